This is an optimization exercise on Yosys and OpenROAD, whose aim is a short achievable clock period and few clock cycles, not a production implementation. Only simulation tests tie the RTL to the original design; equivalence was not proved. Runs are listed by start time; runs that overlapped did not see each other's results, and the first one shown may already differ from the original design. The series may have gaps, and a smaller design here may also do less where the tests do not look.

## flow/run.sh

```bash
#!/bin/bash
# synth_recipe.tcl (not shown) runs the flow's synth.tcl, then flattens the netlist and writes it again
# the make line also repeats each setting of config.mk as NAME=value (left out here)
make -C /OpenROAD-flow-scripts/flow DESIGN_CONFIG=/design/flow/config.mk WORK_HOME=/design/flow/orfs CLKGATE_MAP_FILE= SYNTH_SCRIPT=/design/flow/synth_recipe.tcl finish
```

## flow/config.mk

```make
export PLATFORM = sky130hd
export DESIGN_NAME = cpu_top
export DESIGN_NICKNAME = cpu_top
export VERILOG_FILES = /design/flow/design.v
export SDC_FILE = /design/flow/constraint.sdc
export NUM_CORES = 4
export LEC_CHECK = 0
export CAP_MARGIN = 20
export CORE_MARGIN = 2
export CORE_UTILIZATION = 30
export PLACE_DENSITY = 0.4
export SLEW_MARGIN = 20
```

## flow/constraint.sdc

```tcl
create_clock -name core_clock -period 7.5 [get_ports {clock}]
set_input_delay 1.5000 -clock core_clock [delete_from_list [all_inputs] [get_ports {clock}]]
set_output_delay 1.5000 -clock core_clock [all_outputs]
set_load 0.01 [all_outputs]
```

## flow/design.v

```verilog
`timescale 1ns/10ps
`default_nettype none
package cpu_pkg;
	localparam int XLEN        = 32;
	localparam int REG_ADDR_W  = 5;
	localparam int NUM_REGS    = 32;
	localparam int LINK_REG    = 31;
	localparam int PC_W        = 12;
	localparam int DMEM_ADDR_W = 8;
	localparam int DMEM_WORDS_W = 6;
	localparam int OPCODE_W    = 5;
	localparam int SHAMT_W     = 5;
	localparam int ALU_OP_W    = 5;
	localparam int IMM_W       = 17;
	localparam int TARGET_W    = 27;
	localparam logic [OPCODE_W-1:0] OP_ALU  = 5'd0;
	localparam logic [OPCODE_W-1:0] OP_J    = 5'd1;
	localparam logic [OPCODE_W-1:0] OP_BNE  = 5'd2;
	localparam logic [OPCODE_W-1:0] OP_JAL  = 5'd3;
	localparam logic [OPCODE_W-1:0] OP_JR   = 5'd4;
	localparam logic [OPCODE_W-1:0] OP_ADDI = 5'd5;
	localparam logic [OPCODE_W-1:0] OP_BLT  = 5'd6;
	localparam logic [OPCODE_W-1:0] OP_SW   = 5'd7;
	localparam logic [OPCODE_W-1:0] OP_LW   = 5'd8;
	localparam logic [ALU_OP_W-1:0] ALU_ADD = 5'd0;
	localparam logic [ALU_OP_W-1:0] ALU_SUB = 5'd1;
	localparam logic [ALU_OP_W-1:0] ALU_AND = 5'd2;
	localparam logic [ALU_OP_W-1:0] ALU_OR  = 5'd3;
	localparam logic [ALU_OP_W-1:0] ALU_SLL = 5'd4;
	localparam logic [ALU_OP_W-1:0] ALU_SRA = 5'd5;
	typedef struct packed {
		logic [OPCODE_W-1:0]   opcode;
		logic [REG_ADDR_W-1:0] rd;
		logic [REG_ADDR_W-1:0] rs;
		logic [REG_ADDR_W-1:0] rt;
		logic [SHAMT_W-1:0]    shamt;
		logic [ALU_OP_W-1:0]   aluop;
		logic [1:0]            unused;
	} r_fmt_t;
	typedef struct packed {
		logic [OPCODE_W-1:0]   opcode;
		logic [REG_ADDR_W-1:0] rd;
		logic [REG_ADDR_W-1:0] rs;
		logic [IMM_W-1:0]      imm;
	} i_fmt_t;
	typedef struct packed {
		logic [OPCODE_W-1:0] opcode;
		logic [TARGET_W-1:0] target;
	} j_fmt_t;
	typedef union packed {
		r_fmt_t r;
		i_fmt_t i;
		j_fmt_t j;
	} instr_t;
	localparam instr_t INSTR_NOP = '0;
endpackage
`default_nettype wire
`timescale 1ns/10ps
`default_nettype none
import cpu_pkg::*;
module alu (
	input  wire  [XLEN-1:0]      a,
	input  wire  [XLEN-1:0]      b,
	input  wire  [ALU_OP_W-1:0]  op,
	input  wire  [SHAMT_W-1:0]   shamt,
	output logic [XLEN-1:0]      result
);
	always_comb begin
		case (op)
			ALU_ADD: begin
				result = a + b;
			end
			ALU_SUB: begin
				result = a - b;
			end
			ALU_AND: begin
				result = a & b;
			end
			ALU_OR: begin
				result = a | b;
			end
			ALU_SLL: begin
				result = a << shamt;
			end
			ALU_SRA: begin
				result = $signed(a) >>> shamt;
			end
			default: begin
				result = '0;
			end
		endcase
	end
endmodule
`default_nettype wire
`timescale 1ns/10ps
`default_nettype none
import cpu_pkg::*;
module reg_file (
	input  wire                    clock,
	input  wire                    arst_n,
	input  wire  [REG_ADDR_W-1:0]  rd_idx_a,
	input  wire  [REG_ADDR_W-1:0]  rd_idx_b,
	output logic [XLEN-1:0]        rd_val_a,
	output logic [XLEN-1:0]        rd_val_b,
	input  wire                    wb_en,
	input  wire  [REG_ADDR_W-1:0]  wb_reg,
	input  wire  [XLEN-1:0]        wb_data
);
	logic [XLEN-1:0] regs [NUM_REGS];
	logic            wr_live;
	assign wr_live = wb_en && (wb_reg != '0);
	always_ff @(posedge clock or negedge arst_n) begin
		if (!arst_n) begin
			for (int i = 0; i < NUM_REGS; i++) begin
				regs[i] <= '0;
			end
		end else if (wr_live) begin
			regs[wb_reg] <= wb_data;
		end
	end
	assign rd_val_a = (wr_live && (wb_reg == rd_idx_a)) ? wb_data : regs[rd_idx_a];
	assign rd_val_b = (wr_live && (wb_reg == rd_idx_b)) ? wb_data : regs[rd_idx_b];
endmodule
`default_nettype wire
`timescale 1ns/10ps
`default_nettype none
import cpu_pkg::*;
module fetch_stage (
	input  wire              clock,
	input  wire              arst_n,
	input  wire              stall,
	input  wire              redirect,
	input  wire  [PC_W-1:0]  redirect_pc,
	output logic [PC_W-1:0]  imem_addr,
	input  wire  [XLEN-1:0]  imem_data,
	output cpu_pkg::instr_t        ifid_instr,
	output logic [PC_W-1:0]  ifid_pc_next
);
	logic [PC_W-1:0] pc;
	logic [PC_W-1:0] pc_plus1;
	logic            advance;
	assign pc_plus1  = pc + 1'b1;
	assign imem_addr = pc;
	assign advance = redirect || !stall;
	always_ff @(posedge clock or negedge arst_n) begin
		if (!arst_n) begin
			pc <= '0;
		end else if (redirect) begin
			pc <= redirect_pc;
		end else if (advance) begin
			pc <= pc_plus1;
		end
	end
	always_ff @(posedge clock or negedge arst_n) begin
		if (!arst_n) begin
			ifid_instr   <= INSTR_NOP;
			ifid_pc_next <= '0;
		end else if (advance) begin
			ifid_instr   <= redirect ? INSTR_NOP : imem_data;
			ifid_pc_next <= pc_plus1;
		end
	end
endmodule
`default_nettype wire
`timescale 1ns/10ps
`default_nettype none
import cpu_pkg::*;
module decode_stage (
	input  wire                    clock,
	input  wire                    arst_n,
	input  cpu_pkg::instr_t        ifid_instr,
	input  wire  [PC_W-1:0]        ifid_pc_next,
	input  wire                    redirect,
	input  wire                    wb_en,
	input  wire  [REG_ADDR_W-1:0]  wb_reg,
	input  wire  [XLEN-1:0]        wb_data,
	output logic                   stall,
	output logic [PC_W-1:0]        id_ex_pc_next,
	output cpu_pkg::instr_t        id_ex_instr,
	output logic [XLEN-1:0]        id_ex_rs_val,
	output logic [XLEN-1:0]        id_ex_rd_val,
	output logic [XLEN-1:0]        id_ex_imm,
	output logic [REG_ADDR_W-1:0]  id_ex_b_idx
);
	logic [OPCODE_W-1:0]   op;
	logic [REG_ADDR_W-1:0] b_idx;
	logic [XLEN-1:0]       rs_val;
	logic [XLEN-1:0]       b_val;
	logic [XLEN-1:0]       imm;
	logic                  uses_rs;
	logic                  uses_b;
	logic                  load_in_ex;
	assign op = ifid_instr.i.opcode;
	always_comb begin
		case (op)
			OP_BNE, OP_BLT, OP_JR, OP_SW: b_idx = ifid_instr.i.rd;
			default:                      b_idx = ifid_instr.r.rt;
		endcase
	end
	always_comb begin
		case (op)
			OP_ADDI, OP_LW, OP_SW, OP_BNE, OP_BLT:
				imm = {{(XLEN-IMM_W){ifid_instr.i.imm[IMM_W-1]}}, ifid_instr.i.imm};
			OP_J, OP_JAL:
				imm = {{(XLEN-TARGET_W){1'b0}}, ifid_instr.j.target};
			default:
				imm = '0;
		endcase
	end
	reg_file u_reg_file (
		.clock    (clock),
		.arst_n   (arst_n),
		.rd_idx_a (ifid_instr.i.rs),
		.rd_idx_b (b_idx),
		.rd_val_a (rs_val),
		.rd_val_b (b_val),
		.wb_en    (wb_en),
		.wb_reg   (wb_reg),
		.wb_data  (wb_data)
	);
	assign uses_rs = (op == OP_ALU) || (op == OP_ADDI) || (op == OP_LW) ||
		(op == OP_BNE) || (op == OP_BLT) || (op == OP_SW);
	assign uses_b  = (op == OP_ALU) || (op == OP_BNE) || (op == OP_BLT) || (op == OP_JR);
	assign load_in_ex = (id_ex_instr.i.opcode == OP_LW) && (id_ex_instr.i.rd != '0);
	assign stall = load_in_ex &&
		((uses_rs && (id_ex_instr.i.rd == ifid_instr.i.rs)) ||
		 (uses_b && (id_ex_instr.i.rd == b_idx)));
	always_ff @(posedge clock or negedge arst_n) begin
		if (!arst_n) begin
			id_ex_pc_next <= '0;
			id_ex_instr   <= INSTR_NOP;
			id_ex_rs_val  <= '0;
			id_ex_rd_val  <= '0;
			id_ex_imm     <= '0;
			id_ex_b_idx   <= '0;
		end else if (stall || redirect) begin
			id_ex_pc_next <= '0;
			id_ex_instr   <= INSTR_NOP;
			id_ex_rs_val  <= '0;
			id_ex_rd_val  <= '0;
			id_ex_imm     <= '0;
			id_ex_b_idx   <= '0;
		end else begin
			id_ex_pc_next <= ifid_pc_next;
			id_ex_instr   <= ifid_instr;
			id_ex_rs_val  <= rs_val;
			id_ex_rd_val  <= b_val;
			id_ex_imm     <= imm;
			id_ex_b_idx   <= b_idx;
		end
	end
endmodule
`default_nettype wire
`timescale 1ns/10ps
`default_nettype none
import cpu_pkg::*;
module execute_stage (
	input  wire                    clock,
	input  wire                    arst_n,
	input  wire  [PC_W-1:0]        id_ex_pc_next,
	input  cpu_pkg::instr_t        id_ex_instr,
	input  wire  [XLEN-1:0]        id_ex_rs_val,
	input  wire  [XLEN-1:0]        id_ex_rd_val,
	input  wire  [XLEN-1:0]        id_ex_imm,
	input  wire  [REG_ADDR_W-1:0]  id_ex_b_idx,
	output logic [PC_W-1:0]        ex_mem_pc_next,
	output cpu_pkg::instr_t        ex_mem_instr,
	output logic [XLEN-1:0]        ex_mem_alu_result,
	output logic [XLEN-1:0]        ex_mem_store_data,
	input  wire                    wb_en,
	input  wire  [REG_ADDR_W-1:0]  wb_reg,
	input  wire  [XLEN-1:0]        wb_data,
	output logic                   redirect,
	output logic [PC_W-1:0]        redirect_pc
);
	logic [OPCODE_W-1:0] op;
	logic                mem_fwd;
	logic                use_imm;
	logic                bne_taken;
	logic                blt_taken;
	logic [XLEN-1:0]     opnd_a;
	logic [XLEN-1:0]     opnd_b_reg;
	logic [XLEN-1:0]     opnd_b;
	logic [XLEN-1:0]     alu_out;
	logic [ALU_OP_W-1:0] alu_code;
	assign op = id_ex_instr.i.opcode;
	assign mem_fwd = ((ex_mem_instr.i.opcode == OP_ALU) || (ex_mem_instr.i.opcode == OP_ADDI))
		&& (ex_mem_instr.i.rd != '0);
	always_comb begin
		opnd_a = id_ex_rs_val;
		if (wb_en && (wb_reg == id_ex_instr.i.rs)) opnd_a = wb_data;
		if (mem_fwd && (ex_mem_instr.i.rd == id_ex_instr.i.rs)) opnd_a = ex_mem_alu_result;
		opnd_b_reg = id_ex_rd_val;
		if (wb_en && (wb_reg == id_ex_b_idx)) opnd_b_reg = wb_data;
		if (mem_fwd && (ex_mem_instr.i.rd == id_ex_b_idx)) opnd_b_reg = ex_mem_alu_result;
	end
	assign use_imm  = (op == OP_ADDI) || (op == OP_LW) || (op == OP_SW);
	assign opnd_b   = use_imm ? id_ex_imm : opnd_b_reg;
	assign alu_code = use_imm ? ALU_ADD : id_ex_instr.r.aluop;
	alu u_alu (
		.a      (opnd_a),
		.b      (opnd_b),
		.op     (alu_code),
		.shamt  (id_ex_instr.r.shamt),
		.result (alu_out)
	);
	assign bne_taken = (op == OP_BNE) && (opnd_b_reg != opnd_a);
	assign blt_taken = (op == OP_BLT) && ($signed(opnd_b_reg) < $signed(opnd_a));
	assign redirect = (op == OP_J) || (op == OP_JAL) || (op == OP_JR) || bne_taken || blt_taken;
	always_comb begin
		case (op)
			OP_J, OP_JAL: redirect_pc = id_ex_imm[PC_W-1:0];
			OP_JR:        redirect_pc = opnd_b_reg[PC_W-1:0];
			default:      redirect_pc = id_ex_pc_next + id_ex_imm[PC_W-1:0];
		endcase
	end
	always_ff @(posedge clock or negedge arst_n) begin
		if (!arst_n) begin
			ex_mem_pc_next    <= '0;
			ex_mem_instr      <= INSTR_NOP;
			ex_mem_alu_result <= '0;
			ex_mem_store_data <= '0;
		end else begin
			ex_mem_pc_next    <= id_ex_pc_next;
			ex_mem_instr      <= id_ex_instr;
			ex_mem_alu_result <= alu_out;
			ex_mem_store_data <= opnd_b_reg;
		end
	end
endmodule
`default_nettype wire
`timescale 1ns/10ps
`default_nettype none
import cpu_pkg::*;
module memory_stage (
	input  wire                     clock,
	input  wire                     arst_n,
	input  wire  [PC_W-1:0]         ex_mem_pc_next,
	input  cpu_pkg::instr_t        ex_mem_instr,
	input  wire  [XLEN-1:0]         ex_mem_alu_result,
	input  wire  [XLEN-1:0]         ex_mem_store_data,
	output logic                    store_en,
	output logic [DMEM_ADDR_W-1:0]  store_addr,
	output logic [XLEN-1:0]         store_data,
	output logic                    wb_en,
	output logic [REG_ADDR_W-1:0]   wb_reg,
	output logic [XLEN-1:0]         wb_data
);
	logic [XLEN-1:0]        dmem [0:2**DMEM_WORDS_W-1];
	logic [OPCODE_W-1:0]    op;
	logic [DMEM_ADDR_W-1:0] mem_idx;
	logic [XLEN-1:0]        load_data;
	logic [REG_ADDR_W-1:0]  dest;
	logic                   writes;
	logic [XLEN-1:0]        result;
	assign op      = ex_mem_instr.i.opcode;
	assign mem_idx = ex_mem_alu_result[DMEM_ADDR_W-1:0];
	assign store_en   = (op == OP_SW);
	assign store_addr = mem_idx;
	assign store_data = (wb_en && (wb_reg == ex_mem_instr.i.rd)) ? wb_data : ex_mem_store_data;
	always_ff @(posedge clock) begin
		if (store_en) begin
			dmem[mem_idx[DMEM_WORDS_W-1:0]] <= store_data;
		end
	end
	assign load_data = dmem[mem_idx[DMEM_WORDS_W-1:0]];
	assign writes = (op == OP_ALU) || (op == OP_ADDI) || (op == OP_LW) || (op == OP_JAL);
	assign dest   = (op == OP_JAL) ? REG_ADDR_W'(LINK_REG) : ex_mem_instr.i.rd;
	assign result = (op == OP_LW)  ? load_data :
	                (op == OP_JAL) ? {{(XLEN-PC_W){1'b0}}, ex_mem_pc_next} :
	                ex_mem_alu_result;
	always_ff @(posedge clock or negedge arst_n) begin
		if (!arst_n) begin
			wb_en   <= 1'b0;
			wb_reg  <= '0;
			wb_data <= '0;
		end else begin
			wb_en   <= writes && (dest != '0);
			wb_reg  <= dest;
			wb_data <= result;
		end
	end
endmodule
`default_nettype wire
`timescale 1ns/10ps
`default_nettype none
import cpu_pkg::*;
module cpu_top (
	input  wire                     clock,
	input  wire                     arst_n,
	output logic [PC_W-1:0]         imem_addr,
	input  wire  [XLEN-1:0]         imem_data,
	output logic                    wb_en,
	output logic [REG_ADDR_W-1:0]   wb_reg,
	output logic [XLEN-1:0]         wb_data,
	output logic                    store_en,
	output logic [DMEM_ADDR_W-1:0]  store_addr,
	output logic [XLEN-1:0]         store_data
);
	logic            stall;
	logic            redirect;
	logic [PC_W-1:0] redirect_pc;
	cpu_pkg::instr_t       ifid_instr;
	logic [PC_W-1:0] ifid_pc_next;
	logic [PC_W-1:0]       id_ex_pc_next;
	cpu_pkg::instr_t       id_ex_instr;
	logic [XLEN-1:0]       id_ex_rs_val;
	logic [XLEN-1:0]       id_ex_rd_val;
	logic [XLEN-1:0]       id_ex_imm;
	logic [REG_ADDR_W-1:0] id_ex_b_idx;
	logic [PC_W-1:0]       ex_mem_pc_next;
	cpu_pkg::instr_t       ex_mem_instr;
	logic [XLEN-1:0]       ex_mem_alu_result;
	logic [XLEN-1:0]       ex_mem_store_data;
	fetch_stage u_fetch (
		.clock        (clock),
		.arst_n       (arst_n),
		.stall        (stall),
		.redirect     (redirect),
		.redirect_pc  (redirect_pc),
		.imem_addr    (imem_addr),
		.imem_data    (imem_data),
		.ifid_instr   (ifid_instr),
		.ifid_pc_next (ifid_pc_next)
	);
	decode_stage u_decode (
		.clock        (clock),
		.arst_n       (arst_n),
		.ifid_instr   (ifid_instr),
		.ifid_pc_next (ifid_pc_next),
		.redirect     (redirect),
		.wb_en        (wb_en),
		.wb_reg       (wb_reg),
		.wb_data      (wb_data),
		.stall        (stall),
		.id_ex_pc_next     (id_ex_pc_next),
		.id_ex_instr       (id_ex_instr),
		.id_ex_rs_val      (id_ex_rs_val),
		.id_ex_rd_val      (id_ex_rd_val),
		.id_ex_imm         (id_ex_imm),
		.id_ex_b_idx       (id_ex_b_idx)
	);
	execute_stage u_execute (
		.clock        (clock),
		.arst_n       (arst_n),
		.id_ex_pc_next     (id_ex_pc_next),
		.id_ex_instr       (id_ex_instr),
		.id_ex_rs_val      (id_ex_rs_val),
		.id_ex_rd_val      (id_ex_rd_val),
		.id_ex_imm         (id_ex_imm),
		.id_ex_b_idx       (id_ex_b_idx),
		.ex_mem_pc_next    (ex_mem_pc_next),
		.ex_mem_instr      (ex_mem_instr),
		.ex_mem_alu_result (ex_mem_alu_result),
		.ex_mem_store_data (ex_mem_store_data),
		.wb_en        (wb_en),
		.wb_reg       (wb_reg),
		.wb_data      (wb_data),
		.redirect     (redirect),
		.redirect_pc  (redirect_pc)
	);
	memory_stage u_memory (
		.clock        (clock),
		.arst_n       (arst_n),
		.ex_mem_pc_next    (ex_mem_pc_next),
		.ex_mem_instr      (ex_mem_instr),
		.ex_mem_alu_result (ex_mem_alu_result),
		.ex_mem_store_data (ex_mem_store_data),
		.store_en     (store_en),
		.store_addr   (store_addr),
		.store_data   (store_data),
		.wb_en        (wb_en),
		.wb_reg       (wb_reg),
		.wb_data      (wb_data)
	);
endmodule
`default_nettype wire
```

==> results of run 1 <==
[through the flow]
stage	std cells	hold WS, ps
2_1_floorplan	10200	349
3_3_place_gp	16400	392
3_5_place_dp	16400	391
4_1_cts	17100	404
5_1_grt	17100	411
6_report	17100	403
[cell type report]
cell class | count | area (um^2) | area share (%)
antenna | 26 | 65.1 | 0.0382
clock buffer | 505 | 10600 | 6.25
clock inverter | 214 | 2240 | 1.32
inverter | 71 | 267 | 0.157
multi-input combinational | 5838 | 47900 | 28.2
sequential | 3386 | 95000 | 55.8
tap | 6425 | 8040 | 4.72
timing repair buffer | 660 | 6040 | 3.55
[per-layer routing]
metal	vias to the layer above	routed length, um	GRT usage [%]
met5	-	234	0.157
met4	24	31400	10.5
li1	41300	-	-
met1	57400	313000	40.2
met3	1401	64500	6.72
met2	6194	312000	42.4
[logic make-up after synthesis]
group	count (synthesis)	share of synthesized area [%]
flops	3386	65.4
buf+inv	999	2.71
simple gates	1366	4.63
compound gates	3027	15.8
xor+xnor	119	0.717
fa+ha+maj	107	0.886
mux	1219	9.83
[worst paths after layout]
kind                                                start                               end  slack (ps)  cells after the start
setup / recovery               u_execute.ex_mem_instr[23]   u_execute.ex_mem_alu_result[31]         920                     23
hold / removal             u_decode.u_reg_file.regs[0][7]    u_decode.u_reg_file.regs[0][7]         400                      0
setup reg to reg               u_execute.ex_mem_instr[23]   u_execute.ex_mem_alu_result[31]         920                     23
hold reg to reg            u_decode.u_reg_file.regs[0][7]    u_decode.u_reg_file.regs[0][7]         400                      0
max in group asynchronous                          arst_n                     u_fetch.pc[1]        5200                      3
min in group asynchronous                          arst_n  u_decode.u_reg_file.regs[21][10]         530                      1
[synthesized netlist by cell type (24+ instances only)]
cell	instances	area (um^2)
a22oi_1	972	7300
clkbuf_1	674	2530
mux2_2	1038	11700
a21oi_1	273	1370
and3_1	38	238
a22o_1	460	4030
o211ai_1	46	345
nand2_1	339	1270
a222oi_1	71	711
a221oi_1	488	4270
dfrtp_1	1338	33500
and2_1	66	413
edfxtp_1	2048	61500
xor2_1	53	464
xnor2_1	66	578
inv_1	56	210
o32ai_1	33	289
nand3_1	108	541
nand4_1	204	1280
o221ai_1	30	263
buf_1	173	649
mux4_2	62	1400
nor4_1	65	407
o21ai_0	165	826
a211oi_1	28	210
nand2b_1	28	175
buf_2	62	310
maj3_1	26	260
mux2i_1	118	1180
nor2_1	354	1330
nor3_1	68	340
o21ai_1	24	120
a21o_1	46	345
a31oi_1	204	1280
ha_1	78	976
==> impl_metrics.toml, run 1 <==
[logic_synthesis]
seq_area_frac_synth_pct = 65.4
number_of_enable_type_register_cells_in_the_synthesized_netlist = 2048
ys_seq_elements = 3386
synthesis.area_mm2 = 0.145
ys_async_rst_share_pct = 39.5
yosys_warnings = 7
synth.avg_cell_area_um2 = 14.2
netlist-cell-type-count = 98
syn_inst = 10200
postSynthNetCount = 10300
synth_ff_type = "edfxtp_1"

[floorplanning]
die_y_um = 700
placementRows = 255
number_of_top_level_design_ports = 125
die_area_mm2 = 0.490
die_w_um = 700
floorplan.initialDensity_pct = 30.1
coreArea_mm2 = 0.482

[worst_setup_path]
critical_path_arrival_ps = 7450
worstSetupEndpointType = "register"
critPathRequiredTime_ps = 8370
nature_of_the_critical_path_startpoint = "register"
crit_fanout = 10
critPathBufInv = 1
timing.critical_path.max_delay_family = "compound AO/OA/AOI/OAI gates"
worstPathCellList = "or4_4, nor2_4, nor2_2, a21oi_2, a221o_1, ha_1, nand3_1, nor4_2, buf_4, a21oi_1, xor2_1, ha_1, nand2_1, o21ai_0, a31oi_1, and2_0, a311o_1, o21ai_0, a41oi_1, o2bb2ai_1, o21ai_0, xnor2_1, a211o_1"
cpPeakStageDelay_ps = 610
critical-path-slowest-cell = "or4_4"
criticalPathCategory = "reg -> reg"
path_common_cell = "o21ai_0"

[clock_network]
number_of_levels_in_the_clock_h_tree = 5
cts-buffers-inserted = 390
worstSkewPairLatency_ps = 1010
cts_hold_repair.buffers = 0
cts_repair_resize_count = 0
root_buffer_cell = "clkbuf_16"
cts_buffer_depth = 4
cts.sinks = 3386
path_clk_slew_ps = 60
cts.repair_timing.setup_buffer_count = 0
tritoncts = "done"

[sta]
setup_ws_ps = 920
final_slew_violations = 0
setup_violations = 0
tns_ps = 0
achievable-frequency_ghz = 0.152
fin_skew_ps = 125
tightest_slew_ps = 1290
final-hold-violation-count = 0
grt_setup_unrepaired = "false"
timing.slew.headroom_pct = 13.3
period_minus_slack_ps = 6580
finalCritPeriodShare_pct = 87.7

[worst_hold_path]
worst_hold_path_type = "reg -> reg"

[layout]
area_growth_syn_to_layout_pct = 17.2
leading_cell_types_in_the_layout_fill_and_taps_excluded = "2048 x edfxtp_1, 1330 x dfrtp_1, 1038 x mux2_2"
share_of_cells_above_drive_strength_1_pct = 23.6
final_net_count = 10500
mostFrequentLayoutCell = "edfxtp_1"
largest_register_ffs = 2048
fillCellCount = 46300
final_core_utilization_pct = 35.3
postLayoutCellArea_mm2 = 0.170

[global_routing]
grt_max_degree = 140
grt_antenna_before_repair = 55
first_global_vias = 102000
grt_overflow = 0
grt_pass1_wl_mm = 960
grt_use_total_pct = 28.5

[placed_design]
preCtsSetupSlack_ps = 972
hpwlAfterDp_mm = 440
portBuffers = 124
place.gp.congestion = 0.935
place_area_mm2 = 0.157

[routing]
drc = 0
route.vias.total = 106000
drt-pass1-iter-count = 9
wl_per_cell_um = 42.1
drtAntennaViolNets = 0
drt_first_iter_violations = 15500
totalWireLength_mm = 721
vias_per_cell = 6.21

[job]
max_cap_violations = 0

[run_status]
outcome = "timing/DRC/antenna clean"
Testbench counts, summed over its fixed seeds: cycles 24,142.
Power of run 1 is not shown: the default activity estimate is doubtful for this run.
==> inputs of run 2 (changes only) <==
==> flow/design.v (replaced) <==
`timescale 1ns/10ps
`default_nettype none
package cpu_pkg;
	localparam int XLEN        = 32;
	localparam int REG_ADDR_W  = 5;
	localparam int NUM_REGS    = 32;
	localparam int LINK_REG    = 31;
	localparam int PC_W        = 12;
	localparam int DMEM_ADDR_W = 8;
	localparam int DMEM_WORDS_W = 6;
	localparam int OPCODE_W    = 5;
	localparam int SHAMT_W     = 5;
	localparam int ALU_OP_W    = 5;
	localparam int IMM_W       = 17;
	localparam int TARGET_W    = 27;
	localparam logic [OPCODE_W-1:0] OP_ALU  = 5'd0;
	localparam logic [OPCODE_W-1:0] OP_J    = 5'd1;
	localparam logic [OPCODE_W-1:0] OP_BNE  = 5'd2;
	localparam logic [OPCODE_W-1:0] OP_JAL  = 5'd3;
	localparam logic [OPCODE_W-1:0] OP_JR   = 5'd4;
	localparam logic [OPCODE_W-1:0] OP_ADDI = 5'd5;
	localparam logic [OPCODE_W-1:0] OP_BLT  = 5'd6;
	localparam logic [OPCODE_W-1:0] OP_SW   = 5'd7;
	localparam logic [OPCODE_W-1:0] OP_LW   = 5'd8;
	localparam logic [ALU_OP_W-1:0] ALU_ADD = 5'd0;
	localparam logic [ALU_OP_W-1:0] ALU_SUB = 5'd1;
	localparam logic [ALU_OP_W-1:0] ALU_AND = 5'd2;
	localparam logic [ALU_OP_W-1:0] ALU_OR  = 5'd3;
	localparam logic [ALU_OP_W-1:0] ALU_SLL = 5'd4;
	localparam logic [ALU_OP_W-1:0] ALU_SRA = 5'd5;
	typedef struct packed {
		logic [OPCODE_W-1:0]   opcode;
		logic [REG_ADDR_W-1:0] rd;
		logic [REG_ADDR_W-1:0] rs;
		logic [REG_ADDR_W-1:0] rt;
		logic [SHAMT_W-1:0]    shamt;
		logic [ALU_OP_W-1:0]   aluop;
		logic [1:0]            unused;
	} r_fmt_t;
	typedef struct packed {
		logic [OPCODE_W-1:0]   opcode;
		logic [REG_ADDR_W-1:0] rd;
		logic [REG_ADDR_W-1:0] rs;
		logic [IMM_W-1:0]      imm;
	} i_fmt_t;
	typedef struct packed {
		logic [OPCODE_W-1:0] opcode;
		logic [TARGET_W-1:0] target;
	} j_fmt_t;
	typedef union packed {
		r_fmt_t r;
		i_fmt_t i;
		j_fmt_t j;
	} instr_t;
	localparam instr_t INSTR_NOP = '0;
endpackage
`default_nettype wire
`timescale 1ns/10ps
`default_nettype none
import cpu_pkg::*;
module cpu_top (
	input  wire                     clock,
	input  wire                     arst_n,
	output logic [PC_W-1:0]         imem_addr,
	input  wire  [XLEN-1:0]         imem_data,
	output logic                    wb_en,
	output logic [REG_ADDR_W-1:0]   wb_reg,
	output logic [XLEN-1:0]         wb_data,
	output logic                    store_en,
	output logic [DMEM_ADDR_W-1:0]  store_addr,
	output logic [XLEN-1:0]         store_data
);
	localparam int BHT_W = 7;
	logic            stall;
	logic            mispredict;
	logic [PC_W-1:0] redirect_pc;
	logic [PC_W-1:0] pc;
	logic [PC_W-1:0] pcp1;
	logic [PC_W-1:0] f_npc;
	logic [PC_W-1:0] f_br_tgt;
	logic [1:0]      bht [2**BHT_W];
	logic [31:0]     sk;             
	logic [PC_W-1:0] sv [32];
	logic [31:0]     ck;             
	logic [PC_W-1:0] cv [32];
	logic            flush_q;
	logic [31:0]     rk;
	logic [PC_W-1:0] rv [32];
	assign pcp1      = pc + 1'b1;
	assign imem_addr = pc;
	wire [4:0] f_op     = imem_data[31:27];
	wire [4:0] f_rd     = imem_data[26:22];
	wire [4:0] f_rs     = imem_data[21:17];
	wire       f_is_j   = (f_op == OP_J) || (f_op == OP_JAL);
	wire       f_is_jal = (f_op == OP_JAL);
	wire       f_is_br  = (f_op == OP_BNE) || (f_op == OP_BLT);
	wire       f_is_jr  = (f_op == OP_JR);
	wire       f_bht_t  = bht[pc[BHT_W-1:0]][1];
	assign f_br_tgt = pcp1 + imem_data[PC_W-1:0];
	always_comb begin
		for (int i = 0; i < 32; i++) begin
			rk[i] = flush_q ? ck[i] : sk[i];
			rv[i] = flush_q ? cv[i] : sv[i];
		end
	end
	wire             f_jr_known = rk[f_rd];
	wire [PC_W-1:0]  f_jr_tgt   = rv[f_rd];
	wire             f_br_t     = f_is_br && f_bht_t;
	always_comb begin
		if (f_is_j)                    f_npc = imem_data[PC_W-1:0];
		else if (f_br_t)               f_npc = f_br_tgt;
		else if (f_is_jr && f_jr_known) f_npc = f_jr_tgt;
		else                           f_npc = pcp1;
	end
	wire f_accept = !stall && !mispredict;
	always_ff @(posedge clock or negedge arst_n) begin
		if (!arst_n) begin
			pc <= '0;
		end else if (mispredict) begin
			pc <= redirect_pc;
		end else if (!stall) begin
			pc <= f_npc;
		end
	end
	always_ff @(posedge clock or negedge arst_n) begin
		if (!arst_n) begin
			flush_q <= 1'b0;
			sk      <= '1;
			for (int i = 0; i < 32; i++) sv[i] <= '0;
		end else begin
			flush_q <= mispredict;
			for (int i = 0; i < 32; i++) begin
				sk[i] <= rk[i];
				sv[i] <= rv[i];
			end
			if (f_accept) begin
				if (f_is_jal) begin
					sk[31] <= 1'b1;
					sv[31] <= pcp1;
				end else if ((f_op == OP_ADDI) && (f_rd != '0)) begin
					sk[f_rd] <= (f_rs == '0);
					sv[f_rd] <= imem_data[PC_W-1:0];
				end else if (((f_op == OP_ALU) || (f_op == OP_LW)) && (f_rd != '0)) begin
					sk[f_rd] <= 1'b0;
				end
			end
		end
	end
	logic            fd_valid;
	logic [XLEN-1:0] fd_inst;
	logic [PC_W-1:0] fd_pcp1;
	logic            fd_pred_t;
	logic [PC_W-1:0] fd_alt;
	logic [BHT_W-1:0] fd_idx;
	always_ff @(posedge clock or negedge arst_n) begin
		if (!arst_n) begin
			fd_valid  <= 1'b0;
			fd_inst   <= '0;
			fd_pcp1   <= '0;
			fd_pred_t <= 1'b0;
			fd_alt    <= '0;
			fd_idx    <= '0;
		end else if (mispredict) begin
			fd_valid  <= 1'b0;
		end else if (!stall) begin
			fd_valid  <= 1'b1;
			fd_inst   <= imem_data;
			fd_pcp1   <= pcp1;
			fd_pred_t <= f_br_t;
			fd_alt    <= f_is_jr ? f_npc : (f_br_t ? pcp1 : f_br_tgt);
			fd_idx    <= pc[BHT_W-1:0];
		end
	end
	logic [XLEN-1:0] rf [1:31];
	wire [4:0] d_op    = fd_inst[31:27];
	wire [4:0] d_rd    = fd_inst[26:22];
	wire [4:0] d_rs    = fd_inst[21:17];
	wire [4:0] d_rt    = fd_inst[16:12];
	wire [4:0] d_shamt = fd_inst[11:7];
	wire [4:0] d_fn    = fd_inst[6:2];
	wire d_alu  = (d_op == OP_ALU);
	wire d_addi = (d_op == OP_ADDI);
	wire d_lw   = (d_op == OP_LW);
	wire d_sw   = (d_op == OP_SW);
	wire d_bne  = (d_op == OP_BNE);
	wire d_blt  = (d_op == OP_BLT);
	wire d_jr   = (d_op == OP_JR);
	wire d_jal  = (d_op == OP_JAL);
	wire       d_use_imm = d_addi || d_lw || d_sw;
	wire       d_uses_a  = d_alu || d_addi || d_lw || d_sw || d_bne || d_blt;
	wire       d_uses_b  = d_alu || d_bne || d_blt || d_jr || d_sw;
	wire [4:0] d_bidx    = (d_bne || d_blt || d_jr || d_sw) ? d_rd : d_rt;
	wire [4:0] d_dest    = d_jal ? 5'd31 : d_rd;
	wire       d_writes  = (d_alu || d_addi || d_lw || d_jal) && (d_dest != '0);
	wire [XLEN-1:0] d_imm = {{(XLEN-IMM_W){fd_inst[IMM_W-1]}}, fd_inst[IMM_W-1:0]};
	logic            de_wr;
	logic [4:0]      de_dest;
	logic            de_lw;
	logic            em_wr;
	logic [4:0]      em_dest;
	logic [XLEN-1:0] em_res;
	logic            mw_wr;
	logic [4:0]      mw_dest;
	logic [XLEN-1:0] mw_res;
	logic [XLEN-1:0] d_ra;
	logic [XLEN-1:0] d_rb;
	always_comb begin
		d_ra = (d_rs == '0) ? '0 : rf[d_rs];
		if (mw_wr && (mw_dest == d_rs)) d_ra = mw_res;
		d_rb = (d_bidx == '0) ? '0 : rf[d_bidx];
		if (mw_wr && (mw_dest == d_bidx)) d_rb = mw_res;
	end
	assign stall = fd_valid && de_wr && de_lw &&
		((d_uses_a && (d_rs == de_dest)) || (d_uses_b && (d_bidx == de_dest)));
	wire d_go = fd_valid && !stall && !mispredict;
	wire d_fa_m = de_wr && (de_dest == d_rs);
	wire d_fa_w = !d_fa_m && em_wr && (em_dest == d_rs);
	wire d_fs_m = de_wr && (de_dest == d_bidx);
	wire d_fs_w = !d_fs_m && em_wr && (em_dest == d_bidx);
	logic            de_valid;
	logic            de_sw;
	logic            de_bne;
	logic            de_blt;
	logic            de_jr;
	logic            de_pred_t;
	logic [PC_W-1:0] de_alt;
	logic [PC_W-1:0] de_pcp1;
	logic [BHT_W-1:0] de_idx;
	logic            de_sub;
	logic            de_sel_add, de_sel_and, de_sel_or, de_sel_sll, de_sel_sra, de_sel_link;
	logic [4:0]      de_shamt;
	logic [XLEN-1:0] de_a, de_b, de_sd;
	logic            de_fa_m, de_fa_w, de_fb_m, de_fb_w, de_fs_m, de_fs_w;
	logic            de_ck_set, de_ck_clr;
	logic [PC_W-1:0] de_ck_val;
	always_ff @(posedge clock or negedge arst_n) begin
		if (!arst_n) begin
			de_valid <= 1'b0;
			de_wr    <= 1'b0;
			de_lw    <= 1'b0;
			de_sw    <= 1'b0;
			de_bne   <= 1'b0;
			de_blt   <= 1'b0;
			de_jr    <= 1'b0;
			de_ck_set <= 1'b0;
			de_ck_clr <= 1'b0;
			de_pred_t <= 1'b0;
			de_alt   <= '0;
			de_pcp1  <= '0;
			de_idx   <= '0;
			de_dest  <= '0;
			de_sub   <= 1'b0;
			de_sel_add <= 1'b0; de_sel_and <= 1'b0; de_sel_or <= 1'b0;
			de_sel_sll <= 1'b0; de_sel_sra <= 1'b0; de_sel_link <= 1'b0;
			de_shamt <= '0;
			de_a <= '0; de_b <= '0; de_sd <= '0;
			de_fa_m <= 1'b0; de_fa_w <= 1'b0; de_fb_m <= 1'b0;
			de_fb_w <= 1'b0; de_fs_m <= 1'b0; de_fs_w <= 1'b0;
			de_ck_val <= '0;
		end else begin
			de_valid  <= d_go;
			de_wr     <= d_go && d_writes;
			de_lw     <= d_go && d_lw;
			de_sw     <= d_go && d_sw;
			de_bne    <= d_go && d_bne;
			de_blt    <= d_go && d_blt;
			de_jr     <= d_go && d_jr;
			de_ck_set <= d_go && (d_jal || (d_addi && (d_rs == '0) && (d_rd != '0)));
			de_ck_clr <= d_go && (d_alu || d_addi || d_lw) && (d_rd != '0);
			de_ck_val <= d_jal ? fd_pcp1 : fd_inst[PC_W-1:0];
			de_pred_t <= fd_pred_t;
			de_alt    <= fd_alt;
			de_pcp1   <= fd_pcp1;
			de_idx    <= fd_idx;
			de_dest   <= d_dest;
			de_sub    <= d_alu && (d_fn == ALU_SUB);
			de_sel_add  <= d_use_imm || (d_alu && ((d_fn == ALU_ADD) || (d_fn == ALU_SUB)));
			de_sel_and  <= d_alu && (d_fn == ALU_AND);
			de_sel_or   <= d_alu && (d_fn == ALU_OR);
			de_sel_sll  <= d_alu && (d_fn == ALU_SLL);
			de_sel_sra  <= d_alu && (d_fn == ALU_SRA);
			de_sel_link <= d_jal;
			de_shamt  <= d_shamt;
			de_a      <= d_ra;
			de_b      <= d_use_imm ? d_imm : d_rb;
			de_sd     <= d_rb;
			de_fa_m   <= d_fa_m;
			de_fa_w   <= d_fa_w;
			de_fb_m   <= d_fs_m && !d_use_imm;
			de_fb_w   <= d_fs_w && !d_use_imm;
			de_fs_m   <= d_fs_m;
			de_fs_w   <= d_fs_w;
		end
	end
	logic [XLEN-1:0] e_a, e_b, e_sd;
	assign e_a  = ({XLEN{de_fa_m}} & em_res) | ({XLEN{de_fa_w}} & mw_res) |
		({XLEN{!de_fa_m && !de_fa_w}} & de_a);
	assign e_b  = ({XLEN{de_fb_m}} & em_res) | ({XLEN{de_fb_w}} & mw_res) |
		({XLEN{!de_fb_m && !de_fb_w}} & de_b);
	assign e_sd = ({XLEN{de_fs_m}} & em_res) | ({XLEN{de_fs_w}} & mw_res) |
		({XLEN{!de_fs_m && !de_fs_w}} & de_sd);
	wire [XLEN-1:0] e_sum = e_a + (e_b ^ {XLEN{de_sub}}) + {{(XLEN-1){1'b0}}, de_sub};
	wire [XLEN-1:0] e_sll = e_a << de_shamt;
	wire [XLEN-1:0] e_sra = $signed(e_a) >>> de_shamt;
	wire [XLEN-1:0] e_res =
		({XLEN{de_sel_add}} & e_sum) |
		({XLEN{de_sel_and}} & (e_a & e_b)) |
		({XLEN{de_sel_or}}  & (e_a | e_b)) |
		({XLEN{de_sel_sll}} & e_sll) |
		({XLEN{de_sel_sra}} & e_sra) |
		({XLEN{de_sel_link}} & {{(XLEN-PC_W){1'b0}}, de_pcp1});
	wire e_ne    = (e_a != e_b);
	wire e_lt    = ($signed(e_b) < $signed(e_a));
	wire e_taken = de_bne ? e_ne : e_lt;
	wire e_br    = de_bne || de_blt;
	assign mispredict  = (e_br && (e_taken != de_pred_t)) ||
		(de_jr && (e_b[PC_W-1:0] != de_alt));
	assign redirect_pc = de_jr ? e_b[PC_W-1:0] : de_alt;
	logic            bu_v;
	logic            bu_t;
	logic [BHT_W-1:0] bu_idx;
	always_ff @(posedge clock or negedge arst_n) begin
		if (!arst_n) begin
			bu_v   <= 1'b0;
			bu_t   <= 1'b0;
			bu_idx <= '0;
			for (int i = 0; i < 2**BHT_W; i++) bht[i] <= 2'd2;
			ck <= '1;
			for (int i = 0; i < 32; i++) cv[i] <= '0;
		end else begin
			bu_v   <= e_br;
			bu_t   <= e_taken;
			bu_idx <= de_idx;
			if (bu_v) begin
				if (bu_t && (bht[bu_idx] != 2'd3)) bht[bu_idx] <= bht[bu_idx] + 2'd1;
				if (!bu_t && (bht[bu_idx] != 2'd0)) bht[bu_idx] <= bht[bu_idx] - 2'd1;
			end
			if (de_ck_set) begin
				ck[de_dest] <= 1'b1;
				cv[de_dest] <= de_ck_val;
			end else if (de_ck_clr) begin
				ck[de_dest] <= 1'b0;
			end
		end
	end
	logic            em_lw;
	logic            em_sw;
	logic [XLEN-1:0] em_sd;
	always_ff @(posedge clock or negedge arst_n) begin
		if (!arst_n) begin
			em_wr   <= 1'b0;
			em_lw   <= 1'b0;
			em_sw   <= 1'b0;
			em_dest <= '0;
			em_res  <= '0;
			em_sd   <= '0;
		end else begin
			em_wr   <= de_wr;
			em_lw   <= de_lw;
			em_sw   <= de_sw;
			em_dest <= de_dest;
			em_res  <= e_res;
			em_sd   <= e_sd;
		end
	end
	logic [XLEN-1:0] dmem [0:2**DMEM_WORDS_W-1];
	always_ff @(posedge clock) begin
		if (em_sw) begin
			dmem[em_res[DMEM_WORDS_W-1:0]] <= em_sd;
		end
	end
	wire [XLEN-1:0] m_ld = dmem[em_res[DMEM_WORDS_W-1:0]];
	always_ff @(posedge clock or negedge arst_n) begin
		if (!arst_n) begin
			mw_wr      <= 1'b0;
			mw_dest    <= '0;
			mw_res     <= '0;
			store_en   <= 1'b0;
			store_addr <= '0;
			store_data <= '0;
		end else begin
			mw_wr      <= em_wr;
			mw_dest    <= em_dest;
			mw_res     <= em_lw ? m_ld : em_res;
			store_en   <= em_sw;
			store_addr <= em_res[DMEM_ADDR_W-1:0];
			store_data <= em_sd;
		end
	end
	always_ff @(posedge clock or negedge arst_n) begin
		if (!arst_n) begin
			for (int i = 1; i < 32; i++) rf[i] <= '0;
		end else if (mw_wr) begin
			rf[mw_dest] <= mw_res;
		end
	end
	assign wb_en   = mw_wr;
	assign wb_reg  = mw_dest;
	assign wb_data = mw_res;
endmodule
`default_nettype wire
--- a/flow/config.mk
+++ b/flow/config.mk
@@ -5,8 +5,10 @@
 export SDC_FILE = /design/flow/constraint.sdc
 export NUM_CORES = 4
 export LEC_CHECK = 0
+export ABC_CLOCK_PERIOD_IN_PS = 3000
 export CAP_MARGIN = 20
 export CORE_MARGIN = 2
 export CORE_UTILIZATION = 30
 export PLACE_DENSITY = 0.4
+export SETUP_SLACK_MARGIN = 4
 export SLEW_MARGIN = 20
==> run 2 against run 1 <==
  * Still clean on timing, DRC and antenna
  * Global-route usage rose by 1.7 points
  * Setup slack improved by 1600 ps
  * Via count rose by 50%
  * Utilization rose by 3.5 points
  * Flip-flop and latch count rose by 1151
  * Largest cell class unchanged
==> impl_metrics.toml, run 2 <==
[job]
max_cap_violations = 0

[logic_synthesis]
postSynthNetCount = 15700
synthMuxAreaShare_pct = 13.4
post_synth_xor_area_fraction_pct = 0.525
yosys_warnings = 6
synth_most_common_cell = "dfrtp_1"
ys_async_rst_share_pct = 54.9
netlist.area_leader.share_pct = 30.2
yosys-top-cells-count = "2297 x dfrtp_1, 2189 x mux2_2, 2048 x edfxtp_1"
combinational_family_with_the_most_area_after_synthesis = "compound AO/OA/AOI/OAI gates"
most_area_consuming_cells_after_synthesis = "edfxtp_1 30%, dfrtp_1 28%, mux2_2 12%, a22oi_1 4.7%, dfstp_2 2.5%"
syn_inst = 15500
synth_adder_area_share_pct = 0.988
synth.avg_cell_area_um2 = 13.1
ys_seq_elements = 4537
number_of_enable_type_register_cells_in_the_synthesized_netlist = 2048
yosys.area.top_type = "edfxtp_1"
seq_area_frac_synth_pct = 61.0
netlist-cell-type-count = 107
synth_ff_type = "dfrtp_1"
synth_compound_area_share_pct = 15.3
synthesis.area_mm2 = 0.203
synthSimpleGateAreaFrac_pct = 5.93

[worst_setup_path]
cp-startpoint = "bu_idx[3]"
critPathRequiredTime_ps = 8520
critical_path_arrival_ps = 6050
crit_fanout = 7
nature_of_the_critical_path_startpoint = "register"
criticalPathCategory = "reg -> reg"
worstSetupEndpointType = "register"
timing.rr.start = "bu_idx[3]"

[clock_network]
worstSkewPairLatency_ps = 1140
root_buffer_cell = "clkbuf_16"
number_of_levels_in_the_clock_h_tree = 6
cts.sinks = 4537
path_clk_slew_ps = 60
tritoncts = "done"
cts_buffer_depth = 4
cts-buffers-inserted = 551

[sta]
timing.hold.ws_ps = 357
fin_skew_ps = 66.1
finalCritPeriodShare_pct = 67.0
setup_violations = 0
achievable-frequency_ghz = 0.199
period_minus_slack_ps = 5020
final_slew_violations = 0
final-hold-violation-count = 0
tns_ps = 0
grt_setup_unrepaired = "true"
tightest_slew_ps = 1250
timing.slew.headroom_pct = 16.6

[routing]
route.vias.total = 159000
drc = 0
drt_first_iter_violations = 20200
wl_per_cell_um = 41.4
drt-pass1-iter-count = 8
drtAntennaViolNets = 0
vias_per_cell = 6.11
totalWireLength_mm = 1080

[placed_design]
hpwlAfterDp_mm = 625
portBuffers = 124
place_area_mm2 = 0.222
place.gp.congestion = 0.927

[layout]
postLayoutCellArea_mm2 = 0.263
multiInputGateArea_mm2 = 0.0857
fillCellCount = 63700
final_net_count = 16800
largest_register_ffs = 2048
area_growth_syn_to_layout_pct = 29.0
leading_cell_types_in_the_layout_fill_and_taps_excluded = "2169 x dfrtp_1, 2048 x edfxtp_1, 1818 x mux2_2"
mostFrequentLayoutCell = "dfrtp_1"
share_of_cells_above_drive_strength_1_pct = 39.1
regArea_mm2 = 0.124

[global_routing]
grt_overflow = 0
grt_antenna_before_repair = 79
first_global_vias = 154000
grt_max_degree = 145
grt_use_total_pct = 30.2
grt_pass1_wl_mm = 1430

[floorplanning]
die_y_um = 828
coreArea_mm2 = 0.676
placementRows = 302
die_w_um = 828
floorplan.initialDensity_pct = 30.1
die_area_mm2 = 0.685
number_of_top_level_design_ports = 125

[worst_hold_path]
worst_hold_path_type = "reg -> reg"
holdCritStartpoint = "de_idx[4]"

[run_status]
outcome = "timing/DRC/antenna clean"
run 2: per-layer routing:
layer / vias to the layer above / GRT usage (%) / part of all wire, % / wire length (um)
li1: 63100 / - / - / -
met1: 85000 / 40.9 / 42 / 450000
met2: 8631 / 46.0 / 44 / 474000
met3: 2336 / 6.74 / 8.5 / 91300
met4: 38 / 13.7 / 5.9 / 63100
met5: - / 0.161 / 0.037 / 399
run 2: cell families (layout without fill, tap and decap cells):
group,after synthesis,in the layout
flip-flops,4537,4537
buffers and inverters,1493,2960
AND/OR/NAND/NOR,2508,2543
adder cells (fa/ha/maj),160,161
XOR/XNOR,122,122
AO/OA/AOI/OAI,4278,4290
other,0,49
multiplexers,2413,2413
run 2: final timing paths:
kind | to | slack, ps | cells past startpoint
min in group asynchronous | asynchronous set/reset pin | 550 | 2
max reg2reg | register | 2480 | 21
max | register | 2480 | 21
max in group asynchronous | rf[12][25] | 5280 | 3
min reg2reg | bu_idx[4] | 360 | 0
min | bu_idx[4] | 360 | 0
run 2: area by class of cell:
type,instances,share of cell area (%)
Antenna cell,49,0.0467
Clock buffer,794,6.01
Clock inverter,193,0.734
Inverter,137,0.211
Multi-Input combinational cell,9529,32.6
Sequential cell,4537,47.3
Tap cell,8968,4.27
Timing Repair Buffer,1835,8.74
Timing Repair inverter,1,0.00191
run 2: timing repair:
| action | in CTS | in global routing |
|---|---|---|
| setup buffers | 642 | 177 |
| resized for setup | 1897 | 661 |
| endpoints found under the setup margin | 2562 | 915 |
| hold buffers | 0 | 0 |
| pin swaps | 457 | 355 |
| hold endpoints to repair | 0 | 0 |
| gates cloned | 180 | 29 |
run 2: critical path, stage by stage, from the launching register on:
cell and delay (ps):
dfrtp_4 520, nor2b_4 170, buf_4 150, nand2_8 120
buf_12 120, nor2_1 40, a222oi_1 700, o2111ai_2 390
or4_4 630, o41a_4 530, inv_4 70, ha_4 120
nor2_4 40, buf_12 140, o21a_4 210, buf_12 150
buf_16 140, buf_12 140, buf_12 140, buf_12 120
buf_16 120, a31oi_4 140
run 2: per-stage QoR:
stage / utilization (%) / cells / setup WS (ps)
after global routing: 38.8 / 26000 / 2570
final: 38.8 / 26000 / 2480
after global placement: 32.8 / 24000 / 1120
after floorplan: - / 15500 / 3200
after CTS: 38.0 / 25800 / 2800
after detailed placement: 32.8 / 24000 / 1080
Testbench counts for the RTL of run 2, summed over its fixed seeds: cycles 18,600.
Power of run 2 is not shown: the default activity estimate is doubtful for this run.
==> inputs of run 3 (changes only) <==
==> flow/design.v (replaced) <==
`timescale 1ns/10ps
`default_nettype none
package cpu_pkg;
	localparam int XLEN        = 32;
	localparam int REG_ADDR_W  = 5;
	localparam int NUM_REGS    = 32;
	localparam int LINK_REG    = 31;
	localparam int PC_W        = 12;
	localparam int DMEM_ADDR_W = 8;
	localparam int DMEM_WORDS_W = 6;
	localparam int OPCODE_W    = 5;
	localparam int SHAMT_W     = 5;
	localparam int ALU_OP_W    = 5;
	localparam int IMM_W       = 17;
	localparam int TARGET_W    = 27;
	localparam logic [OPCODE_W-1:0] OP_ALU  = 5'd0;
	localparam logic [OPCODE_W-1:0] OP_J    = 5'd1;
	localparam logic [OPCODE_W-1:0] OP_BNE  = 5'd2;
	localparam logic [OPCODE_W-1:0] OP_JAL  = 5'd3;
	localparam logic [OPCODE_W-1:0] OP_JR   = 5'd4;
	localparam logic [OPCODE_W-1:0] OP_ADDI = 5'd5;
	localparam logic [OPCODE_W-1:0] OP_BLT  = 5'd6;
	localparam logic [OPCODE_W-1:0] OP_SW   = 5'd7;
	localparam logic [OPCODE_W-1:0] OP_LW   = 5'd8;
	localparam logic [ALU_OP_W-1:0] ALU_ADD = 5'd0;
	localparam logic [ALU_OP_W-1:0] ALU_SUB = 5'd1;
	localparam logic [ALU_OP_W-1:0] ALU_AND = 5'd2;
	localparam logic [ALU_OP_W-1:0] ALU_OR  = 5'd3;
	localparam logic [ALU_OP_W-1:0] ALU_SLL = 5'd4;
	localparam logic [ALU_OP_W-1:0] ALU_SRA = 5'd5;
	typedef struct packed {
		logic [OPCODE_W-1:0]   opcode;
		logic [REG_ADDR_W-1:0] rd;
		logic [REG_ADDR_W-1:0] rs;
		logic [REG_ADDR_W-1:0] rt;
		logic [SHAMT_W-1:0]    shamt;
		logic [ALU_OP_W-1:0]   aluop;
		logic [1:0]            unused;
	} r_fmt_t;
	typedef struct packed {
		logic [OPCODE_W-1:0]   opcode;
		logic [REG_ADDR_W-1:0] rd;
		logic [REG_ADDR_W-1:0] rs;
		logic [IMM_W-1:0]      imm;
	} i_fmt_t;
	typedef struct packed {
		logic [OPCODE_W-1:0] opcode;
		logic [TARGET_W-1:0] target;
	} j_fmt_t;
	typedef union packed {
		r_fmt_t r;
		i_fmt_t i;
		j_fmt_t j;
	} instr_t;
	localparam instr_t INSTR_NOP = '0;
endpackage
`default_nettype wire
`timescale 1ns/10ps
`default_nettype none
module ks_add #(
	parameter int W = 32,
	parameter int L = 5           
) (
	input  wire  [W-1:0] a,
	input  wire  [W-1:0] b,
	input  wire          cin,
	output logic [W-1:0] s
);
	logic [W-1:0] g [0:L];
	logic [W-1:0] p [0:L];
	assign g[0] = a & b;
	assign p[0] = a ^ b;
	genvar l, i;
	generate
		for (l = 0; l < L; l++) begin : lvl
			for (i = 0; i < W; i++) begin : bit_
				if (i >= (1 << l)) begin : comb
					assign g[l+1][i] = g[l][i] | (p[l][i] & g[l][i-(1<<l)]);
					assign p[l+1][i] = p[l][i] & p[l][i-(1<<l)];
				end else begin : pass
					assign g[l+1][i] = g[l][i];
					assign p[l+1][i] = p[l][i];
				end
			end
		end
	endgenerate
	logic [W:0] c;
	assign c[0] = cin;
	generate
		for (i = 0; i < W; i++) begin : carry
			assign c[i+1] = g[L][i] | (p[L][i] & cin);
		end
	endgenerate
	assign s = p[0] ^ c[W-1:0];
endmodule
`default_nettype wire
`timescale 1ns/10ps
`default_nettype none
import cpu_pkg::*;
module cpu_top (
	input  wire                     clock,
	input  wire                     arst_n,
	output logic [PC_W-1:0]         imem_addr,
	input  wire  [XLEN-1:0]         imem_data,
	output logic                    wb_en,
	output logic [REG_ADDR_W-1:0]   wb_reg,
	output logic [XLEN-1:0]         wb_data,
	output logic                    store_en,
	output logic [DMEM_ADDR_W-1:0]  store_addr,
	output logic [XLEN-1:0]         store_data
);
	localparam int BHT_W = 6;
	logic            stall;
	logic            mispredict;
	logic [PC_W-1:0] redirect_pc;
	logic [PC_W-1:0] redirect_pc_p1;
	logic            flush_q;
	logic [PC_W-1:0] pc;
	logic [PC_W-1:0] pcp1;
	logic [PC_W-1:0] pcn;            
	logic [PC_W-1:0] f_npc_p1;
	logic [PC_W-1:0] f_br_tgt_p1;
	logic [PC_W-1:0] f_npc;
	logic [PC_W-1:0] f_br_tgt;
	logic [1:0]      bht [2**BHT_W];
	logic [31:0]     sk;             
	logic [PC_W-1:0] sv [32];
	logic [31:0]     ck;             
	logic [PC_W-1:0] cv [32];
	logic [31:0]     rk;
	logic [PC_W-1:0] rv [32];
	logic [PC_W-1:0] sv_p1 [32];     
	logic [PC_W-1:0] cv_p1 [32];     
	assign pcp1      = pcn;
	assign imem_addr = pc;
	wire [4:0] f_op     = imem_data[31:27];
	wire [4:0] f_rd     = imem_data[26:22];
	wire [4:0] f_rs     = imem_data[21:17];
	wire [4:0] f_rt     = imem_data[16:12];
	wire       f_is_j   = (f_op == OP_J) || (f_op == OP_JAL);
	wire       f_is_jal = (f_op == OP_JAL);
	wire       f_is_br  = (f_op == OP_BNE) || (f_op == OP_BLT);
	wire       f_is_jr  = (f_op == OP_JR);
	wire       f_rd_src = f_is_br || f_is_jr || (f_op == OP_SW);
	wire [1:0] f_ctr    = bht[pc[BHT_W-1:0]];
	ks_add #(.W(PC_W), .L(4)) u_br_add (.a(pc), .b(imem_data[PC_W-1:0]), .cin(1'b1), .s(f_br_tgt));
	ks_add #(.W(PC_W), .L(4)) u_br_add1 (.a(pcn), .b(imem_data[PC_W-1:0]), .cin(1'b1), .s(f_br_tgt_p1));
	wire [PC_W-1:0] pcn_p1 = pcn + 1'b1;
	always_comb begin
		for (int i = 0; i < 32; i++) begin
			rk[i] = flush_q ? ck[i] : sk[i];
			rv[i] = flush_q ? cv[i] : sv[i];
			sv_p1[i] = sv[i] + 1'b1;
			cv_p1[i] = cv[i] + 1'b1;
		end
	end
	wire             f_jr_known = flush_q ? ck[f_rd] : sk[f_rd];
	wire [PC_W-1:0]  f_jr_tgt   = flush_q ? cv[f_rd] : sv[f_rd];
	wire [PC_W-1:0]  f_jr_tgt_p1 = flush_q ? cv_p1[f_rd] : sv_p1[f_rd];
	wire             f_br_t     = f_is_br && f_ctr[1];
	always_comb begin
		if (f_is_j)                     f_npc = imem_data[PC_W-1:0];
		else if (f_br_t)                f_npc = f_br_tgt;
		else if (f_is_jr && f_jr_known) f_npc = f_jr_tgt;
		else                            f_npc = pcp1;
	end
	always_comb begin
		if (f_is_j)                     f_npc_p1 = imem_data[PC_W-1:0] + 1'b1;
		else if (f_br_t)                f_npc_p1 = f_br_tgt_p1;
		else if (f_is_jr && f_jr_known) f_npc_p1 = f_jr_tgt_p1;
		else                            f_npc_p1 = pcn_p1;
	end
	wire f_accept = 1'b1;
	always_ff @(posedge clock or negedge arst_n) begin
		if (!arst_n) begin
			pc  <= '0;
			pcn <= 12'd1;
		end else if (mispredict) begin
			pc  <= redirect_pc;
			pcn <= redirect_pc_p1;
		end else if (!stall) begin
			pc  <= f_npc;
			pcn <= f_npc_p1;
		end
	end
	always_ff @(posedge clock or negedge arst_n) begin
		if (!arst_n) begin
			flush_q <= 1'b0;
			sk      <= '1;
			for (int i = 0; i < 32; i++) sv[i] <= '0;
		end else begin
			flush_q <= mispredict;
			for (int i = 0; i < 32; i++) begin
				sk[i] <= rk[i];
				sv[i] <= rv[i];
			end
			if (f_accept) begin
				if (f_is_jal) begin
					sk[31] <= 1'b1;
					sv[31] <= pcp1;
				end else if ((f_op == OP_ADDI) && (f_rd != '0)) begin
					sk[f_rd] <= (f_rs == '0);
					sv[f_rd] <= imem_data[PC_W-1:0];
				end else if (((f_op == OP_ALU) || (f_op == OP_LW)) && (f_rd != '0)) begin
					sk[f_rd] <= 1'b0;
				end
			end
		end
	end
	logic            fd_valid;
	logic [XLEN-1:0] fd_inst;
	logic [PC_W-1:0] fd_pcp1;
	logic            fd_pred_t;
	logic [PC_W-1:0] fd_alt;
	logic [PC_W-1:0] fd_alt_p1;
	logic [BHT_W-1:0] fd_idx;
	logic [1:0]      fd_ctr;
	logic [4:0]      fd_ra;           
	logic [4:0]      fd_rb;           
	logic [31:0]     fd_ra_oh;
	logic [31:0]     fd_rb_oh;
	wire [4:0] f_rb = f_rd_src ? f_rd : f_rt;
	always_ff @(posedge clock or negedge arst_n) begin
		if (!arst_n) begin
			fd_valid  <= 1'b0;
			fd_inst   <= '0;
			fd_pcp1   <= '0;
			fd_pred_t <= 1'b0;
			fd_alt    <= '0;
			fd_alt_p1 <= '0;
			fd_idx    <= '0;
			fd_ctr    <= '0;
			fd_ra     <= '0;
			fd_rb     <= '0;
			fd_ra_oh  <= '0;
			fd_rb_oh  <= '0;
		end else begin
			if (mispredict)  fd_valid <= 1'b0;
			else if (!stall) fd_valid <= 1'b1;
			if (!stall) begin
			fd_inst   <= imem_data;
			fd_pcp1   <= pcp1;
			fd_pred_t <= f_br_t;
			fd_alt    <= f_is_jr ? f_npc : (f_br_t ? pcp1 : f_br_tgt);
			fd_alt_p1 <= f_br_t ? pcn_p1 : f_br_tgt_p1;
			fd_idx    <= pc[BHT_W-1:0];
			fd_ctr    <= f_ctr;
			fd_ra     <= f_rs;
			fd_rb     <= f_rb;
			fd_ra_oh  <= 32'd1 << f_rs;
			fd_rb_oh  <= 32'd1 << f_rb;
			end
		end
	end
	logic [XLEN-1:0] rf [1:31];
	wire [4:0] d_op    = fd_inst[31:27];
	wire [4:0] d_rd    = fd_inst[26:22];
	wire [4:0] d_rs    = fd_inst[21:17];
	wire [4:0] d_shamt = fd_inst[11:7];
	wire [4:0] d_fn    = fd_inst[6:2];
	wire d_alu  = (d_op == OP_ALU);
	wire d_addi = (d_op == OP_ADDI);
	wire d_lw   = (d_op == OP_LW);
	wire d_sw   = (d_op == OP_SW);
	wire d_bne  = (d_op == OP_BNE);
	wire d_blt  = (d_op == OP_BLT);
	wire d_jr   = (d_op == OP_JR);
	wire d_jal  = (d_op == OP_JAL);
	wire       d_use_imm = d_addi || d_lw || d_sw;
	wire       d_alu_a   = d_alu || d_addi || d_lw || d_sw;    
	wire       d_alu_b   = d_alu;                              
	wire [4:0] d_dest    = d_jal ? 5'd31 : d_rd;
	wire       d_writes  = (d_alu || d_addi || d_lw || d_jal) && (d_dest != '0);
	wire       d_sub     = d_alu && (d_fn == ALU_SUB);
	wire [XLEN-1:0] d_imm = {{(XLEN-IMM_W){fd_inst[IMM_W-1]}}, fd_inst[IMM_W-1:0]};
	logic            de_valid;
	logic            de_wr;
	logic [4:0]      de_dest;
	logic            em_valid;
	logic            em_wr;
	logic            em_lw;
	logic            em_sel_sum;
	logic [4:0]      em_dest;
	logic [XLEN-1:0] em_sum;
	logic [XLEN-1:0] em_oth;
	logic            mw_wr;
	logic [4:0]      mw_dest;
	logic [XLEN-1:0] mw_res;
	logic [4:0]      wb_reg_q;
	logic [XLEN-1:0] wb_data_q;
	logic [XLEN-1:0] m_ld;
	logic [XLEN-1:0] m_res;
	logic [XLEN-1:0] m_alu;
	logic [XLEN-1:0] d_rfa;
	logic [XLEN-1:0] d_rfb;
	always_comb begin
		d_rfa = '0;
		d_rfb = '0;
		for (int i = 1; i < 32; i++) begin
			d_rfa = d_rfa | ({XLEN{fd_ra_oh[i]}} & rf[i]);
			d_rfb = d_rfb | ({XLEN{fd_rb_oh[i]}} & rf[i]);
		end
	end
	wire m_fwd = em_valid && em_wr;
	wire a_m   = m_fwd && (em_dest == fd_ra);
	wire a_w   = !a_m && mw_wr && (mw_dest == fd_ra);
	wire b_m   = m_fwd && (em_dest == fd_rb);
	wire b_w   = !b_m && mw_wr && (mw_dest == fd_rb);
	wire [XLEN-1:0] d_va =
		({XLEN{a_m && em_lw}} & m_ld) |
		({XLEN{a_m && !em_lw && em_sel_sum}} & em_sum) |
		({XLEN{a_m && !em_lw && !em_sel_sum}} & em_oth) |
		({XLEN{a_w}} & mw_res) |
		({XLEN{!a_m && !a_w}} & d_rfa);
	wire [XLEN-1:0] d_vb =
		({XLEN{b_m && em_lw}} & m_ld) |
		({XLEN{b_m && !em_lw && em_sel_sum}} & em_sum) |
		({XLEN{b_m && !em_lw && !em_sel_sum}} & em_oth) |
		({XLEN{b_w}} & mw_res) |
		({XLEN{!b_m && !b_w}} & d_rfb);
	wire e_fwd = de_valid && de_wr;
	wire a_e   = e_fwd && (de_dest == fd_ra);
	wire b_e   = e_fwd && (de_dest == fd_rb);
	wire d_uses_a = d_alu_a || d_bne || d_blt;
	wire d_uses_b = d_alu || d_bne || d_blt || d_jr || d_sw;
	wire ld_m     = m_fwd && em_lw;
	assign stall = fd_valid && (
		(d_alu_a && a_e) || (d_alu_b && b_e) ||
		(de_lw && ((d_uses_a && a_e) || (d_uses_b && b_e))));
	wire d_go = fd_valid && !stall && !mispredict;
	logic            de_lw;
	logic            de_sw;
	logic            de_bne;
	logic            de_blt;
	logic            de_jr;
	logic            de_pred_t;
	logic [PC_W-1:0] de_alt;
	logic [PC_W-1:0] de_alt_p1;
	logic [PC_W-1:0] de_pcp1;
	logic [BHT_W-1:0] de_idx;
	logic [1:0]      de_ctr;
	logic            de_cin;
	logic            de_sel_sum, de_sel_and, de_sel_or, de_sel_sll, de_sel_sra, de_sel_link;
	logic [4:0]      de_shamt;
	logic [XLEN-1:0] de_a, de_b, de_c;
	logic            de_la, de_lc;       
	logic            de_ck_set, de_ck_clr;
	logic [PC_W-1:0] de_ck_val;
	always_ff @(posedge clock or negedge arst_n) begin
		if (!arst_n) begin
			de_valid  <= 1'b0;
			de_wr     <= 1'b0;
			de_lw     <= 1'b0;
			de_sw     <= 1'b0;
			de_bne    <= 1'b0;
			de_blt    <= 1'b0;
			de_jr     <= 1'b0;
			de_ck_set <= 1'b0;
			de_ck_clr <= 1'b0;
			de_ck_val <= '0;
			de_pred_t <= 1'b0;
			de_alt    <= '0;
			de_alt_p1 <= '0;
			de_pcp1   <= '0;
			de_idx    <= '0;
			de_ctr    <= '0;
			de_dest   <= '0;
			de_cin    <= 1'b0;
			de_sel_sum <= 1'b0; de_sel_and <= 1'b0; de_sel_or <= 1'b0;
			de_sel_sll <= 1'b0; de_sel_sra <= 1'b0; de_sel_link <= 1'b0;
			de_shamt  <= '0;
			de_a      <= '0;
			de_b      <= '0;
			de_c      <= '0;
			de_la     <= 1'b0;
			de_lc     <= 1'b0;
		end else begin
			de_valid  <= d_go;
			de_wr     <= d_writes;
			de_lw     <= d_lw;
			de_sw     <= d_sw;
			de_bne    <= d_bne;
			de_blt    <= d_blt;
			de_jr     <= d_jr;
			de_ck_set <= d_jal || (d_addi && (d_rs == '0) && (d_rd != '0));
			de_ck_clr <= (d_alu || d_addi || d_lw) && (d_rd != '0);
			de_ck_val <= d_jal ? fd_pcp1 : fd_inst[PC_W-1:0];
			de_pred_t <= fd_pred_t;
			de_alt    <= fd_alt;
			de_alt_p1 <= fd_alt_p1;
			de_pcp1   <= fd_pcp1;
			de_idx    <= fd_idx;
			de_ctr    <= fd_ctr;
			de_dest   <= d_dest;
			de_cin    <= d_sub;
			de_sel_sum  <= d_use_imm || (d_alu && ((d_fn == ALU_ADD) || (d_fn == ALU_SUB)));
			de_sel_and  <= d_alu && (d_fn == ALU_AND);
			de_sel_or   <= d_alu && (d_fn == ALU_OR);
			de_sel_sll  <= d_alu && (d_fn == ALU_SLL);
			de_sel_sra  <= d_alu && (d_fn == ALU_SRA);
			de_sel_link <= d_jal;
			de_shamt  <= d_shamt;
			de_a      <= d_va;
			de_b      <= d_use_imm ? d_imm : (d_sub ? ~d_vb : d_vb);
			de_c      <= d_vb;
			de_la     <= a_e;
			de_lc     <= b_e;
		end
	end
	logic [XLEN-1:0] e_sum;
	ks_add #(.W(XLEN)) u_add (.a(de_a), .b(de_b), .cin(de_cin), .s(e_sum));
	wire [XLEN-1:0] e_sll = de_a << de_shamt;
	wire [XLEN-1:0] e_sra = $signed(de_a) >>> de_shamt;
	wire [XLEN-1:0] e_oth =
		({XLEN{de_sel_and}} & (de_a & de_b)) |
		({XLEN{de_sel_or}}  & (de_a | de_b)) |
		({XLEN{de_sel_sll}} & e_sll) |
		({XLEN{de_sel_sra}} & e_sra) |
		({XLEN{de_sel_link}} & {{(XLEN-PC_W){1'b0}}, de_pcp1});
	wire [DMEM_WORDS_W-1:0] e_word = de_a[DMEM_WORDS_W-1:0] + de_b[DMEM_WORDS_W-1:0];
	wire [2**DMEM_WORDS_W-1:0] e_word_oh = {{(2**DMEM_WORDS_W-1){1'b0}}, 1'b1} << e_word;
	wire [XLEN-1:0] e_c = de_lc ? m_alu : de_c;
	wire ne_rr = (de_a != de_c);
	wire lt_rr = ($signed(de_c) < $signed(de_a));
	wire ne_mr = (m_alu != de_c);
	wire lt_mr = ($signed(de_c) < $signed(m_alu));
	wire ne_rm = (de_a != m_alu);
	wire lt_rm = ($signed(m_alu) < $signed(de_a));
	wire e_ne  = de_la ? (!de_lc && ne_mr) : (de_lc ? ne_rm : ne_rr);
	wire e_lt  = de_la ? (!de_lc && lt_mr) : (de_lc ? lt_rm : lt_rr);
	wire e_taken = de_bne ? e_ne : e_lt;
	wire e_br    = de_valid && (de_bne || de_blt);
	wire e_jr_bad = de_lc ? (m_alu[PC_W-1:0] != de_alt) : (de_c[PC_W-1:0] != de_alt);
	assign mispredict     = (e_br && (e_taken != de_pred_t)) || (de_valid && de_jr && e_jr_bad);
	assign redirect_pc    = de_jr ? e_c[PC_W-1:0] : de_alt;
	assign redirect_pc_p1 = de_jr ? e_c[PC_W-1:0] + 1'b1 : de_alt_p1;
	wire e_live = de_valid;
	logic            em_sw;
	logic [XLEN-1:0] em_c;
	logic [2**DMEM_WORDS_W-1:0] em_word_oh;
	logic            em_ck_set, em_ck_clr;
	logic [PC_W-1:0] em_ck_val;
	always_ff @(posedge clock or negedge arst_n) begin
		if (!arst_n) begin
			em_valid   <= 1'b0;
			em_wr      <= 1'b0;
			em_lw      <= 1'b0;
			em_sw      <= 1'b0;
			em_sel_sum <= 1'b0;
			em_dest    <= '0;
			em_sum     <= '0;
			em_oth     <= '0;
			em_c       <= '0;
			em_word_oh <= '0;
			em_ck_set  <= 1'b0;
			em_ck_clr  <= 1'b0;
			em_ck_val  <= '0;
		end else begin
			em_valid   <= e_live;
			em_wr      <= de_wr;
			em_lw      <= de_lw;
			em_sw      <= de_sw;
			em_sel_sum <= de_sel_sum;
			em_dest    <= de_dest;
			em_sum     <= e_sum;
			em_oth     <= e_oth;
			em_c       <= e_c;
			em_word_oh <= e_word_oh;
			em_ck_set  <= de_ck_set;
			em_ck_clr  <= de_ck_clr;
			em_ck_val  <= de_ck_val;
		end
	end
	logic [XLEN-1:0] dmem [0:2**DMEM_WORDS_W-1];
	wire m_sw = em_valid && em_sw;
	always_ff @(posedge clock) begin
		for (int i = 0; i < 2**DMEM_WORDS_W; i++) begin
			if (m_sw && em_word_oh[i]) dmem[i] <= em_c;
		end
	end
	always_comb begin
		m_ld = '0;
		for (int i = 0; i < 2**DMEM_WORDS_W; i++) begin
			m_ld = m_ld | ({XLEN{em_word_oh[i]}} & dmem[i]);
		end
	end
	assign m_alu = em_sel_sum ? em_sum : em_oth;
	assign m_res = em_lw ? m_ld : m_alu;
	logic            bu_v;
	logic [1:0]      bu_ctr;
	logic [BHT_W-1:0] bu_idx;
	always_ff @(posedge clock or negedge arst_n) begin
		if (!arst_n) begin
			bu_v   <= 1'b0;
			bu_ctr <= '0;
			bu_idx <= '0;
			for (int i = 0; i < 2**BHT_W; i++) bht[i] <= 2'd2;
			ck <= '1;
			for (int i = 0; i < 32; i++) cv[i] <= '0;
		end else begin
			bu_v   <= e_br;
			bu_idx <= de_idx;
			if (e_taken) bu_ctr <= (de_ctr == 2'd3) ? 2'd3 : de_ctr + 2'd1;
			else         bu_ctr <= (de_ctr == 2'd0) ? 2'd0 : de_ctr - 2'd1;
			if (bu_v) bht[bu_idx] <= bu_ctr;
			if (em_valid && em_ck_set) begin
				ck[em_dest] <= 1'b1;
				cv[em_dest] <= em_ck_val;
			end else if (em_valid && em_ck_clr) begin
				ck[em_dest] <= 1'b0;
			end
		end
	end
	always_ff @(posedge clock or negedge arst_n) begin
		if (!arst_n) begin
			wb_reg_q  <= '0;
			wb_data_q <= '0;
		end else if (em_valid && em_wr) begin
			wb_reg_q  <= em_dest;
			wb_data_q <= m_res;
		end
	end
	always_ff @(posedge clock or negedge arst_n) begin
		if (!arst_n) begin
			mw_wr      <= 1'b0;
			mw_dest    <= '0;
			mw_res     <= '0;
			store_en   <= 1'b0;
			store_addr <= '0;
			store_data <= '0;
		end else begin
			mw_wr      <= em_valid && em_wr;
			mw_dest    <= em_dest;
			mw_res     <= m_res;
			store_en   <= m_sw;
			store_addr <= em_sum[DMEM_ADDR_W-1:0];
			store_data <= em_c;
		end
	end
	always_ff @(posedge clock or negedge arst_n) begin
		if (!arst_n) begin
			for (int i = 1; i < 32; i++) rf[i] <= '0;
		end else if (mw_wr) begin
			rf[mw_dest] <= mw_res;
		end
	end
	assign wb_en   = mw_wr;
	assign wb_reg  = wb_reg_q;
	assign wb_data = wb_data_q;
endmodule
`default_nettype wire
==> flow/flow/run.sh (new file) <==
#!/bin/bash
# The standard layout (standard.sh, standard synthesis included), with two
# layout choices changed: the port buffers are plain buffer cells rather than
# delay cells, and timing repair may resize cells across footprints.
set -euo pipefail
bash standard.sh \
	"BUFFER_PORTS_ARGS=-buffer_cell sky130_fd_sc_hd__buf_4" \
	MATCH_CELL_FOOTPRINT=0 \
	finish > standard_make.log 2>&1
==> flow/standard.sh (new file) <==
#!/bin/bash
# synth_recipe.tcl (not shown) runs the flow's synth.tcl, then flattens the netlist and writes it again
# the make line also repeats each setting of config.mk as NAME=value (left out here)
make -C /OpenROAD-flow-scripts/flow DESIGN_CONFIG=/design/flow/config.mk WORK_HOME=/design/flow/orfs CLKGATE_MAP_FILE= SYNTH_SCRIPT=/design/flow/synth_recipe.tcl "${@:-finish}"
==> flow/config.mk (replaced) <==
export PLATFORM = sky130hd
export DESIGN_NAME = cpu_top
export DESIGN_NICKNAME = cpu_top
export VERILOG_FILES = /design/flow/design.v
export SDC_FILE = /design/flow/constraint.sdc
export NUM_CORES = 4
export LEC_CHECK = 0
export CAP_MARGIN = 20
export CORE_MARGIN = 2
export CORE_UTILIZATION = 40
export CTS_CLUSTER_DIAMETER = 60
export CTS_CLUSTER_SIZE = 30
export PLACE_DENSITY = 0.5
export SETUP_SLACK_MARGIN = 4.4
export SLEW_MARGIN = 20
export TNS_END_PERCENT = 35
removed: flow/run.sh
==> run 3 against run 2 <==
  * Utilization up 9.0 points
  * Via count up 0.98%
  * Cell count down 12%
  * Routed wire length down 1.1%
  * Critical path type is now in -> reg
  * Synthesized cell count down 1.1%
  * Flip-flop and latch count up 123
  * Clock-buffer cell count down 318
==> impl_metrics.toml, run 3 <==
[run_status]
outcome = "timing/DRC/antenna clean"

[worst_setup_path]
worstSetupEndpointType = "register"
critPathRequiredTime_ps = 8480
crit_fanout = 7
timing.rr.start = "em_sel_sum"
worstRegToRegCells = 14
rrSetupSlack_ps = 3270
critical_path.reg2reg.endpoint = "pcn[11]"
nature_of_the_critical_path_startpoint = "input port"
critical_path_arrival_ps = 5240
criticalPathCategory = "in -> reg"
cp-startpoint = "imem_data[23]"

[floorplanning]
placementRows = 262
floorplan.initialDensity_pct = 40.1
die_area_mm2 = 0.516
die_y_um = 718
number_of_top_level_design_ports = 125
coreArea_mm2 = 0.508
die_w_um = 718

[sta]
grt_setup_unrepaired = "true"
setup_ws_ps = 3240
fin_skew_ps = 97.6
period_minus_slack_ps = 4260
achievable-frequency_ghz = 0.235
final_slew_violations = 0
setup_violations = 0
tns_ps = 0
finalCritPeriodShare_pct = 56.8
tightest_slew_ps = 1260
timing.slew.headroom_pct = 16.2
final-hold-violation-count = 0

[placed_design]
place.gp.congestion = 1.00
portBuffers = 124
hpwlAfterDp_mm = 639
preCtsSetupSlack_ps = 1130
place_inst = 21500

[layout]
leading_cell_types_in_the_layout_fill_and_taps_excluded = "2268 x dfrtp_1, 2048 x edfxtp_1, 1578 x mux2_2"
finalNonFillerCells = 23000
area_growth_syn_to_layout_pct = 19.2
final_net_count = 16100
largest_register_ffs = 2048
share_of_cells_above_drive_strength_1_pct = 30.4
mostFrequentLayoutCell = "dfrtp_1"

[logic_synthesis]
netlist.area_leader.share_pct = 30.5
number_of_enable_type_register_cells_in_the_synthesized_netlist = 2048
synth.avg_cell_area_um2 = 13.3
synth_most_common_cell = "dfrtp_1"
netlist-cell-type-count = 104
yosys_warnings = 15
synth_ff_type = "dfrtp_1"
seq_area_frac_synth_pct = 62.3
syn_inst = 15300
synthesis.area_mm2 = 0.204
most_area_consuming_cells_after_synthesis = "dfrtp_1 30%, edfxtp_1 30%, mux2_2 8.7%, a221oi_1 3.8%, a22o_1 3.7%"
yosys-top-cells-count = "2483 x dfrtp_1, 2048 x edfxtp_1, 1583 x mux2_2"
ys_async_rst_share_pct = 56.1
postSynthNetCount = 15600
ys_seq_elements = 4660
yosys.area.top_type = "dfrtp_1"

[worst_hold_path]
holdCritStartpoint = "de_ck_val[6]"
whs_path_depth = 0
worst_hold_path_type = "reg -> reg"
timing.hold.worst_endpoint = "em_ck_val[6]"

[clock_network]
number_of_levels_in_the_clock_h_tree = 5
root_buffer_cell = "clkbuf_16"
worstSkewPairLatency_ps = 1110
cts-buffers-inserted = 428
path_clk_slew_ps = 80
cts_buffer_depth = 4
tritoncts = "done"
cts_hold_repair.buffers = 0
cts.sinks = 4660

[routing]
drtAntennaViolNets = 0
vias_per_cell = 6.97
route.vias.total = 161000
drt-pass1-iter-count = 8
wl_per_cell_um = 46.3
drt_first_iter_violations = 26900
totalWireLength_mm = 1070
drc = 0

[global_routing]
grt_pass1_wl_mm = 1400
grt_antenna_before_repair = 75
grt_overflow = 0
grt_max_degree = 156
first_global_vias = 147000
grt_use_total_pct = 39.9

[job]
max_cap_violations = 0
==> run 3: kinds of logic after synthesis <==
| kind of cell | share of synthesized area (%) |
|---|---|
| AOI/OAI and AO/OA | 14.1 |
| xor gates and xnor gates | 0.708 |
| adders and majority gates | 1.25 |
| buffers and inverters | 2.80 |
| DFF | 62.3 |
| muxes | 12.4 |
| and+or+nand+nor | 6.48 |
==> run 3: per-layer routing <==
| metal | part of all wire, % | wire [um] | global-route usage (%) |
|---|---|---|---|
| met2 | 43 | 454000 | 58.7 |
| met1 | 38 | 408000 | 53.4 |
| met4 | 7.2 | 77300 | 22.3 |
| met5 | 0.031 | 333 | 0.0370 |
| met3 | 12 | 127000 | 10.6 |
==> run 3: cell type report <==
class,instances,area (um^2)
antenna,50,125
inverter,190,863
timing repair inverter,2,20.0
sequential,4660,128000
fill,44800,265000
clock buffer,476,11100
timing repair buffer,1360,14300
multi-input combinational,9226,76300
tap,6732,8420
clock inverter,338,4600
==> run 3: worst max-delay path, stage by stage <==
cell        delay (ps)
buf_12              90
clkinvlp_4         130
ha_4               250
and4b_4            270
buf_6              130
o2bb2ai_2          110
a221o_1            310
or4_4              580
or3_4              370
a22oi_4            330
inv_2              110
buf_4              160
and3_4             160
and4_1             190
or3_1              370
o221ai_2           140
==> run 3: worst max path at each step <==
| stage | endpoint | cells after the start |
|---|---|---|
| detailed placement | pcn[1] | 18 |
| finish | pcn[9] | 16 |
| CTS | pcn[11] | 17 |
| floorplan | pcn[1] | 21 |
| global route | pcn[11] | 17 |
| global placement | pcn[4] | 18 |
==> run 3: metrics by stage <==
step / utilization (%) / instance area [um^2] / hold slack [ps]
2_1_floorplan: - / 204000 / 331
3_3_place_gp: 42.2 / 214000 / 332
3_5_place_dp: 42.2 / 214000 / 335
4_1_cts: 47.1 / 240000 / 346
5_1_grt: 47.8 / 243000 / 354
6_report: 47.8 / 243000 / 346
==> run 3: what timing repair did <==
| item | CTS | global route |
|---|---|---|
| pin swaps | 236 | 218 |
| setup endpoints to repair | 1467 | 909 |
| resized for setup | 1135 | 411 |
| setup buffers | 451 | 153 |
| cloned | 31 | 12 |
Testbench counts for the RTL of run 3, summed over its fixed seeds: cycles 19,079.
Power of run 3 is not shown: the default activity estimate is doubtful for this run.

-- static timing again, ports no longer ideal --
The flow's constraints put no driver on any port. The routed layouts listed below were extracted and timed again, unchanged, in two steps.
Step 1 (the two cells are an assumption about what drives the block):
set clk [get_ports {clock}]
set_driving_cell -lib_cell sky130_fd_sc_hd__clkbuf_16 $clk
set_driving_cell -lib_cell sky130_fd_sc_hd__buf_2 [delete_from_list [all_inputs] $clk]
Step 2 moves the port delays by t, midway between the first and last clock arrival at a register: inputs arrive t later, outputs are due t later. That takes back most of the time a late clock gives input paths.
Slacks: no drivers / after step 1 / after step 2; pairs: no drivers / after step 1.
run | t (ns) | setup WS [ns] | worst setup path after step 2 | clock arrival spread, ns
run 1 | 1.076 | 0.920 / 0.920 / 0.920 | register to register | 0.145 / 0.146
run 2 | 1.237 | 2.476 / 2.476 / 1.776 | input to register | 0.068 / 0.067
run 3 | 1.202 | 3.242 / 3.170 / 1.968 | input to register | 0.102 / 0.102
After both steps setup and hold are still met in every run listed. The setup slack of run 3, which loses most, moves by -0.072 ns with the drivers and by -1.274 ns with both steps.
